From an optimization exercise on the open Yosys and OpenROAD flow, aimed at small area; shortcuts taken in it are not production practice. At most, simulation tests tie the RTL to the original design; equivalence was not proved. Order is by start time. A run may have started before the one above it ended, and the first run may already hold edits. Not every run is shown, and edits may drop behaviour that the tests do not exercise. The RTL of run 2 was laid out without a check of its function. No activity file was given, so power comes from the tool's default toggle rates.

### design/flow/constraint.sdc
create_clock -name core_clock -period 6.0 [get_ports {CLK}]
set_input_delay 1.2000 -clock core_clock [delete_from_list [all_inputs] [get_ports {CLK}]]
set_output_delay 1.2000 -clock core_clock [all_outputs]
set_load 0.01 [all_outputs]
### design/flow/config.mk
export PLATFORM = sky130hd
export DESIGN_NAME = register_file
export DESIGN_NICKNAME = register_file
export VERILOG_FILES = /design/flow/design.v
export SDC_FILE = /design/flow/constraint.sdc
export NUM_CORES = 4
export LEC_CHECK = 0
export CAP_MARGIN = 20
export CORE_MARGIN = 2
export CORE_UTILIZATION = 30
export SLEW_MARGIN = 20
### design/flow/run.sh
#!/bin/bash
# synth_recipe.tcl (not shown) runs the flow's synth.tcl, then flattens the netlist and writes it again
# the make line also repeats each setting of config.mk as NAME=value (left out here)
make -C /OpenROAD-flow-scripts/flow DESIGN_CONFIG=/design/flow/config.mk WORK_HOME=/design/flow/orfs CLKGATE_MAP_FILE= SYNTH_SCRIPT=/design/flow/synth_recipe.tcl finish
### design/flow/design.v
package regfile_pkg;
    localparam int DEF_DATA_W = 32;
    localparam int DEF_ADDR_W = 5;
    localparam int DEPTH      = 2 ** DEF_ADDR_W;
    typedef logic [DEF_DATA_W-1:0] word_t;
    localparam bit ZERO_REG_EN = 1'b0;
endpackage
module regfile_read_port #(
    parameter int DATA_W = regfile_pkg::DEF_DATA_W,
    parameter int ADDR_W = regfile_pkg::DEF_ADDR_W
) (
    input  logic [(2**ADDR_W)*DATA_W-1:0] regs,
    input  logic [ADDR_W-1:0]             addr,
    output logic [DATA_W-1:0]             data
);
    always_comb begin
        data = regs[addr*DATA_W +: DATA_W];
        if (regfile_pkg::ZERO_REG_EN && (addr == '0)) begin
            data = '0;
        end
    end
endmodule
module register_file #(
    parameter int DATA_W = regfile_pkg::DEF_DATA_W,
    parameter int ADDR_W = regfile_pkg::DEF_ADDR_W
) (
    input  logic              CLK,
    input  logic              RST_N,
    input  logic              LD,
    input  logic [ADDR_W-1:0] SA,
    input  logic [ADDR_W-1:0] SB,
    input  logic [ADDR_W-1:0] DR,
    input  logic [DATA_W-1:0] D_IN,
    output logic [DATA_W-1:0] DATA_A,
    output logic [DATA_W-1:0] DATA_B
);
    localparam int NREG = 2 ** ADDR_W;
    logic [NREG*DATA_W-1:0] regs;
    genvar gi;
    generate
        for (gi = 0; gi < NREG; gi++) begin : g_reg
            if (regfile_pkg::ZERO_REG_EN && (gi == 0)) begin : g_zero
                assign regs[gi*DATA_W +: DATA_W] = '0;
            end else begin : g_store
                logic [DATA_W-1:0] word_reg;
                logic              we;
                assign we = LD && (DR == ADDR_W'(gi));
                always_ff @(posedge CLK or negedge RST_N) begin
                    if (!RST_N) begin
                        word_reg <= '0;
                    end else if (we) begin
                        word_reg <= D_IN;
                    end
                end
                assign regs[gi*DATA_W +: DATA_W] = word_reg;
            end
        end
    endgenerate
    regfile_read_port #(
        .DATA_W(DATA_W),
        .ADDR_W(ADDR_W)
    ) u_port_a (
        .regs(regs),
        .addr(SA),
        .data(DATA_A)
    );
    regfile_read_port #(
        .DATA_W(DATA_W),
        .ADDR_W(ADDR_W)
    ) u_port_b (
        .regs(regs),
        .addr(SB),
        .data(DATA_B)
    );
endmodule
==> results of run 1 <==
==> per-layer routing <==
| metal | wire length, um | vias to the layer above | part of all wire |
|---|---|---|---|
| met4 | 8702 | 10 | 0.046 |
| met2 | 88480 | 1140 | 0.47 |
| met5 | 57 | - | 0.00030 |
| li1 | - | 16880 | - |
| met3 | 9434 | 375 | 0.050 |
| met1 | 81410 | 20720 | 0.43 |
==> area by class of cell <==
type / count / area (sq um) / area share
antenna: 2 / 5.005 / 0.00007896
sequential: 1024 / 25620 / 0.4043
tap: 2480 / 3103 / 0.04896
multi-input combinational: 3138 / 28390 / 0.4480
timing repair buffer: 270 / 2960 / 0.04671
clock buffer: 160 / 3067 / 0.04838
clock inverter: 27 / 229.0 / 0.003613
==> power by group <==
group | switching, mW | leakage [nW] | total (mW) | internal [mW]
Sequential | 0.991 | 13.1 | 9.25 | 8.26
Clock | 2.85 | 1.62 | 6.47 | 3.63
Combinational | 2.00 | 14.4 | 4.18 | 2.18
==> layout by cell type, fill, tap and decap left out, types with 3 or more instances in the layout <==
cell	synthesis	final
clkinvlp_4	0	3
clkdlybuf4s50_1	0	87
a21oi_1	192	192
nor3_1	69	66
mux2_4	30	30
clkbuf_1	221	34
clkinv_2	0	18
nand2_2	0	12
nor2_4	0	12
a22o_1	128	128
buf_8	0	3
nand4_1	3	3
mux2i_1	1024	1024
nor2_1	16	4
mux2_2	987	987
a31oi_1	64	64
inv_6	0	3
nand2b_2	0	5
buf_4	0	97
bufinv_16	0	3
nor2b_4	0	5
buf_12	0	60
nand3_1	194	194
buf_2	183	23
mux2_1	7	7
a22oi_1	192	192
dfrtp_1	1024	1024
clkbuf_16	0	107
nor3_2	0	3
clkbuf_8	0	19
nand2_1	207	195
==> worst max-delay path by stage <==
stage / to / slack (ns) / cells after the start
global placement: DATA_B[0] / 0.62 / 9
detailed placement: DATA_B[0] / 0.59 / 9
global route: DATA_B[0] / 0.48 / 9
finish: DATA_B[0] / 0.55 / 9
floorplan: DATA_A[0] / 2.20 / 8
CTS: DATA_B[0] / 0.58 / 9
==> metrics by stage <==
step                      power [mW]  instance area, sq um  setup slack [ns]
after floorplan                12.07                 55740             2.196
after global placement         13.38                 60200            0.6222
after detailed placement       13.53                 60190            0.5857
after CTS                      20.00                 63490            0.5766
after global routing           20.81                 63380            0.4778
final                          19.91                 63380            0.5487
==> critical path: cells and delay by family <==
| kind | cells | cell delay [ns] |
|---|---|---|
| AOI/OAI and AO/OA | 2 | 0.31 |
| buffers and inverters | 4 | 1.96 |
| and+or+nand+nor | 3 | 0.69 |
==> logic make-up (layout without fill, tap and decap cells) <==
kind of cell	Yosys count	after routing
compound gates	576	576
simple gates	514	514
buf+inv	450	457
flops	1024	1024
other cells	0	2
mux	2048	2048
==> reports/qor.yml, run 1 <==
global_route:
  gr-max-usage-layer: "met2"
  grt_pass1_wl_um: 277300
  grt_util_met3: 0.02476
  globalRouteMet1Util: 0.2540
  grt.total_usage: 0.1933
  gr-total-overflow: 0
  antenna_found_initial: 12
  first_global_vias: 39840
  grt_use_met2: 0.3166
  grt_max_degree: 163
timing:
  slew_headroom: 0.2085
  finalMaxSlewViolations: 0
  fin_crit_ns: 5.451
  rsz0062_at_grt: "no"
  fin_tns_setup_ns: 0
  fmax_mhz: 183.4
  setup_violations: 0
  hold_viol: 0
  whs_ns: 0.4714
  skew_ns: 0
  tightest_slew_ns: 1.183
  period_share: 0.9086
status:
  status: "finished clean"
layout:
  final_util: 0.3425
  fillCellCount: 18350
  post_route_cells_drive_above_1_share: 0.3031
  largest_register_ff_count: 1024
  nNetsFinal: 4588
  synthToLayoutAreaGrowth_pct: 13.71
  final_cells: 7101
logic_synthesis:
  yosys.cell_types.count: 28
  yosysSeqAreaShare: 0.4597
  ys_seq_elements: 1024
  synth_common_cells: "dfrtp_1 (1024), mux2i_1 (1024), mux2_2 (987), clkbuf_1 (221), nand2_1 (207)"
  synth-compound-area-share: 0.07040
  synth-simple-area-share: 0.04227
  syn-cell-area_sq_um: 55740
  synth_nets: 4662
  synth_area_leaders: "dfrtp_1 (46%), mux2_2 (20%), mux2i_1 (18%)"
  synth_flop_cell: "dfrtp_1"
  synth_top_cell_by_area: "dfrtp_1"
  synth_async_sr_flop_share: 1.000
  synth_mux_area_frac: 0.3928
  synth_comb_area_leader: "multiplexers"
  synth_edf_count: 0
  synth_cells: 4612
  synth_top_area_share: 0.4597
  ys_warn_count: 2
  synth_fa_ha_area_frac: 0
  synth_area_per_cell_sq_um: 12.09
  synth-xor-area-share: 0
cts:
  htreeDepth: 3
  numCtsBuffers: 104
  clk-insertion-delay-late_ns: 0.71
  post-cts-setup-buffers: 0
  ctsRootBufferMaster: "clkbuf_16"
  clock-sinks: 1024
  cts_buffer_depth: 3
  ctsHoldBuffers: 0
  cts_tree: "built"
  clk_pin_slew_ns: 0.06
  ctsResizeCount: 0
placed_design:
  hpwl_um: 112400
  place_inst: 6912
  io_buffers: 113
  place.gp.congestion: 0.8271
setup_path:
  critPathKind: "in -> out"
  cp-start-kind: "input pin"
  crit_slowest_cell: "clkdlybuf4s50_1"
  r2r_slack_ns: 5.19
  startpoint: "SB[0]"
  cp_max_fo: 32
  path_cells: "clkdlybuf4s50_1 > nor2b_4 > buf_12 > buf_4 > a22o_1 > nor3_1 > a31oi_1 > nand3_1 > clkdlybuf4s50_1"
  max_stage_delay_ns: 0.72
  r2r_end: "g_reg[17].g_store.word_reg[6]$_DFFE_PN0P_"
  crit_top_cell: "clkdlybuf4s50_1"
  required_ns: 4.80
  critPathArrivalTime_ns: 4.25
  reg2reg_depth: 1
  end_kind: "output port"
  timing.rr.start: "g_reg[17].g_store.word_reg[6]$_DFFE_PN0P_"
drt:
  drc: 0
  dr.pass1.iters: 6
  drtIter0Drc: 2922
  ant_nets: 0
  avgViaCountPerCell: 5.510
  vias: 39130
  wl_per_cell_um: 26.49
  routed_wl_um: 188100
die:
  start_util: 0.3012
  rows: 158
  coreArea_sq_um: 185000
  die-area_sq_um: 189300
  die_x_um: 435.0
  dieHeight_um: 435.0
  io_pins: 114
power_and_ir_drop:
  leakagePower_nw: 29.11
  powerDensity_nw_per_um2: 314.1
  ir_drop_uv: 224.0
hold_path:
  hp-class: "in -> async"
job:
  drv_cap: 0
==> run 2: changes to the inputs <==
==> design/flow/design.v (replaced) <==
package regfile_pkg;
    localparam int DEF_DATA_W = 32;
    localparam int DEF_ADDR_W = 5;
    localparam int DEPTH      = 2 ** DEF_ADDR_W;
    typedef logic [DEF_DATA_W-1:0] word_t;
    localparam bit ZERO_REG_EN = 1'b0;
endpackage
module regfile_read_port #(
    parameter int DATA_W = regfile_pkg::DEF_DATA_W,
    parameter int NREG   = regfile_pkg::DEPTH
) (
    input  logic [NREG*DATA_W-1:0] regs,
    input  logic [NREG-1:0]        sel,
    output logic [DATA_W-1:0]      data
);
    always_comb begin
        data = '0;
        for (int i = 0; i < NREG; i++) begin
            data = data | (regs[i*DATA_W +: DATA_W] & {DATA_W{sel[i]}});
        end
    end
endmodule
module regfile_word #(
    parameter int DATA_W = regfile_pkg::DEF_DATA_W
) (
    input  logic              CLK,
    input  logic              we,
    input  logic              hold,
    input  logic [DATA_W-1:0] d,
    output logic [DATA_W-1:0] q
);
    always_ff @(posedge CLK) begin
        q <= (d & {DATA_W{we}}) | (q & {DATA_W{hold}});
    end
endmodule
module register_file #(
    parameter int DATA_W = regfile_pkg::DEF_DATA_W,
    parameter int ADDR_W = regfile_pkg::DEF_ADDR_W
) (
    input  logic              CLK,
    input  logic              RST_N,
    input  logic              LD,
    input  logic [ADDR_W-1:0] SA,
    input  logic [ADDR_W-1:0] SB,
    input  logic [ADDR_W-1:0] DR,
    input  logic [DATA_W-1:0] D_IN,
    output logic [DATA_W-1:0] DATA_A,
    output logic [DATA_W-1:0] DATA_B
);
    localparam int NREG = 2 ** ADDR_W;
    logic [NREG*DATA_W-1:0] regs;
    logic [NREG-1:0]        we;
    logic [NREG-1:0]        hold;
    logic [NREG-1:0]        valid;
    logic [NREG-1:0]        sel_a;
    logic [NREG-1:0]        sel_b;
    always_comb begin
        for (int i = 0; i < NREG; i++) begin
            we[i]    = LD && (DR == ADDR_W'(i));
            hold[i]  = !we[i];
            sel_a[i] = valid[i] && (SA == ADDR_W'(i));
            sel_b[i] = valid[i] && (SB == ADDR_W'(i));
        end
    end
    always_ff @(posedge CLK or negedge RST_N) begin
        if (!RST_N) begin
            valid <= '0;
        end else begin
            valid <= valid | we;
        end
    end
    genvar gi;
    generate
        for (gi = 0; gi < NREG; gi++) begin : g_reg
            regfile_word #(
                .DATA_W(DATA_W)
            ) u_word (
                .CLK (CLK),
                .we  (we[gi]),
                .hold(hold[gi]),
                .d   (D_IN),
                .q   (regs[gi*DATA_W +: DATA_W])
            );
        end
    endgenerate
    regfile_read_port #(
        .DATA_W(DATA_W),
        .NREG  (NREG)
    ) u_port_a (
        .regs(regs),
        .sel (sel_a),
        .data(DATA_A)
    );
    regfile_read_port #(
        .DATA_W(DATA_W),
        .NREG  (NREG)
    ) u_port_b (
        .regs(regs),
        .sel (sel_b),
        .data(DATA_B)
    );
endmodule
--- a/design/flow/config.mk
+++ b/design/flow/config.mk
@@ -5,7 +5,9 @@
 export SDC_FILE = /design/flow/constraint.sdc
 export NUM_CORES = 4
 export LEC_CHECK = 0
+export ABC_AREA = 1
 export CAP_MARGIN = 20
 export CORE_MARGIN = 2
-export CORE_UTILIZATION = 30
+export CORE_UTILIZATION = 40
 export SLEW_MARGIN = 20
+export SYNTH_HIERARCHICAL = 1
==> run 2 against run 1 <==
Net effect: still clean on timing, DRC and antenna; via count is 42% higher; cell area down 6.0%; sequential share of layout area decreased by 4.7 points; wire length is 20% higher; worst setup slack lost 0.45 ns; global-route usage rose by 13 points; register-to-register slack gained 0.13 ns; sequential cell count up 32; non-clock buffer count grew 128; clock power is 18% higher; clock-buffer cell count increased by 21; critical path depth rose by 4; critical endpoint is now DATA_A[25]; largest cell class unchanged; largest power group unchanged.
==> reports/qor.yml, run 2 <==
power_and_ir_drop:
  ir_drop_uv: 254.3
  netSwitchingFraction: 0.2967
  leakagePower_nw: 33.65
  p_clk_frac: 0.391
  powerDensity_nw_per_um2: 327.3
  p_comb_frac: 0.124
  intPower_mw: 13.72
  p_switching_mw: 5.788
  pwr-share-seq: 0.485
die:
  die-area_sq_um: 134700
  io_pins: 114
  rows: 133
  dieHeight_um: 367.0
  start_util: 0.4018
  die_x_um: 367.0
  coreArea_sq_um: 131100
placed_design:
  place.gp.congestion: 0.9723
  place_area_sq_um: 55480
  hpwl_um: 148900
  place_inst: 10640
  io_buffers: 113
hold_path:
  hold_depth: 2
  min_from: "g_reg[30].u_word.q[29]$_DFF_P_"
  hp-class: "reg -> reg"
drt:
  avgViaCountPerCell: 5.097
  vias: 55420
  dr.pass1.iters: 6
  drc: 0
  drtIter0Drc: 6892
  routed_wl_um: 226300
  ant_nets: 0
  wl_per_cell_um: 20.81
layout:
  fillCellCount: 13800
  synthToLayoutAreaGrowth_pct: 13.10
  postLayoutCellArea_sq_um: 59590
  final_cells: 10870
  final_util: 0.4545
  largest_register_ff_count: 1024
  post_route_cells_drive_above_1_share: 0.06330
  layout_common_cells: "nand2_1 (6601), dfxtp_1 (1024), nor2_1 (653)"
  layout_commonest_cell: "nand2_1"
  nNetsFinal: 9065
logic_synthesis:
  synth_edf_count: 0
  synth_fa_ha_area_frac: 0
  synth-xor-area-share: 0
  synth_top_cell_by_area: "nand2_1"
  yosys.cell_types.count: 11
  synth_async_sr_flop_share: 0.03030
  synth_area_per_cell_sq_um: 5.928
  yosysSeqAreaShare: 0.4042
  ys_warn_count: 9
  synth_common_cells: "nand2_1 (6601), dfxtp_1 (1024), nor2_1 (717), buf_6 (229), buf_2 (160)"
  ys_seq_elements: 1056
  synth-compound-area-share: 0
  synth_nets: 8939
  synth_cells: 8889
  synth_most_common_cell: "nand2_1"
  synth_mux_area_frac: 0
  syn-cell-area_sq_um: 52690
  synth_flop_cell: "dfxtp_1"
  synth_top_area_share: 0.4702
  synth_area_leaders: "nand2_1 (47%), dfxtp_1 (39%), nor2_1 (5.1%)"
  synth-simple-area-share: 0.5251
  synth_comb_area_leader: "simple AND/OR/NAND/NOR gates"
timing:
  tightest_slew_ns: 1.219
  whs_ns: 0.4515
  period_share: 0.9835
  fmax_mhz: 169.5
  rsz0062_at_grt: "no"
  setup_violations: 0
  skew_ns: 0
  fin_crit_ns: 5.901
  finalMaxSlewViolations: 0
  slew_headroom: 0.1820
  hold_viol: 0
  fin_tns_setup_ns: 0
cts:
  clk-insertion-delay-late_ns: 0.74
  cts_buffer_depth: 3
  htreeDepth: 3
  clk_pin_slew_ns: 0.06
  ctsRootBufferMaster: "clkbuf_16"
  ctsHoldBuffers: 0
  numCtsBuffers: 118
  cts_tree: "built"
  clock-sinks: 1056
global_route:
  grt.total_usage: 0.3257
  gr-total-overflow: 0
  first_global_vias: 50720
  grt_pass1_wl_um: 329400
  grt_max_degree: 35
  antenna_found_initial: 9
setup_path:
  end_kind: "output port"
  path_cells: "clkdlybuf4s50_1 > inv_1 > nor2_1 > nand2_1 > nor2_4 > buf_4 > nand2_1 > nand2_1 > nor2_1 > nand2_1 > nor2_1 > nand2_1 > clkdlybuf4s50_1"
  critPathArrivalTime_ns: 4.70
  max_stage_delay_ns: 0.62
  crit_top_cell: "nand2_1"
  crit_slowest_cell: "nor2_1"
  cp-start-kind: "input pin"
  reg2reg_depth: 2
  cp_max_fo: 21
  critPathKind: "in -> out"
  timing.rr.start: "g_reg[13].u_word.q[21]$_DFF_P_"
  required_ns: 4.80
  startpoint: "SA[3]"
status:
  status: "finished clean"
job:
  drv_cap: 0
==> run 2: changes by cell type after synthesis, sizes merged, moves of 163 or more <==
cell    change
nand2    +6394
dfxtp    +1024
mux2     -1024
mux2i    -1024
dfrtp     -992
nor2      +708
clkbuf    -221
a21oi     -192
a22oi     -192
nand3     -164
buf       +163
==> run 2: logic make-up (layout without fill, tap and decap cells) <==
group | Yosys count | count (layout)
buffers and inverters | 478 | 705
flip-flops | 1056 | 1056
other | 0 | 3
AND/OR/NAND/NOR | 7355 | 7355
==> run 2: path summary, 6_finish.rpt <==
kind	to	slack, ns
min in group asynchronous	valid[22]$_DFF_PN0_	0.88
worst min register to register	g_reg[30].u_word.q[29]$_DFF_P_	0.45
worst max register to register	g_reg[13].u_word.q[21]$_DFF_P_	5.32
worst min-delay path	g_reg[30].u_word.q[29]$_DFF_P_	0.45
worst max-delay path	DATA_A[25]	0.1
max in group asynchronous	valid[19]$_DFF_PN0_	4.70
==> run 2: cell type report <==
class	count	area, sq um	share of cell area
Inverter	86	322.8	0.005417
Timing Repair Buffer	398	3558	0.05971
Clock buffer	181	3542	0.05944
Antenna cell	3	7.507	0.0001260
Multi-Input combinational cell	7355	28170	0.4728
Sequential cell	1056	21300	0.3574
Tap cell	1755	2196	0.03685
Clock inverter	40	493.0	0.008272
==> run 2: power groups by stage <==
stage	clock network (mW)	registers [mW]	logic, mW
2_1_floorplan	0	9.26	1.40
3_3_place_gp	0	9.52	2.31
3_5_place_dp	0	9.54	2.38
4_1_cts	7.69	9.41	2.38
5_1_grt	7.96	9.61	2.73
6_report	7.62	9.46	2.42
==> run 2: worst max-delay path: cells and delay by family <==
family / cells / cell delay [ns]
buffers and inverters: 4 / 1.58
and+or+nand+nor: 9 / 1.90
==> run 2: stage by stage <==
| step | setup WS [ns] | total power, mW |
|---|---|---|
| final | 0.09887 | 19.50 |
| after global routing | 0.1003 | 20.29 |
| after CTS | 0.2041 | 19.49 |
| after detailed placement | 0.2023 | 11.93 |
| after global placement | 0.2357 | 11.83 |
| after floorplan | 2.326 | 10.66 |
==> run 2: repair_timing <==
item	in CTS	in global routing
setup buffers	0	6
resized for setup	0	0
endpoints found under the setup margin	0	3
==> run 2: layer usage <==
layer,global-route usage,routed length (um),up-vias
met5,0,93,-
met4,0.1563,11600,16
met3,0.08013,23910,613
met2,0.5123,98670,2854
met1,0.4169,92060,25230
li1,-,-,26710
==> run 3: changes to the inputs <==
--- a/design/flow/design.v
+++ b/design/flow/design.v
@@ -13,25 +13,60 @@
     input  logic [NREG-1:0]        sel,
     output logic [DATA_W-1:0]      data
 );
-    always_comb begin
-        data = '0;
-        for (int i = 0; i < NREG; i++) begin
-            data = data | (regs[i*DATA_W +: DATA_W] & {DATA_W{sel[i]}});
+    genvar gb, gg;
+    generate
+        for (gb = 0; gb < DATA_W; gb++) begin : g_bit
+            logic [10:0] grp_n;
+            logic [2:0]  part;
+            for (gg = 0; gg < 10; gg++) begin : g_grp
+                rf_aoi222 u_aoi (
+                    .a1(sel[3*gg]),     .a2(regs[(3*gg)*DATA_W + gb]),
+                    .b1(sel[3*gg + 1]), .b2(regs[(3*gg + 1)*DATA_W + gb]),
+                    .c1(sel[3*gg + 2]), .c2(regs[(3*gg + 2)*DATA_W + gb]),
+                    .y (grp_n[gg])
+                );
+            end
+            rf_aoi22 u_aoi_last (
+                .a1(sel[30]), .a2(regs[30*DATA_W + gb]),
+                .b1(sel[31]), .b2(regs[31*DATA_W + gb]),
+                .y (grp_n[10])
+            );
+            rf_nand4 u_nand_0 (.a(grp_n[0]), .b(grp_n[1]), .c(grp_n[2]),  .d(grp_n[3]), .y(part[0]));
+            rf_nand4 u_nand_1 (.a(grp_n[4]), .b(grp_n[5]), .c(grp_n[6]),  .d(grp_n[7]), .y(part[1]));
+            rf_nand3 u_nand_2 (.a(grp_n[8]), .b(grp_n[9]), .c(grp_n[10]), .y(part[2]));
+            rf_or3   u_or     (.a(part[0]),  .b(part[1]),  .c(part[2]),   .y(data[gb]));
         end
-    end
+    endgenerate
 endmodule
-module regfile_word #(
-    parameter int DATA_W = regfile_pkg::DEF_DATA_W
-) (
-    input  logic              CLK,
-    input  logic              we,
-    input  logic              hold,
-    input  logic [DATA_W-1:0] d,
-    output logic [DATA_W-1:0] q
+module rf_aoi222 (
+    input  logic a1, a2, b1, b2, c1, c2,
+    output logic y
 );
-    always_ff @(posedge CLK) begin
-        q <= (d & {DATA_W{we}}) | (q & {DATA_W{hold}});
-    end
+    assign y = !((a1 && a2) || (b1 && b2) || (c1 && c2));
+endmodule
+module rf_aoi22 (
+    input  logic a1, a2, b1, b2,
+    output logic y
+);
+    assign y = !((a1 && a2) || (b1 && b2));
+endmodule
+module rf_nand4 (
+    input  logic a, b, c, d,
+    output logic y
+);
+    assign y = !(a && b && c && d);
+endmodule
+module rf_nand3 (
+    input  logic a, b, c,
+    output logic y
+);
+    assign y = !(a && b && c);
+endmodule
+module rf_or3 (
+    input  logic a, b, c,
+    output logic y
+);
+    assign y = a || b || c;
 endmodule
 module register_file #(
     parameter int DATA_W = regfile_pkg::DEF_DATA_W,
@@ -69,18 +104,18 @@
             valid <= valid | we;
         end
     end
-    genvar gi;
+    genvar gi, gb;
     generate
         for (gi = 0; gi < NREG; gi++) begin : g_reg
-            regfile_word #(
-                .DATA_W(DATA_W)
-            ) u_word (
-                .CLK (CLK),
-                .we  (we[gi]),
-                .hold(hold[gi]),
-                .d   (D_IN),
-                .q   (regs[gi*DATA_W +: DATA_W])
-            );
+            for (gb = 0; gb < DATA_W; gb++) begin : g_bit
+                rf_bit u_bit (
+                    .CLK (CLK),
+                    .we  (we[gi]),
+                    .hold(hold[gi]),
+                    .d   (D_IN[gb]),
+                    .q   (regs[gi*DATA_W + gb])
+                );
+            end
         end
     endgenerate
     regfile_read_port #(
@@ -100,3 +135,14 @@
         .data(DATA_B)
     );
 endmodule
+module rf_bit (
+    input  logic CLK,
+    input  logic we,
+    input  logic hold,
+    input  logic d,
+    output logic q
+);
+    always_ff @(posedge CLK) begin
+        q <= (d && we) || (q && hold);
+    end
+endmodule
--- a/design/flow/config.mk
+++ b/design/flow/config.mk
@@ -5,9 +5,8 @@
 export SDC_FILE = /design/flow/constraint.sdc
 export NUM_CORES = 4
 export LEC_CHECK = 0
-export ABC_AREA = 1
 export CAP_MARGIN = 20
 export CORE_MARGIN = 2
-export CORE_UTILIZATION = 40
+export CORE_UTILIZATION = 50
 export SLEW_MARGIN = 20
 export SYNTH_HIERARCHICAL = 1
==> run 3 against run 2 <==
Net effect: now fails the layout checks on setup timing; hold slack improved by 0.014 ns; power decreased by 1.7%; via count decreased by 24%; wire length decreased by 11%; largest cell class is now flip-flops and latches; largest power group unchanged.
==> reports/qor.yml, run 3 <==
status:
  status: "finished with violations"
  failed_checks: "setup timing"
cts:
  post-cts-setup-buffers: 0
  ctsHoldBuffers: 0
  cts_buffer_depth: 3
  htreeDepth: 3
  numCtsBuffers: 111
  ctsResizeCount: 0
  ctsRootBufferMaster: "clkbuf_16"
  cts_tree: "built"
  clock-sinks: 1056
  clk-insertion-delay-late_ns: 0.68
  clk_pin_slew_ns: 0.06
die:
  coreArea_sq_um: 80290
  dieHeight_um: 288.2
  io_pins: 114
  die-area_sq_um: 83050
  rows: 104
  die_x_um: 288.2
  start_util: 0.5030
layout:
  postLayoutCellArea_sq_um: 49120
  nNetsFinal: 3710
  regArea_sq_um: 21300
  synthToLayoutAreaGrowth_pct: 21.65
  final_util: 0.6119
  final_cells: 4829
  post_route_cells_drive_above_1_share: 0.1366
  multiInputGateArea_sq_um: 19250
  fillCellCount: 6256
  layout_common_cells: "a22o_1 (1024), dfxtp_1 (1024), a222oi_1 (640)"
  largest_register_ff_count: 1024
logic_synthesis:
  synth_nets: 3319
  synth_top_area_share: 0.5076
  synth-compound-area-share: 0.4065
  ys_seq_elements: 1056
  synth_flop_cell: "dfxtp_1"
  syn-cell-area_sq_um: 40380
  synth_area_per_cell_sq_um: 12.35
  synth_common_cells: "a22o_1 (1024), dfxtp_1 (1024), a222oi_1 (640), nand4_1 (129), and3_1 (66)"
  synth_area_leaders: "dfxtp_1 (51%), a22o_1 (22%), a222oi_1 (16%)"
  synth_comb_area_leader: "compound AO/OA/AOI/OAI gates"
  synth_edf_count: 0
  ys_warn_count: 8
  synth_fa_ha_area_frac: 0
  synth_top_cell_by_area: "dfxtp_1"
  yosysSeqAreaShare: 0.5275
  synth_cells: 3269
  synth_async_sr_flop_share: 0.03030
  synth_mux_area_frac: 0
  yosys.cell_types.count: 32
  synth-xor-area-share: 0
  synth-simple-area-share: 0.06345
global_route:
  grt.total_usage: 0.4640
  first_global_vias: 39990
  grt_pass1_wl_um: 282700
  antenna_found_initial: 22
  grt_max_degree: 33
  gr-total-overflow: 0
setup_path:
  cp_max_fo: 32
  required_ns: 4.80
  critPathBufInv: 3
  crit_slowest_cell: "nand4_1"
  path_cells: "clkdlybuf4s50_1 > nor2b_1 > and3_1 > buf_12 > a222oi_1 > nand4_1 > or3_1 > clkdlybuf4s50_1"
  critPathKind: "in -> out"
  crit_top_cell: "clkdlybuf4s50_1"
  cp-start-kind: "input pin"
  max_stage_delay_ns: 0.67
  end_kind: "output port"
  critPathArrivalTime_ns: 4.83
  critical_path.top_delay_family: "simple AND/OR/NAND/NOR gates"
drt:
  routed-wl-met3_um: 32970
  avgViaCountPerCell: 8.671
  top_layer: "met5"
  wl_met1_um: 70920
  dr.pass1.iters: 15
  vias: 41870
  ant_nets: 0
  wl_per_cell_um: 41.73
  drtIter0Drc: 9561
  routed_wl_um: 201500
  drc: 0
  wl_met2_um: 80510
job:
  drv_cap: 0
power_and_ir_drop:
  p_total_mw: 19.17
  leakagePower_nw: 19.79
  powerDensity_nw_per_um2: 390.2
  ir_drop_uv: 302.9
placed_design:
  hpwl_um: 112700
  place_inst: 4599
  io_buffers: 113
  place_area_sq_um: 45040
  place.gp.congestion: 0.9439
  dp_worst_setup_slack_ns: 0.2571
timing:
  finalMaxSlewViolations: 0
  fmax_mhz: 165.9
  slew_headroom: 0.1346
  period_share: 1.004
  setup_violations: 1
  setup_slack_ns: -0.02657
  rsz0062_at_grt: "no"
  fin_crit_ns: 6.027
  hold_viol: 0
  tightest_slew_ns: 1.295
  skew_ns: 0
hold_path:
  hp-class: "reg -> reg"
[run 3: cell families after synthesis]
logic type             after synthesis
buffers and inverters               21
flip-flops                        1056
AO/OA/AOI/OAI                     1760
AND/OR/NAND/NOR                    432
[run 3: path summary, 6_finish.rpt]
path / startpoint / end / slack (ns) / depth (start not counted)
worst max-delay path: SA[0] / DATA_A[14] / -0.03 / 8
worst min-delay path: valid[18]$_DFF_PN0_ / valid[18]$_DFF_PN0_ / 0.47 / 1
worst max register to register: valid[12]$_DFF_PN0_ / valid[12]$_DFF_PN0_ / 5.31 / 1
worst min register to register: valid[18]$_DFF_PN0_ / valid[18]$_DFF_PN0_ / 0.47 / 1
max in group asynchronous: RST_N / valid[21]$_DFF_PN0_ / 4.69 / 2
min in group asynchronous: RST_N / valid[6]$_DFF_PN0_ / 0.95 / 2
[run 3: layout make-up]
type,instances,area share
Antenna cell,13,0.0006622
Sequential cell,1056,0.4336
Tap cell,1060,0.02700
Timing Repair Buffer,299,0.06846
Clock inverter,51,0.01131
Clock buffer,158,0.06711
Multi-Input combinational cell,2192,0.3919
[run 3: stage by stage]
step | hold WS [ns] | TNS (ns)
2_1_floorplan | 0.4332 | 0
3_3_place_gp | 0.4463 | 0
3_5_place_dp | 0.4489 | 0
4_1_cts | 0.4657 | 0
5_1_grt | 0.4829 | 0
6_report | 0.4657 | -0.02657
[run 3: layer usage]
metal,track usage,vias up
met3,0.1882,989
met4,0.3373,16
met5,0.003409,-
met1,0.5841,20480
met2,0.6380,4334
li1,-,16060
[run 3: Yosys stat by module, one instance, submodules excluded, excerpt]
module     cells  cell area, sq um  flops+latches
rf_aoi222      1             10.01              0
rf_nand4       1             6.256              0
rf_or3         1             6.256              0
rf_aoi22       1             12.51              0
rf_bit         2             28.78              1
rf_nand3       1             5.005              0
[run 3: report_power, final]
part           switching, mW  internal [mW]
Clock                   3.01           4.21
Sequential              1.17           8.43
Combinational           1.02           1.32
Total                   5.21           14.0
==> run 4: changes to the inputs <==
==> design/flow/flow/run.sh (new file) <==
#!/bin/bash
# Layout flow: the standard layout (standard.sh, unchanged synthesis) with these changes:
# the port buffers use the smallest buffer cell; clock tree synthesis uses clkbuf_8 leaf
# clusters of at most 18 sinks within 45 um and no dummy loads; and after global routing
# the resizer downsizes cells off the critical paths (RECOVER_POWER).
# make's full output goes to flow_make.log.
set -euo pipefail
bash standard.sh \
    "BUFFER_PORTS_ARGS=-buffer_cell sky130_fd_sc_hd__buf_1" \
    "CTS_ARGS=-sink_clustering_enable -repair_clock_nets -dont_use_dummy_load -buf_list {sky130_fd_sc_hd__clkbuf_8} -sink_clustering_size 18 -sink_clustering_max_diameter 45" \
    "RECOVER_POWER=100" \
    finish > flow_make.log 2>&1
==> design/flow/standard.sh (new file) <==
#!/bin/bash
# synth_recipe.tcl (not shown) runs the flow's synth.tcl, then flattens the netlist and writes it again
# the make line also repeats each setting of config.mk as NAME=value (left out here)
make -C /OpenROAD-flow-scripts/flow DESIGN_CONFIG=/design/flow/config.mk WORK_HOME=/design/flow/orfs CLKGATE_MAP_FILE= SYNTH_SCRIPT=/design/flow/synth_recipe.tcl "${@:-finish}"
==> design/flow/config.mk (replaced) <==
export PLATFORM = sky130hd
export DESIGN_NAME = register_file
export DESIGN_NICKNAME = register_file
export VERILOG_FILES = /design/flow/design.v
export SDC_FILE = /design/flow/constraint.sdc
export NUM_CORES = 4
export LEC_CHECK = 0
export CAP_MARGIN = 5
export CORE_MARGIN = 2
export CORE_UTILIZATION = 40
export SLEW_MARGIN = 5
export SYNTH_HIERARCHICAL = 1
removed: design/flow/run.sh
==> run 4 against run 3 <==
Net effect: the layout fails its checks (capacitance limit, slew limit); clock skew unchanged; sequential cell count is the same; critical path depth unchanged; clock-buffer cell count fell by 39; worst setup slack gained 0.16 ns; register-to-register slack worse by 0.03 ns; cell count increased by 1.2%.
==> reports/qor.yml, run 4 <==
status:
  status: "finished with violations"
  failed_checks: "capacitance limit, slew limit"
timing:
  skew_ns: 0
  slew_headroom: -1.590
  fin_tns_setup_ns: 0
  setup_violations: 0
  setup_slack_ns: 0.1327
  fin_crit_ns: 5.867
  period_share: 0.9779
  hold_viol: 0
  finalMaxSlewViolations: 1103
  tightest_slew_ns: 3.871
  fmax_mhz: 170.4
  rsz0062_at_grt: "no"
  whs_ns: 0.4671
power_and_ir_drop:
  p_comb_frac: 0.134
  p_switching_mw: 4.626
  powerDensity_nw_per_um2: 354.0
  pwr-share-seq: 0.601
  p_clk_frac: 0.264
  intPower_mw: 11.33
  netSwitchingFraction: 0.2900
  ir_drop_uv: 175.3
  leakagePower_nw: 17.83
  p_total_mw: 15.95
die:
  dieHeight_um: 321.7
  die-area_sq_um: 103500
  io_pins: 114
  start_util: 0.4032
  rows: 116
  die_x_um: 321.7
  coreArea_sq_um: 100100
layout:
  post_route_cells_drive_above_1_share: 0.1056
  largest_register_ff_count: 1024
  layout_common_cells: "a22o_1 (1024), dfxtp_1 (1024), a222oi_1 (640)"
  nNetsFinal: 3632
  synthToLayoutAreaGrowth_pct: 11.59
  final_cells: 4889
  fillCellCount: 9216
placed_design:
  place_inst: 4759
  dp_worst_setup_slack_ns: 0.9457
  io_buffers: 113
  place.gp.congestion: 0.9402
  hpwl_um: 108800
hold_path:
  hp-class: "reg -> reg"
drt:
  wl_met1_um: 71670
  routed-wl-met3_um: 29880
  avgViaCountPerCell: 8.169
  top_layer: "met5"
  drtIter0Drc: 9692
  wl_met2_um: 77810
  dr.pass1.iters: 15
  ant_nets: 0
  wl_per_cell_um: 39.36
  routed_wl_um: 192400
  vias: 39940
  drc: 0
global_route:
  antenna_found_initial: 13
  grt.total_usage: 0.3545
  grt_max_degree: 33
  gr-total-overflow: 0
  grt_pass1_wl_um: 272100
  first_global_vias: 37720
cts:
  ctsResizeCount: 0
  cts_tree: "built"
  post-cts-setup-buffers: 0
  htreeDepth: 3
  clk_pin_slew_ns: 0.06
  ctsHoldBuffers: 0
  clock-sinks: 1056
  numCtsBuffers: 119
  ctsRootBufferMaster: "clkbuf_8"
  cts_buffer_depth: 3
  clk-insertion-delay-late_ns: 0.81
logic_synthesis:
  ys_seq_elements: 1056
  synth_nets: 3319
  synth_edf_count: 0
  ys_warn_count: 8
  synth_common_cells: "a22o_1 (1024), dfxtp_1 (1024), a222oi_1 (640), nand4_1 (129), and3_1 (66)"
  synth_flop_cell: "dfxtp_1"
  yosys.cell_types.count: 32
  synth_area_per_cell_sq_um: 12.35
  synth_async_sr_flop_share: 0.03030
  synth_cells: 3269
  synth_top_area_share: 0.5076
  synth_area_leaders: "dfxtp_1 (51%), a22o_1 (22%), a222oi_1 (16%)"
  synth_top_cell_by_area: "dfxtp_1"
  syn-cell-area_sq_um: 40380
  yosysSeqAreaShare: 0.5275
setup_path:
  path_cells: "buf_1 > nor2_1 > and3_1 > buf_4 > a222oi_1 > nand4_1 > or3_1 > buf_1"
  critPathArrivalTime_ns: 4.67
  crit_slowest_cell: "and3_1"
  cp-start-kind: "input pin"
  cp_max_fo: 22
  crit_top_cell: "buf_1"
  end_kind: "output port"
  max_stage_delay_ns: 1.63
  required_ns: 4.80
  critPathKind: "in -> out"
job:
  drv_cap: 36
==> run 4: critical path, delay by kind of cell <==
family	cells	cell delay, ns
simple gates	4	2.55
buf+inv	3	0.74
compound gates	1	0.16
==> run 4: worst paths after layout <==
path                                startpoint  slack, ns  cells past startpoint             endpoint
setup / recovery                         SB[1]       0.13                      8           DATA_B[27]
min in group asynchronous                RST_N       0.93                      1   valid[3]$_DFF_PN0_
hold / removal             valid[16]$_DFF_PN0_       0.47                      1  valid[16]$_DFF_PN0_
max in group asynchronous                RST_N       3.99                      1  valid[17]$_DFF_PN0_
setup reg to reg           valid[13]$_DFF_PN0_       5.28                      1  valid[13]$_DFF_PN0_
hold reg to reg            valid[16]$_DFF_PN0_       0.47                      1  valid[16]$_DFF_PN0_
==> run 4: cells by family (layout without fill, tap and decap cells) <==
| kind of cell | Yosys count | count (layout) | share of synthesized area |
|---|---|---|---|
| DFF | 1056 | 1056 | 0.5275 |
| and+or+nand+nor | 432 | 432 | 0.06345 |
| other | 0 | 11 | 0 |
| AOI/OAI and AO/OA | 1760 | 1760 | 0.4065 |
| buffers and inverters | 21 | 332 | 0.002572 |
==> run 4: final cells by class <==
type                    instances  area [sq um]  share of cell area
well taps                    1298          1624             0.03604
clock buffers                 119          1638             0.03634
diodes                         11         27.53           0.0006108
flip-flops and latches       1056         21300              0.4727
repair buffers                213          1265             0.02807
multi-input cells            2192         19210              0.4263
==> run 4: per-stage QoR <==
step                        util  area (sq um)
after global routing      0.4497         45040
after CTS                 0.4516         45220
after global placement    0.4352         43580
after detailed placement  0.4352         43580
after floorplan                -         40380
final                     0.4500         45060
==> run 4: metal layers <==
| layer | GRT usage | vias up |
|---|---|---|
| li1 | - | 15760 |
| met1 | 0.4719 | 19400 |
| met2 | 0.5006 | 3955 |
| met3 | 0.1116 | 823 |
| met4 | 0.2081 | 6 |
| met5 | 0.002364 | - |
==> run 4: power groups by stage <==
stage               sequential (mW)  clock (mW)  combinational (mW)
floorplan                      9.34           0                1.45
global placement               9.65           0                2.02
detailed placement             9.64           0                2.09
CTS                            9.52        4.23                2.09
global route                   9.74        4.49                2.26
finish                         9.59        4.22                2.14
==> run 4: modules after synthesis, one instance, submodules excluded, a selection <==
module / cells inside / times used / flip-flops and latches
rf_nand3: 1 / 64 / 0
register_file: 261 / 1 / 32
rf_nand4: 1 / 128 / 0
rf_bit: 2 / 1024 / 1
rf_or3: 1 / 64 / 0
rf_aoi222: 1 / 640 / 0
rf_aoi22: 1 / 64 / 0
==> run 5: changes to the inputs <==
==> design/flow/flow/run.sh (replaced) <==
#!/bin/bash
# Layout flow: the standard layout (standard.sh, unchanged synthesis) with these changes:
# the port buffers use the smallest buffer cell; clock tree synthesis uses clkbuf_8 leaf
# clusters of at most 16 sinks within 50 um and no dummy loads; and after global routing
# the resizer downsizes cells off the critical paths (RECOVER_POWER).
# make's full output goes to flow_make.log.
set -euo pipefail
bash standard.sh \
    "BUFFER_PORTS_ARGS=-buffer_cell sky130_fd_sc_hd__buf_1" \
    "CTS_ARGS=-sink_clustering_enable -repair_clock_nets -dont_use_dummy_load -buf_list {sky130_fd_sc_hd__clkbuf_8} -sink_clustering_size 16 -sink_clustering_max_diameter 50" \
    "RECOVER_POWER=100" \
    finish > flow_make.log 2>&1
--- a/design/flow/config.mk
+++ b/design/flow/config.mk
@@ -5,8 +5,8 @@
 export SDC_FILE = /design/flow/constraint.sdc
 export NUM_CORES = 4
 export LEC_CHECK = 0
-export CAP_MARGIN = 5
+export CAP_MARGIN = 20
 export CORE_MARGIN = 2
 export CORE_UTILIZATION = 40
-export SLEW_MARGIN = 5
+export SLEW_MARGIN = 20
 export SYNTH_HIERARCHICAL = 1
==> run 5 against run 4 <==
Net effect: the layout still fails its checks (capacitance limit, slew limit); power down 1.1%; hold slack worse by 0.0021 ns; sequential share of layout area decreased by 0.075 points; clock power shrank 4%; critical path type unchanged; highest routed layer unchanged.
==> reports/qor.yml, run 5 <==
die:
  die-area_sq_um: 103500
  die_x_um: 321.7
  start_util: 0.4032
  rows: 116
  io_pins: 114
  coreArea_sq_um: 100100
  dieHeight_um: 321.7
logic_synthesis:
  synth_top_area_share: 0.5076
  synth_flop_cell: "dfxtp_1"
  synth_nets: 3319
  synth_cells: 3269
  yosys.cell_types.count: 32
  synth_common_cells: "a22o_1 (1024), dfxtp_1 (1024), a222oi_1 (640), nand4_1 (129), and3_1 (66)"
  synth_top_cell_by_area: "dfxtp_1"
  synth_edf_count: 0
  syn-cell-area_sq_um: 40380
  synth_area_leaders: "dfxtp_1 (51%), a22o_1 (22%), a222oi_1 (16%)"
  synth_async_sr_flop_share: 0.03030
  synth_area_per_cell_sq_um: 12.35
  ys_seq_elements: 1056
  ys_warn_count: 8
  yosysSeqAreaShare: 0.5275
cts:
  clock-sinks: 1056
  cts_buffer_depth: 3
  htreeDepth: 3
  post-cts-setup-buffers: 0
  clk_pin_slew_ns: 0.06
  numCtsBuffers: 109
  ctsResizeCount: 0
  cts_tree: "built"
  clk-insertion-delay-late_ns: 0.80
  ctsRootBufferMaster: "clkbuf_8"
  ctsHoldBuffers: 0
global_route:
  gr-total-overflow: 0
  grt.total_usage: 0.3555
  first_global_vias: 37520
  grt_pass1_wl_um: 272800
  grt_max_degree: 33
  antenna_found_initial: 12
timing:
  fin_crit_ns: 5.713
  skew_ns: 0
  slew_headroom: -1.386
  fin_tns_setup_ns: 0
  hold_viol: 0
  tightest_slew_ns: 3.565
  rsz0062_at_grt: "no"
  setup_violations: 0
  period_share: 0.9522
  fmax_mhz: 175.0
  finalMaxSlewViolations: 1074
placed_design:
  hpwl_um: 109500
  io_buffers: 113
  place.gp.congestion: 0.9402
setup_path:
  cp_max_fo: 22
  max_stage_delay_ns: 1.53
  required_ns: 4.80
  crit_slowest_cell: "and3_1"
  crit_top_cell: "buf_1"
  end_kind: "output port"
  cp-start-kind: "input pin"
  path_cells: "buf_1 > nor2_1 > and3_1 > buf_4 > a222oi_1 > nand4_1 > or3_1 > buf_1"
  critPathKind: "in -> out"
  critPathArrivalTime_ns: 4.51
power_and_ir_drop:
  powerDensity_nw_per_um2: 349.5
  ir_drop_uv: 189.2
  leakagePower_nw: 17.84
layout:
  layout_common_cells: "a22o_1 (1024), dfxtp_1 (1024), a222oi_1 (640)"
  fillCellCount: 9281
  synthToLayoutAreaGrowth_pct: 11.77
  final_util: 0.4507
  largest_register_ff_count: 1024
  nNetsFinal: 3631
  post_route_cells_drive_above_1_share: 0.1048
status:
  status: "finished with violations"
  failed_checks: "capacitance limit, slew limit"
drt:
  wl_per_cell_um: 39.50
  ant_nets: 0
  routed_wl_um: 192900
  dr.pass1.iters: 15
  vias: 39840
  drtIter0Drc: 9625
  drc: 0
  avgViaCountPerCell: 8.156
hold_path:
  hp-class: "reg -> reg"
job:
  drv_cap: 36
run 5: modules after synthesis, one instance, submodules excluded, excerpt:
module	flops+latches	cell area (sq um)
register_file	32	2186
rf_or3	0	6.256
rf_aoi222	0	10.01
rf_nand4	0	6.256
rf_nand3	0	5.005
rf_bit	1	28.78
rf_aoi22	0	12.51
run 5: per-layer routing:
| layer | vias to the layer above | global-route usage | wire [um] |
|---|---|---|---|
| met5 | - | 0 | 55 |
| met4 | 8 | 0.2075 | 13100 |
| met3 | 799 | 0.1115 | 30220 |
| met2 | 3888 | 0.5000 | 78030 |
| met1 | 19380 | 0.4760 | 71520 |
| li1 | 15760 | - | - |
run 5: final cells by class:
type,count,area [sq um],share of cell area
Antenna cell,7,17.52,0.0003881
Clock buffer,109,1500,0.03324
Multi-Input combinational cell,2192,19240,0.4264
Sequential cell,1056,21300,0.4719
Tap cell,1298,1624,0.03598
Timing Repair Buffer,222,1448,0.03207
run 5: worst paths after layout:
check | startpoint | endpoint | slack [ns] | cells past startpoint
min in group asynchronous | RST_N | valid[0]$_DFF_PN0_ | 0.95 | 1
max | SA[0] | DATA_A[27] | 0.29 | 8
min | valid[30]$_DFF_PN0_ | valid[30]$_DFF_PN0_ | 0.47 | 1
min reg2reg | valid[30]$_DFF_PN0_ | valid[30]$_DFF_PN0_ | 0.47 | 1
max in group asynchronous | RST_N | valid[28]$_DFF_PN0_ | 3.98 | 1
max reg2reg | valid[13]$_DFF_PN0_ | valid[13]$_DFF_PN0_ | 5.28 | 1
run 5: where the power goes:
group	switching [mW]	internal, mW	leakage, nW	total, mW
sequential	1.17	8.42	8.89	9.59
clock	2.43	1.60	0.784	4.04
combinational	0.980	1.16	8.17	2.14
run 5: through the flow:
stage / instances / total power, mW / hold slack [ns] / cell area, sq um / setup slack (ns)
after floorplan: 3269 / 10.79 / 0.4332 / 40380 / 1.761
after global placement: 4759 / 11.67 / 0.4472 / 43580 / 0.9313
after detailed placement: 4763 / 11.73 / 0.4505 / 43680 / 0.9119
after CTS: 4872 / 15.66 / 0.4659 / 45180 / 0.9105
after global routing: 4878 / 16.32 / 0.4786 / 45120 / 0.3584
final: 4884 / 15.77 / 0.4651 / 45130 / 0.2866
run 5: critical path, delay by kind of cell:
| family | cells | cell delay (ns) |
|---|---|---|
| buffers and inverters | 3 | 0.73 |
| AO/OA/AOI/OAI | 1 | 0.16 |
| AND/OR/NAND/NOR | 4 | 2.41 |
run 5: logic make-up (layout without fill, tap and decap cells):
| kind of cell | Yosys count | in the layout | synth area share |
|---|---|---|---|
| compound gates | 1760 | 1760 | 0.4065 |
| buf+inv | 21 | 331 | 0.002572 |
| flops | 1056 | 1056 | 0.5275 |
| other cells | 0 | 7 | 0 |
| simple gates | 432 | 432 | 0.06345 |
==> run 6: changes to the inputs <==
==> design/flow/flow/run.sh (replaced) <==
#!/bin/bash
# Layout flow: the standard layout (standard.sh, unchanged synthesis) with two changes:
# the port buffers use the smallest buffer cell, and clock tree synthesis uses clkbuf_16 leaf
# buffers over clusters of at most 24 sinks within 80 um, with no dummy loads.
# make's full output goes to flow_make.log.
set -euo pipefail
bash standard.sh \
    "BUFFER_PORTS_ARGS=-buffer_cell sky130_fd_sc_hd__buf_1" \
    "CTS_ARGS=-sink_clustering_enable -repair_clock_nets -dont_use_dummy_load -buf_list {sky130_fd_sc_hd__clkbuf_16} -sink_clustering_size 24 -sink_clustering_max_diameter 80" \
    finish > flow_make.log 2>&1
--- a/design/flow/config.mk
+++ b/design/flow/config.mk
@@ -7,6 +7,6 @@
 export LEC_CHECK = 0
 export CAP_MARGIN = 20
 export CORE_MARGIN = 2
-export CORE_UTILIZATION = 40
+export CORE_UTILIZATION = 50
 export SLEW_MARGIN = 20
 export SYNTH_HIERARCHICAL = 1
==> run 6 against run 5 <==
Net effect: now clean on timing, DRC and antenna; cell area fell by 0.68%; power fell by 0.94%; first-iteration DRC count fell by 1.1%; via count rose by 1.7%; critical path depth did not move; cell count fell by 5.6%; worst setup slack improved by 0.35 ns; critical endpoint is now DATA_B[25]; largest cell class unchanged.
==> reports/qor.yml, run 6 <==
status:
  status: "finished clean"
logic_synthesis:
  synth_async_sr_flop_share: 0.03030
  syn-cell-area_sq_um: 40380
  synth_cells: 3269
  synth_nets: 3319
  yosysSeqAreaShare: 0.5275
  synth_top_area_share: 0.5076
  synth_area_per_cell_sq_um: 12.35
  synth_area_leaders: "dfxtp_1 (51%), a22o_1 (22%), a222oi_1 (16%)"
  ys_warn_count: 8
  ys_seq_elements: 1056
  synth_top_cell_by_area: "dfxtp_1"
  synth_edf_count: 0
  synth_flop_cell: "dfxtp_1"
  synth_common_cells: "a22o_1 (1024), dfxtp_1 (1024), a222oi_1 (640), nand4_1 (129), and3_1 (66)"
  yosys.cell_types.count: 32
setup_path:
  r2r_slack_ns: 5.28
  end_kind: "output port"
  startpoint: "SB[3]"
  path_cells: "buf_1 > nor3b_1 > and3_1 > buf_4 > a222oi_1 > nand4_1 > or3_1 > buf_1"
  cp_max_fo: 17
  reg2reg_depth: 1
  critPathKind: "in -> out"
  required_ns: 4.80
  crit_top_cell: "buf_1"
  cp-start-kind: "input pin"
  crit_slowest_cell: "and3_1"
  max_stage_delay_ns: 0.92
  critPathArrivalTime_ns: 4.16
  r2r_end: "valid[22]$_DFF_PN0_"
  timing.rr.start: "valid[22]$_DFF_PN0_"
layout:
  nNetsFinal: 3581
  layout_common_cells: "a22o_1 (1024), dfxtp_1 (1024), a222oi_1 (640)"
  fillCellCount: 6656
  largest_register_ff_count: 1024
  synthToLayoutAreaGrowth_pct: 11.00
  post_route_cells_drive_above_1_share: 0.09493
  final_cells: 4611
drt:
  vias: 40520
  dr.pass1.iters: 14
  routed_wl_um: 197200
  drtIter0Drc: 9517
  wl_per_cell_um: 42.76
  ant_nets: 0
  drc: 0
  avgViaCountPerCell: 8.788
timing:
  fin_tns_setup_ns: 0
  period_share: 0.8940
  rsz0062_at_grt: "no"
  tightest_slew_ns: 1.358
  skew_ns: 0
  setup_violations: 0
  fmax_mhz: 186.4
  finalMaxSlewViolations: 0
  setup_slack_ns: 0.6359
  hold_viol: 0
  slew_headroom: 0.09488
  fin_crit_ns: 5.364
hold_path:
  hold_depth: 1
  whs_endpoint: "valid[12]$_DFF_PN0_"
  min_from: "valid[12]$_DFF_PN0_"
  hp-class: "reg -> reg"
global_route:
  gr-total-overflow: 0
  grt_max_degree: 33
  grt_pass1_wl_um: 275400
  antenna_found_initial: 17
  grt.total_usage: 0.4529
  first_global_vias: 38420
cts:
  clk-insertion-delay-late_ns: 0.67
  cts_tree: "built"
  ctsResizeCount: 0
  cts_buffer_depth: 3
  clock-sinks: 1056
  numCtsBuffers: 52
  ctsRootBufferMaster: "clkbuf_16"
  htreeDepth: 2
  clk_pin_slew_ns: 0.09
  post-cts-setup-buffers: 0
  ctsHoldBuffers: 0
power_and_ir_drop:
  p_clk_frac: 0.247
  intPower_mw: 11.12
  ir_drop_uv: 235.1
  p_comb_frac: 0.138
  pwr-share-seq: 0.615
  powerDensity_nw_per_um2: 348.6
  netSwitchingFraction: 0.2882
  p_switching_mw: 4.503
  leakagePower_nw: 17.81
die:
  die_x_um: 288.2
  die-area_sq_um: 83050
  io_pins: 114
  dieHeight_um: 288.2
  rows: 104
  coreArea_sq_um: 80290
  start_util: 0.5030
placed_design:
  place_inst: 4532
  hpwl_um: 113200
  io_buffers: 113
  place.gp.congestion: 0.9451
  dp_worst_setup_slack_ns: 0.8331
job:
  drv_cap: 0
run 6: cell counts after synthesis:
Identical to the previous run, type by type.
run 6: how the worst max path moves through the flow:
stage            endpoint  slack, ns  cells after the start
4_1_cts        DATA_B[25]       0.82                      8
3_5_place_dp   DATA_B[25]       0.83                      8
2_1_floorplan   DATA_A[0]       1.76                      5
3_3_place_gp   DATA_B[25]       0.90                      8
6_report       DATA_B[25]       0.64                      8
5_1_grt        DATA_B[30]       0.65                      8
run 6: final cells by class:
cell class	count	area [sq um]	area share
flip-flops and latches	1056	21300	0.4752
well taps	1060	1326	0.02959
multi-input cells	2192	19280	0.4301
diodes	22	55.05	0.001228
clock buffers	52	1301	0.02903
repair buffers	229	1564	0.03489
run 6: cells by family after synthesis:
logic type | count (synthesis) | share of synthesized area
flops | 1056 | 0.5275
simple gates | 432 | 0.06345
compound gates | 1760 | 0.4065
buf+inv | 21 | 0.002572
run 6: modules after synthesis, one instance, submodules excluded, a selection:
module | cells inside | flops+latches
register_file | 261 | 32
rf_nand3 | 1 | 0
rf_bit | 2 | 1
rf_aoi222 | 1 | 0
rf_aoi22 | 1 | 0
rf_or3 | 1 | 0
rf_nand4 | 1 | 0
run 6: critical path, delay by kind of cell:
kind	cells	cell delay [ns]
and+or+nand+nor	4	1.99
buffers and inverters	3	0.79
AOI/OAI and AO/OA	1	0.17
run 6: layer usage:
metal | wire length [um] | part of all wire | GRT usage
met1 | 68570 | 0.35 | 0.5613
met3 | 31420 | 0.16 | 0.1691
met2 | 79260 | 0.40 | 0.6368
met4 | 17740 | 0.090 | 0.3440
met5 | 165 | 0.00084 | 0.01080
run 6: power by group through the flow:
| stage | sequential [mW] | clock [mW] | combinational [mW] |
|---|---|---|---|
| 6_report | 9.62 | 3.86 | 2.15 |
| 5_1_grt | 9.74 | 4.08 | 2.27 |
| 4_1_cts | 9.53 | 3.86 | 2.10 |
| 3_5_place_dp | 9.66 | 0 | 2.09 |
| 3_3_place_gp | 9.61 | 0 | 2.01 |
| 2_1_floorplan | 9.34 | 0 | 1.45 |
run 6: per-stage QoR:
step | cell area, sq um | power [mW] | hold slack, ns | util
floorplan | 40380 | 10.79 | 0.4332 | -
global placement | 43200 | 11.62 | 0.4460 | 0.5381
detailed placement | 43350 | 11.75 | 0.4495 | 0.5400
CTS | 44660 | 15.49 | 0.4717 | 0.5562
global route | 44790 | 16.09 | 0.4861 | 0.5579
finish | 44830 | 15.63 | 0.4716 | 0.5583
==> run 7: changes to the inputs <==
--- a/design/flow/design.v
+++ b/design/flow/design.v
@@ -16,7 +16,7 @@
     genvar gb, gg;
     generate
         for (gb = 0; gb < DATA_W; gb++) begin : g_bit
-            logic [10:0] grp_n;
+            logic [9:0]  grp_n;
             logic [2:0]  part;
             for (gg = 0; gg < 10; gg++) begin : g_grp
                 rf_aoi222 u_aoi (
@@ -26,14 +26,14 @@
                     .y (grp_n[gg])
                 );
             end
-            rf_aoi22 u_aoi_last (
+            rf_nand4 u_nand_0 (.a(grp_n[0]), .b(grp_n[1]), .c(grp_n[2]), .d(grp_n[3]), .y(part[0]));
+            rf_nand4 u_nand_1 (.a(grp_n[4]), .b(grp_n[5]), .c(grp_n[6]), .d(grp_n[7]), .y(part[1]));
+            rf_tail u_tail (
                 .a1(sel[30]), .a2(regs[30*DATA_W + gb]),
                 .b1(sel[31]), .b2(regs[31*DATA_W + gb]),
-                .y (grp_n[10])
+                .g0(grp_n[8]), .g1(grp_n[9]),
+                .y (part[2])
             );
-            rf_nand4 u_nand_0 (.a(grp_n[0]), .b(grp_n[1]), .c(grp_n[2]),  .d(grp_n[3]), .y(part[0]));
-            rf_nand4 u_nand_1 (.a(grp_n[4]), .b(grp_n[5]), .c(grp_n[6]),  .d(grp_n[7]), .y(part[1]));
-            rf_nand3 u_nand_2 (.a(grp_n[8]), .b(grp_n[9]), .c(grp_n[10]), .y(part[2]));
             rf_or3   u_or     (.a(part[0]),  .b(part[1]),  .c(part[2]),   .y(data[gb]));
         end
     endgenerate
@@ -44,23 +44,17 @@
 );
     assign y = !((a1 && a2) || (b1 && b2) || (c1 && c2));
 endmodule
-module rf_aoi22 (
-    input  logic a1, a2, b1, b2,
+module rf_tail (
+    input  logic a1, a2, b1, b2, g0, g1,
     output logic y
 );
-    assign y = !((a1 && a2) || (b1 && b2));
+    assign y = !(g0 && g1 && !((a1 && a2) || (b1 && b2)));
 endmodule
 module rf_nand4 (
     input  logic a, b, c, d,
     output logic y
 );
     assign y = !(a && b && c && d);
-endmodule
-module rf_nand3 (
-    input  logic a, b, c,
-    output logic y
-);
-    assign y = !(a && b && c);
 endmodule
 module rf_or3 (
     input  logic a, b, c,
==> run 7 against run 6 <==
Net effect: highest routed layer unchanged; core utilization increased by 0.81 points; hold slack improved by 0.0029 ns; still clean; critical endpoint is now DATA_A[18]; die area decreased by 0.78%; register-to-register slack improved by 0.03 ns.
==> reports/qor.yml, run 7 <==
cts:
  ctsHoldBuffers: 0
  clock-sinks: 1056
  clk-insertion-delay-late_ns: 0.64
  numCtsBuffers: 51
  ctsRootBufferMaster: "clkbuf_16"
  post-cts-setup-buffers: 0
  htreeDepth: 2
  clk_pin_slew_ns: 0.08
  ctsResizeCount: 0
  cts_tree: "built"
  cts_buffer_depth: 3
logic_synthesis:
  synth_flop_cell: "dfxtp_1"
  synth_common_cells: "a22o_1 (1024), dfxtp_1 (1024), a222oi_1 (640), nand4_1 (129), and3_1 (66)"
  synth_async_sr_flop_share: 0.03030
  synth_area_leaders: "dfxtp_1 (51%), a22o_1 (22%), a222oi_1 (16%)"
  synth_edf_count: 0
  yosys.cell_types.count: 32
  ys_seq_elements: 1056
  synth_cells: 3269
  syn-cell-area_sq_um: 40060
  synth_area_per_cell_sq_um: 12.26
  synth_top_cell_by_area: "dfxtp_1"
  synth_nets: 3319
  ys_warn_count: 8
  synth_top_area_share: 0.5117
  yosysSeqAreaShare: 0.5317
timing:
  tightest_slew_ns: 1.404
  period_share: 0.9276
  fmax_mhz: 179.7
  skew_ns: 0
  finalMaxSlewViolations: 0
  fin_tns_setup_ns: 0
  setup_violations: 0
  hold_viol: 0
  fin_crit_ns: 5.566
  rsz0062_at_grt: "no"
  slew_headroom: 0.06404
layout:
  largest_register_ff_count: 1024
  synthToLayoutAreaGrowth_pct: 11.88
  nNetsFinal: 3612
  layout_common_cells: "a22o_1 (1024), dfxtp_1 (1024), a222oi_1 (640)"
  post_route_cells_drive_above_1_share: 0.08876
die:
  io_pins: 114
  die-area_sq_um: 82400
  rows: 103
  start_util: 0.5063
  coreArea_sq_um: 79130
  die_x_um: 287.1
  dieHeight_um: 287.1
power_and_ir_drop:
  leakagePower_nw: 18.00
  ir_drop_uv: 280.2
  powerDensity_nw_per_um2: 347.1
  p_total_mw: 15.56
drt:
  dr.pass1.iters: 14
  ant_nets: 0
  vias: 41570
  wl_per_cell_um: 44.41
  drtIter0Drc: 10110
  drc: 0
  routed_wl_um: 205500
  avgViaCountPerCell: 8.982
placed_design:
  io_buffers: 113
  hpwl_um: 114600
  place.gp.congestion: 0.9458
setup_path:
  required_ns: 4.80
  cp-start-kind: "input pin"
  cp_max_fo: 14
  end_kind: "output port"
  critPathArrivalTime_ns: 4.37
  critPathKind: "in -> out"
global_route:
  grt_pass1_wl_um: 287500
  grt.total_usage: 0.4768
  first_global_vias: 39680
  grt_max_degree: 33
  antenna_found_initial: 18
  gr-total-overflow: 0
hold_path:
  hp-class: "reg -> reg"
job:
  drv_cap: 0
status:
  status: "finished clean"
==> run 7: cell types whose count changed after synthesis <==
| cell | before | now |
|---|---|---|
| a22oi_1 | 0 | 64 |
| a22oi_2 | 64 | 0 |
==> run 7: worst max-delay path, cell delays in order <==
cell and delay, ns:
buf_1 0.11, nor2b_1 0.28, and3_1 0.50, buf_4 0.35, a222oi_1 0.40, nand4_1 0.74
or3_1 0.63, buf_1 0.14
==> run 7: path summary, 6_finish.rpt <==
check	start	end	slack, ns	cells past startpoint
worst max-delay path	SA[1]	DATA_A[18]	0.43	8
worst min-delay path	valid[18]$_DFF_PN0_	valid[18]$_DFF_PN0_	0.47	1
worst max register to register	valid[20]$_DFF_PN0_	valid[20]$_DFF_PN0_	5.31	1
worst min register to register	valid[18]$_DFF_PN0_	valid[18]$_DFF_PN0_	0.47	1
max in group asynchronous	RST_N	valid[19]$_DFF_PN0_	4.78	1
min in group asynchronous	RST_N	valid[0]$_DFF_PN0_	0.66	1
==> run 7: metrics by stage <==
stage	cell area (sq um)	util	setup WS, ns	hold WS [ns]	cells
after floorplan	40060	-	2.060	0.4332	3269
after CTS	44670	0.5646	0.8042	0.4724	4607
after global placement	43230	0.5464	0.8867	0.4441	4550
after global routing	44790	0.5660	0.5321	0.4969	4616
after detailed placement	43400	0.5484	0.8186	0.4535	4556
final	44820	0.5664	0.4345	0.4745	4628
==> run 7: modules after synthesis, one instance, submodules excluded, excerpt <==
module,cells inside,area (sq um),flops+latches
rf_bit,2,28.78,1
rf_or3,1,6.256,0
rf_aoi222,1,10.01,0
rf_nand4,1,6.256,0
register_file,261,2186,32
rf_tail,2,12.51,0
==> run 7: layer usage <==
metal  GRT usage  share of wire  wire length [um]
met5     0.01802         0.0018               369
met4      0.3491          0.090             18480
met3      0.1837           0.16             33800
met2      0.6731           0.40             83100
met1      0.5886           0.34             69800
==> run 7: cell families (layout without fill, tap and decap cells) <==
kind of cell / count (synthesis) / count (layout) / synth area share
buffers and inverters: 21 / 312 / 0.002592
and+or+nand+nor: 432 / 432 / 0.06396
DFF: 1056 / 1056 / 0.5317
other: 0 / 18 / 0
AOI/OAI and AO/OA: 1760 / 1760 / 0.4018
==> run 7: layout make-up <==
type / instances / area [sq um]
sequential: 1056 / 21300
fill: 6724 / 34310
antenna: 18 / 45.04
clock buffer: 51 / 1276
multi-input combinational: 2192 / 19000
tap: 1050 / 1314
timing repair buffer: 261 / 1884
==> run 7: power by group <==
part,switching [mW],internal (mW),leakage [nW],total [mW]
clock network,2.30,1.52,0.629,3.82
registers,1.14,8.42,8.89,9.56
logic,1.02,1.16,8.48,2.18
total,4.46,11.1,18.0,15.6
==> run 8: changes to the inputs <==
==> design/flow/flow/run.sh (replaced) <==
#!/bin/bash
# Layout flow: the standard layout (standard.sh, unchanged synthesis) with two changes:
# the port buffers use the smallest buffer cell, and clock tree synthesis uses clkbuf_16 leaf
# buffers over clusters of at most 28 sinks within 85 um, with no dummy loads.
# make's full output goes to flow_make.log.
set -euo pipefail
bash standard.sh \
    "BUFFER_PORTS_ARGS=-buffer_cell sky130_fd_sc_hd__buf_1" \
    "CTS_ARGS=-sink_clustering_enable -repair_clock_nets -dont_use_dummy_load -buf_list {sky130_fd_sc_hd__clkbuf_16} -sink_clustering_size 28 -sink_clustering_max_diameter 85" \
    finish > flow_make.log 2>&1
--- a/design/flow/config.mk
+++ b/design/flow/config.mk
@@ -5,8 +5,8 @@
 export SDC_FILE = /design/flow/constraint.sdc
 export NUM_CORES = 4
 export LEC_CHECK = 0
-export CAP_MARGIN = 20
+export CAP_MARGIN = 10
 export CORE_MARGIN = 2
 export CORE_UTILIZATION = 50
-export SLEW_MARGIN = 20
+export SLEW_MARGIN = 10
 export SYNTH_HIERARCHICAL = 1
==> run 8 against run 7 <==
Net effect: register-to-register slack got worse by 0.02 ns; worst setup slack got worse by 0.0046 ns; hold slack got worse by 0.0027 ns; critical path type unchanged; highest routed layer unchanged.
==> reports/qor.yml, run 8 <==
status:
  status: "finished clean"
logic_synthesis:
  synth_async_sr_flop_share: 0.03030
  synth_nets: 3319
  synth_flop_cell: "dfxtp_1"
  syn-cell-area_sq_um: 40060
  ys_seq_elements: 1056
  synth_area_per_cell_sq_um: 12.26
  ys_warn_count: 8
  yosys.cell_types.count: 32
  synth_cells: 3269
  yosysSeqAreaShare: 0.5317
  synth_common_cells: "a22o_1 (1024), dfxtp_1 (1024), a222oi_1 (640), nand4_1 (129), and3_1 (66)"
  synth_edf_count: 0
  synth_area_leaders: "dfxtp_1 (51%), a22o_1 (22%), a222oi_1 (16%)"
  synth_top_area_share: 0.5117
  synth_top_cell_by_area: "dfxtp_1"
die:
  die-area_sq_um: 82400
  dieHeight_um: 287.1
  rows: 103
  start_util: 0.5063
  die_x_um: 287.1
  io_pins: 114
  coreArea_sq_um: 79130
timing:
  setup_slack_ns: 0.4299
  tightest_slew_ns: 1.424
  hold_viol: 0
  skew_ns: 0
  slew_headroom: 0.05087
  fin_crit_ns: 5.570
  period_share: 0.9284
  rsz0062_at_grt: "no"
  finalMaxSlewViolations: 0
  fmax_mhz: 179.5
  fin_tns_setup_ns: 0
  setup_violations: 0
setup_path:
  required_ns: 4.80
  critPathKind: "in -> out"
  cp_max_fo: 32
  crit_slowest_cell: "and3_2"
  startpoint: "SA[1]"
  cp-start-kind: "input pin"
  critical_path.top_delay_family: "simple AND/OR/NAND/NOR gates"
  reg2reg_depth: 1
  r2r_end: "valid[8]$_DFF_PN0_"
  critPathArrivalTime_ns: 4.37
  max_stage_delay_ns: 1.29
  timing.rr.start: "valid[8]$_DFF_PN0_"
  r2r_slack_ns: 5.29
  critPathBufInv: 2
  path_cells: "buf_1 > nor2b_1 > and3_2 > a222oi_1 > nand4_1 > or3_1 > buf_1"
  crit_top_cell: "buf_1"
  end_kind: "output port"
placed_design:
  place.gp.congestion: 0.9458
  dp_worst_setup_slack_ns: 0.8206
  hpwl_um: 113700
  io_buffers: 113
  place_area_sq_um: 43230
global_route:
  grt_max_degree: 33
  grt.total_usage: 0.4777
  antenna_found_initial: 20
  gr-total-overflow: 0
  grt_pass1_wl_um: 287600
  first_global_vias: 39740
layout:
  postLayoutCellArea_sq_um: 44520
  synthToLayoutAreaGrowth_pct: 11.13
  nNetsFinal: 3603
  final_util: 0.5626
  post_route_cells_drive_above_1_share: 0.08645
  layout_common_cells: "a22o_1 (1024), dfxtp_1 (1024), a222oi_1 (640)"
  largest_register_ff_count: 1024
drt:
  vias: 41540
  drtIter0Drc: 10560
  ant_nets: 0
  drc: 0
  dr.pass1.iters: 13
  wl_per_cell_um: 44.60
  avgViaCountPerCell: 9.005
  routed_wl_um: 205700
cts:
  ctsRootBufferMaster: "clkbuf_16"
  clk-insertion-delay-late_ns: 0.64
  cts_tree: "built"
  cts_buffer_depth: 3
  numCtsBuffers: 47
  clk_pin_slew_ns: 0.10
  htreeDepth: 2
  ctsHoldBuffers: 0
  post-cts-setup-buffers: 0
  clock-sinks: 1056
  ctsResizeCount: 0
hold_path:
  min_from: "valid[12]$_DFF_PN0_"
  whs_endpoint: "valid[12]$_DFF_PN0_"
  hold_depth: 1
  hp-class: "reg -> reg"
power_and_ir_drop:
  powerDensity_nw_per_um2: 346.8
  ir_drop_uv: 257.9
  leakagePower_nw: 17.86
job:
  drv_cap: 0
## run 8: worst max path at each step
stage                 endpoint  slack (ns)  cells after the start
CTS                 DATA_B[16]        0.80                      7
floorplan            DATA_A[0]        2.06                      5
global route         DATA_A[8]        0.58                      8
global placement    DATA_A[25]        0.89                      8
finish              DATA_A[28]        0.43                      7
detailed placement  DATA_B[16]        0.82                      7
## run 8: where the power goes
part / switching (mW) / internal [mW]
Sequential: 1.14 / 8.41
Clock: 2.30 / 1.41
Combinational: 1.02 / 1.16
Total: 4.46 / 11.0
## run 8: Yosys stat by module, one instance, submodules excluded, a selection
module	copies in the design	cells inside	area (sq um)	flip-flops and latches
register_file	1	261	2186	32
rf_bit	1024	2	28.78	1
rf_tail	64	2	12.51	0
rf_aoi222	640	1	10.01	0
rf_nand4	128	1	6.256	0
rf_or3	64	1	6.256	0
## run 8: final cells by class
type	count	area, sq um
fill	6702	34610
sequential	1056	21300
multi-input combinational	2192	18980
timing repair buffer	256	1724
tap	1050	1314
clock buffer	47	1176
antenna	12	30.03
## run 8: per-layer routing
layer  wire, um  track usage  vias up
met3      33590       0.1726     1164
met4      18650       0.3626       19
met2      82590       0.6700     4359
met5        356      0.01860        -
met1      70550       0.5957    20280
li1           -            -    15720
## run 8: logic make-up (layout without fill, tap and decap cells)
family	count (synthesis)	count (layout)	share of synthesized area
buffers and inverters	21	303	0.002592
AND/OR/NAND/NOR	432	432	0.06396
other	0	12	0
flip-flops	1056	1056	0.5317
AO/OA/AOI/OAI	1760	1760	0.4018
## run 8: through the flow
stage          hold WS, ns  instances  power [mW]
6_report            0.4718       4613       15.44
5_1_grt             0.4945       4608       15.89
4_1_cts             0.4698       4597       15.26
3_5_place_dp        0.4490       4550       11.71
3_3_place_gp        0.4441       4550       11.54
2_1_floorplan       0.4332       3269       10.76
==> run 9: changes to the inputs <==
--- a/design/flow/config.mk
+++ b/design/flow/config.mk
@@ -5,8 +5,8 @@
 export SDC_FILE = /design/flow/constraint.sdc
 export NUM_CORES = 4
 export LEC_CHECK = 0
-export CAP_MARGIN = 10
+export CAP_MARGIN = 5
 export CORE_MARGIN = 2
 export CORE_UTILIZATION = 50
-export SLEW_MARGIN = 10
+export SLEW_MARGIN = 5
 export SYNTH_HIERARCHICAL = 1
==> run 9 against run 8 <==
Net effect: now fails the layout checks on capacitance limit, slew limit; core utilization shrank 0.073 points; sequential share of layout area is 0.062 points higher; cell count about the same; clock power about the same; die area did not move; worst setup slack better by 0.021 ns; power barely moved; non-clock buffer count is 3 lower; combinational power is essentially flat; critical endpoint unchanged.
==> reports/qor.yml, run 9 <==
status:
  status: "finished with violations"
  failed_checks: "capacitance limit, slew limit"
global_route:
  grt_max_degree: 33
  grt.total_usage: 0.4777
  gr-total-overflow: 0
  grt_pass1_wl_um: 287600
  antenna_found_initial: 21
  first_global_vias: 39740
power_and_ir_drop:
  powerDensity_nw_per_um2: 347.4
  intPower_mw: 10.98
  p_comb_frac: 0.141
  leakagePower_nw: 17.84
  pwr-share-seq: 0.619
  p_switching_mw: 4.466
  netSwitchingFraction: 0.2892
  p_clk_frac: 0.240
  ir_drop_uv: 261.1
cts:
  numCtsBuffers: 47
  htreeDepth: 2
  post-cts-setup-buffers: 0
  ctsHoldBuffers: 0
  clk-insertion-delay-late_ns: 0.64
  clock-sinks: 1056
  ctsResizeCount: 0
  clk_pin_slew_ns: 0.10
  ctsRootBufferMaster: "clkbuf_16"
  cts_tree: "built"
  cts_buffer_depth: 3
layout:
  synthToLayoutAreaGrowth_pct: 10.98
  nNetsFinal: 3600
  postLayoutCellArea_sq_um: 44460
  post_route_cells_drive_above_1_share: 0.08568
  layout_common_cells: "a22o_1 (1024), dfxtp_1 (1024), a222oi_1 (640)"
  largest_register_ff_count: 1024
  fillCellCount: 6703
die:
  start_util: 0.5063
  die_x_um: 287.1
  io_pins: 114
  dieHeight_um: 287.1
  rows: 103
  die-area_sq_um: 82400
  coreArea_sq_um: 79130
logic_synthesis:
  synth_cells: 3269
  synth_area_per_cell_sq_um: 12.26
  synth_common_cells: "a22o_1 (1024), dfxtp_1 (1024), a222oi_1 (640), nand4_1 (129), and3_1 (66)"
  synth_top_cell_by_area: "dfxtp_1"
  ys_seq_elements: 1056
  synth_nets: 3319
  synth_area_leaders: "dfxtp_1 (51%), a22o_1 (22%), a222oi_1 (16%)"
  synth_edf_count: 0
  synth_top_area_share: 0.5117
  yosys.cell_types.count: 32
  synth_flop_cell: "dfxtp_1"
  ys_warn_count: 8
  yosysSeqAreaShare: 0.5317
  synth_async_sr_flop_share: 0.03030
  syn-cell-area_sq_um: 40060
drt:
  ant_nets: 0
  drc: 0
  vias: 41570
  wl_per_cell_um: 44.54
  routed_wl_um: 205400
  dr.pass1.iters: 14
  drtIter0Drc: 10530
  avgViaCountPerCell: 9.016
timing:
  whs_ns: 0.4727
  fin_tns_setup_ns: 0
  hold_viol: 0
  rsz0062_at_grt: "no"
  period_share: 0.9249
  fin_crit_ns: 5.549
  setup_violations: 0
  skew_ns: 0
  tightest_slew_ns: 1.521
  slew_headroom: -0.01379
  finalMaxSlewViolations: 33
  fmax_mhz: 180.2
setup_path:
  critPathArrivalTime_ns: 4.35
  critPathKind: "in -> out"
  required_ns: 4.80
  crit_slowest_cell: "and3_2"
  crit_top_cell: "buf_1"
  cp_max_fo: 32
  path_cells: "buf_1 > nor2b_1 > and3_2 > a222oi_1 > nand4_1 > or3_1 > buf_1"
  cp-start-kind: "input pin"
  end_kind: "output port"
  max_stage_delay_ns: 1.27
placed_design:
  place.gp.congestion: 0.9458
  place_area_sq_um: 43230
  hpwl_um: 113700
  io_buffers: 113
job:
  drv_cap: 1
hold_path:
  hp-class: "reg -> reg"
-- run 9: layer usage --
metal | track usage | vias up | wire length (um)
met2 | 0.6700 | 4411 | 82340
met5 | 0.01860 | - | 345
met3 | 0.1726 | 1159 | 33680
li1 | - | 15710 | -
met4 | 0.3626 | 17 | 18770
met1 | 0.5957 | 20270 | 70250
-- run 9: cells by family (layout without fill, tap and decap cells) --
| kind of cell | count (synthesis) | count (layout) | synth area share |
|---|---|---|---|
| buf+inv | 21 | 300 | 0.002592 |
| compound gates | 1760 | 1760 | 0.4018 |
| flops | 1056 | 1056 | 0.5317 |
| simple gates | 432 | 432 | 0.06396 |
| other cells | 0 | 13 | 0 |
-- run 9: final timing paths --
path | cells past startpoint | from | end | slack [ns]
setup / recovery | 7 | SA[1] | DATA_A[28] | 0.45
hold / removal | 1 | valid[12]$_DFF_PN0_ | valid[12]$_DFF_PN0_ | 0.47
setup reg to reg | 1 | valid[8]$_DFF_PN0_ | valid[8]$_DFF_PN0_ | 5.29
hold reg to reg | 1 | valid[12]$_DFF_PN0_ | valid[12]$_DFF_PN0_ | 0.47
max in group asynchronous | 1 | RST_N | valid[29]$_DFF_PN0_ | 4.79
min in group asynchronous | 1 | RST_N | valid[2]$_DFF_PN0_ | 0.65
-- run 9: Yosys stat by module (local to each module, per instance), a selection --
module         cell area, sq um  cells inside  flip-flops and latches  times used
rf_aoi222                 10.01             1                       0         640
register_file              2186           261                      32           1
rf_tail                   12.51             2                       0          64
rf_nand4                  6.256             1                       0         128
rf_or3                    6.256             1                       0          64
rf_bit                    28.78             2                       1        1024
-- run 9: layout make-up --
cell class                 instances  area [sq um]  area share
antenna                           13         32.53   0.0007317
clock buffer                      47          1176     0.02645
multi-input combinational       2192         18980      0.4268
sequential                      1056         21300      0.4791
tap                             1050          1314     0.02955
timing repair buffer             253          1664     0.03743
-- run 9: power by group through the flow --
stage               Combinational, mW  Clock, mW  Sequential [mW]
floorplan                        1.44          0             9.32
global placement                 2.01          0             9.53
detailed placement               2.10          0             9.61
CTS                              2.10       3.68             9.48
global route                     2.28       3.91             9.69
finish                           2.17       3.71             9.56
-- run 9: stage by stage --
stage	utilization	power [mW]	instances	setup WS [ns]
after detailed placement	0.5464	11.71	4550	0.8206
final	0.5619	15.44	4611	0.4507
after CTS	0.5612	15.26	4597	0.8011
after global placement	0.5464	11.54	4550	0.8867
after global routing	0.5617	15.89	4605	0.5820
after floorplan	-	10.76	3269	2.060
-- run 9: critical path: cells and delay by family --
kind,cells,cell delay (ns)
and+or+nand+nor,4,2.48
AOI/OAI and AO/OA,1,0.31
buffers and inverters,2,0.33

## port drivers added, routing unchanged
The results above use ideal ports. As a check the final layouts listed here were re-extracted and re-timed, cells and wires unchanged.
Step 1 (the two cells are an assumption about what drives the block):
set clk [get_ports {CLK}]
set_driving_cell -lib_cell sky130_fd_sc_hd__clkbuf_16 $clk
set_driving_cell -lib_cell sky130_fd_sc_hd__buf_2 [delete_from_list [all_inputs] $clk]
Step 2 times the ports against the registers' clock, not the clock port: input delays grow and output delays shrink by t, the midpoint of the rising clock arrivals with the driver on.
Slacks: no drivers / after step 1 / after step 2; pairs: no drivers / after step 1.
run | t (ns) | setup WS [ns] | clock arrival spread, ns | worst slew at a driven data input, ns
run 1 | 0.796 | 0.549 / 0.499 / 0.499 | 0.029 / 0.029 | 0.25
run 2 | 0.826 | 0.099 / 0.041 / 0.041 | 0.033 / 0.032 | 0.14
run 3 | 0.758 | -0.027 / -0.064 / -0.064 | 0.025 / 0.026 | 0.12
run 4 | 0.831 | 0.133 / 0.109 / 0.109 | 0.130 / 0.130 | 0.08
run 5 | 0.811 | 0.287 / 0.263 / 0.146 | 0.137 / 0.137 | 0.08
run 6 | 0.724 | 0.636 / 0.529 / 0.529 | 0.045 / 0.045 | 0.14
run 7 | 0.718 | 0.434 / 0.340 / 0.340 | 0.049 / 0.050 | 0.11
run 8 | 0.725 | 0.430 / 0.335 / 0.335 | 0.062 / 0.062 | 0.10
run 9 | 0.728 | 0.451 / 0.349 / 0.349 | 0.074 / 0.074 | 0.10
The setup slack of run 5, which loses most, moves by -0.024 ns with the drivers and by -0.141 ns with both steps.
